Context: an optimization exercise on an open-source flow, tuned for small area. The choices shown serve that exercise and are no tape-out recipe.
The RTL was checked by simulation tests, not by an equivalence proof against the original design.
Runs are listed by start time; runs that overlapped did not see each other's results, and the first one shown may already differ from the original design.
Not every run is shown, and edits may drop behaviour that the tests do not exercise.
No activity file was given, so power comes from the tool's default toggle rates.

`run.sh`:
```
#!/bin/bash
# synth_recipe.tcl (not shown) runs the flow's synth.tcl, then flattens the netlist and writes it again
# the make line also repeats each setting of config.mk as NAME=value (left out here)
make -C /OpenROAD-flow-scripts/flow DESIGN_CONFIG=/design/flow/config.mk WORK_HOME=/design/flow/orfs CLKGATE_MAP_FILE= SYNTH_SCRIPT=/design/flow/synth_recipe.tcl finish
```
`config.mk`:
```
export PLATFORM = sky130hd
export DESIGN_NAME = archive_toc_keystream_xor_core
export DESIGN_NICKNAME = archive_toc_keystream_xor_core
export VERILOG_FILES = /design/flow/design.v
export SDC_FILE = /design/flow/constraint.sdc
export NUM_CORES = 4
export LEC_CHECK = 0
export CAP_MARGIN = 20
export CORE_MARGIN = 2
export CORE_UTILIZATION = 40
export SLEW_MARGIN = 20
```
`constraint.sdc`:
```
create_clock -name core_clock -period 25.0 [get_ports {i_clk}]
set_input_delay 5.0000 -clock core_clock [delete_from_list [all_inputs] [get_ports {i_clk}]]
set_output_delay 5.0000 -clock core_clock [all_outputs]
set_load 0.01 [all_outputs]
```
`design.v`:
```
`timescale 1ns / 1ps
package atkx_pkg;
    localparam int KEY_BYTES  = 32;
    localparam int PHASE_MOD  = 29;
    localparam int KEY_WORD_W = 64;
    localparam int KEY_WORDS  = KEY_BYTES / (KEY_WORD_W / 8);
    localparam int CFG_IDX_W  = 3;
    localparam int CFG_DATA_W = KEY_WORD_W;
    localparam int START_W    = 32;
    localparam logic [7:0] BYTE_MASK = 8'hFF;
    typedef enum logic [CFG_IDX_W-1:0] {
        CFG_KEY_WORD_0  = 3'd0,
        CFG_KEY_WORD_1  = 3'd1,
        CFG_KEY_WORD_2  = 3'd2,
        CFG_KEY_WORD_3  = 3'd3,
        CFG_START_INDEX = 3'd4
    } t_cfg_reg;
    typedef logic [$clog2(KEY_WORDS)-1:0] t_key_addr;
    typedef logic [KEY_WORD_W-1:0]        t_key_word;
    typedef struct packed {
        logic [7:0] idx;
        logic [4:0] ph;
    } t_pos;
    function automatic logic [4:0] mod29(input logic [START_W-1:0] v);
        logic [14:0] s1;
        logic [11:0] s2;
        logic [9:0]  s3;
        logic [18:0] prod;
        logic [4:0]  q;
        logic [9:0]  r;
        s1 = 15'(v[7:0]) + 15'(v[15:8]) * 15'd24
           + 15'(v[23:16]) * 15'd25 + 15'(v[31:24]) * 15'd20;
        s2 = 12'(s1[7:0]) + 12'(s1[14:8]) * 12'd24;
        s3 = 10'(s2[7:0]) + 10'(s2[11:8]) * 10'd24;
        prod = 19'(s3) * 19'd565;
        q = prod[18:14];
        r = s3 - 10'(q) * 10'(PHASE_MOD);
        if (r >= 10'(PHASE_MOD)) begin
            r = r - 10'(PHASE_MOD);
        end
        mod29 = r[4:0];
    endfunction
endpackage
`timescale 1ns / 1ps
module atkx_idx (
    input  logic                           i_clk,
    input  logic                           i_rst_n,
    input  logic                           i_cfg_we,
    input  logic [atkx_pkg::CFG_IDX_W-1:0] i_cfg_idx,
    input  logic [atkx_pkg::START_W-1:0]   i_cfg_start,
    input  logic                           i_adv,
    input  logic                           i_run_start,
    output atkx_pkg::t_pos                 o_pos
);
    logic [7:0] r_start_low;
    logic [4:0] r_start_ph;
    logic [7:0] r_index_low;
    logic [4:0] r_phase;
    atkx_pkg::t_pos       n_pos;
    always_comb begin
        if (i_run_start) begin
            o_pos.idx = r_start_low;
            o_pos.ph  = r_start_ph;
        end else begin
            o_pos.idx = r_index_low;
            o_pos.ph  = r_phase;
        end
        n_pos.idx = o_pos.idx + 8'd1;
        n_pos.ph  = (o_pos.ph == 5'(atkx_pkg::PHASE_MOD - 1)) ? 5'd0 : o_pos.ph + 5'd1;
    end
    always_ff @(posedge i_clk) begin
        if (!i_rst_n) begin
            r_start_low <= '0;
            r_start_ph  <= '0;
            r_index_low <= '0;
            r_phase     <= '0;
        end else begin
            if (i_cfg_we && i_cfg_idx == atkx_pkg::CFG_START_INDEX) begin
                r_start_low <= i_cfg_start[7:0];
                r_start_ph  <= atkx_pkg::mod29(i_cfg_start);
            end
            if (i_adv) begin
                r_index_low <= n_pos.idx;
                r_phase     <= n_pos.ph;
            end
        end
    end
endmodule
`timescale 1ns / 1ps
module atkx_key (
    input  logic                            i_clk,
    input  logic                            i_rst_n,
    input  logic                            i_cfg_we,
    input  logic [atkx_pkg::CFG_IDX_W-1:0]  i_cfg_idx,
    input  logic [atkx_pkg::CFG_DATA_W-1:0] i_cfg_data,
    input  logic                            i_rd_en,
    input  atkx_pkg::t_key_addr             i_addr_a,
    input  atkx_pkg::t_key_addr             i_addr_b,
    output atkx_pkg::t_key_word             o_word_a,
    output atkx_pkg::t_key_word             o_word_b
);
    atkx_pkg::t_key_word r_mem [atkx_pkg::KEY_WORDS];
    atkx_pkg::t_key_word r_word_a;
    atkx_pkg::t_key_word r_word_b;
    always_ff @(posedge i_clk) begin
        if (!i_rst_n) begin
            for (int i = 0; i < atkx_pkg::KEY_WORDS; i++) begin
                r_mem[i] <= '0;
            end
        end else if (i_cfg_we) begin
            case (i_cfg_idx)
                atkx_pkg::CFG_KEY_WORD_0: r_mem[0] <= i_cfg_data;
                atkx_pkg::CFG_KEY_WORD_1: r_mem[1] <= i_cfg_data;
                atkx_pkg::CFG_KEY_WORD_2: r_mem[2] <= i_cfg_data;
                atkx_pkg::CFG_KEY_WORD_3: r_mem[3] <= i_cfg_data;
                default: ;
            endcase
        end
    end
    always_ff @(posedge i_clk) begin
        if (i_rd_en) begin
            r_word_a <= r_mem[i_addr_a];
            r_word_b <= r_mem[i_addr_b];
        end
    end
    assign o_word_a = r_word_a;
    assign o_word_b = r_word_b;
endmodule
`timescale 1ns / 1ps
module atkx_ks (
    input  atkx_pkg::t_pos      i_pos,
    input  atkx_pkg::t_key_word i_word_a,
    input  atkx_pkg::t_key_word i_word_b,
    input  logic [7:0]          i_data,
    output logic [7:0]          o_data
);
    logic [7:0]  key_a;
    logic [7:0]  key_b;
    logic [15:0] prod;
    logic [7:0]  ks;
    always_comb begin
        key_a = i_word_a[{i_pos.idx[2:0], 3'b000} +: 8];
        key_b = i_word_b[{i_pos.ph[2:0], 3'b000} +: 8];
        prod  = 16'(key_a) * 16'(key_b);
        ks    = i_pos.idx + (prod[7:0] & atkx_pkg::BYTE_MASK);
        o_data = i_data ^ ks;
    end
endmodule
`timescale 1ns / 1ps
module archive_toc_keystream_xor_core (
    input  logic                            i_clk,
    input  logic                            i_rst_n,
    input  logic                            i_in_valid,
    output logic                            o_in_ready,
    input  logic [7:0]                      i_in_data,
    input  logic                            i_in_run_start,
    input  logic                            i_in_last,
    output logic                            o_out_valid,
    input  logic                            i_out_ready,
    output logic [7:0]                      o_out_data,
    output logic                            o_out_last,
    input  logic                            i_cfg_we,
    input  logic [atkx_pkg::CFG_IDX_W-1:0]  i_cfg_idx,
    input  logic [atkx_pkg::CFG_DATA_W-1:0] i_cfg_data
);
    logic s2_ready;
    logic s1_go;
    logic in_ready;
    logic in_acc;
    atkx_pkg::t_pos      cur_pos;
    atkx_pkg::t_key_word word_a;
    atkx_pkg::t_key_word word_b;
    logic [7:0] ks_data;
    logic       r_s1_v;
    atkx_pkg::t_pos       r_s1_pos;
    logic [7:0] r_s1_data;
    logic       r_s1_last;
    logic       r_s2_v;
    logic [7:0] r_s2_data;
    logic       r_s2_last;
    assign s2_ready = !r_s2_v || i_out_ready;
    assign s1_go    = r_s1_v && s2_ready;
    assign in_ready = !r_s1_v || s2_ready;
    assign in_acc   = i_in_valid && in_ready;
    assign o_in_ready  = in_ready;
    assign o_out_valid = r_s2_v;
    assign o_out_data  = r_s2_data;
    assign o_out_last  = r_s2_last;
    atkx_idx u_idx (
        .i_clk       (i_clk),
        .i_rst_n     (i_rst_n),
        .i_cfg_we    (i_cfg_we),
        .i_cfg_idx   (i_cfg_idx),
        .i_cfg_start (i_cfg_data[atkx_pkg::START_W-1:0]),
        .i_adv       (in_acc),
        .i_run_start (i_in_run_start),
        .o_pos       (cur_pos)
    );
    atkx_key u_key (
        .i_clk      (i_clk),
        .i_rst_n    (i_rst_n),
        .i_cfg_we   (i_cfg_we),
        .i_cfg_idx  (i_cfg_idx),
        .i_cfg_data (i_cfg_data),
        .i_rd_en    (in_acc),
        .i_addr_a   (cur_pos.idx[4:3]),
        .i_addr_b   (cur_pos.ph[4:3]),
        .o_word_a   (word_a),
        .o_word_b   (word_b)
    );
    atkx_ks u_ks (
        .i_pos    (r_s1_pos),
        .i_word_a (word_a),
        .i_word_b (word_b),
        .i_data   (r_s1_data),
        .o_data   (ks_data)
    );
    always_ff @(posedge i_clk) begin
        if (!i_rst_n) begin
            r_s1_v <= 1'b0;
            r_s2_v <= 1'b0;
        end else begin
            if (in_acc) begin
                r_s1_v <= 1'b1;
            end else if (s1_go) begin
                r_s1_v <= 1'b0;
            end
            if (s1_go) begin
                r_s2_v <= 1'b1;
            end else if (i_out_ready) begin
                r_s2_v <= 1'b0;
            end
        end
    end
    always_ff @(posedge i_clk) begin
        if (in_acc) begin
            r_s1_pos  <= cur_pos;
            r_s1_data <= i_in_data;
            r_s1_last <= i_in_last;
        end
        if (s1_go) begin
            r_s2_data <= ks_data;
            r_s2_last <= r_s1_last;
        end
    end
endmodule
```
==> impl_metrics.tcl, run 1 <==
set metrics [dict create \
    post_synthesis_cell_count 2826 \
    number_of_vias_after_detailed_routing 20703 \
    floorplan.die_area_mm2 0.06831 \
    antenna_found_initial 0 \
    timing.critical_path.from_type "primary input" \
    post_cts_resized 0 \
    htree_num_levels 2 \
    wire_per_inst_um 20.74 \
    synthSimpleGateAreaFrac_pct 17.08 \
    synth_fa_ha_area_share_pct 14.34 \
    largest_fanout_on_the_critical_path 9 \
    yosys.area.top_type_share_pct 21.46 \
    cts.path.max_buffers 3 \
    netlist_top_cells_area "sky130_fd_sc_hd__dfxtp_1 (21%), sky130_fd_sc_hd__edfxtp_1 (18%), sky130_fd_sc_hd__nand2_1 (12%)" \
    total_track_usage_pct 22.74 \
    i_o_pin_count 93 \
    async_flop_share_pct 0 \
    fin_skew_ns 0.04743 \
    crit_required_ns 25.48 \
    place.port_buffers 92 \
    wirelength_mm 77.37 \
    initial_utilization_pct 40.37 \
    synth-compound-area-share_pct 12.15 \
    layout-drive-gt1-share_pct 8.269 \
    grt_busiest_layer "met2" \
    number_of_design_rule_violations_left_after_detail_routing 0 \
    timing_worst_slew_pin_value_ns 1.091 \
    setup_repair_after_global_routing_missed_its_margin "no" \
    syn_avg_cell_area_um2 9.375 \
    status "finished clean" \
    area_growth_syn_to_layout_pct 12.27 \
    grt_max_degree 94 \
    max_slew_margin_pct 27.28 \
    max_freq_mhz 44.61 \
    crit_arrival_ns 22.89 \
    final-setup-viol-count 0 \
    critical_path.max_stage_delay_ns 0.68 \
    min_period_ns 22.42 \
    fp.dieW_um 261.4 \
    accumulated_negative_setup_slack_ns 0 \
    globalRouteMet1Util_pct 29.74 \
    nets 3175 \
    dominantRegCellSynth "sky130_fd_sc_hd__dfxtp_1" \
    standard_cell_with_the_maximum_stage_delay_on_the_critical_path "sky130_fd_sc_hd__clkdlybuf4s50_1" \
    globalRouteOverflowTotal 0 \
    yosys-mux-area-fraction_pct 9.398 \
    sink_count_of_the_clock_tree 441 \
    clk_latency_ns 0.60 \
    layout_common_cells "sky130_fd_sc_hd__nand2_1 (854), sky130_fd_sc_hd__dfxtp_1 (284), sky130_fd_sc_hd__ha_1 (198)" \
    synth_largest_area_cell "sky130_fd_sc_hd__dfxtp_1" \
    met3_track_demand_over_resource_in_global_routing_pct 2.952 \
    floorplan.rows 94 \
    globalRouteMet2Util_pct 39.04 \
    synth.lib_cells_used.distinct 75 \
    gpl.final_weighted_congestion 0.8242 \
    cts_tree "built" \
    final_hold_viol_count 0 \
    antenna_violating_nets_post_route 0 \
    ys_warn_count 5 \
    finalMaxSlewViolations 0 \
    synth_nets 3172 \
    maxCapViolCount 0 \
    detailedRoute.firstIterationViolations 1853 \
    path_common_cell "sky130_fd_sc_hd__ha_1" \
    min_delay_path_class "reg2reg" \
    post-cts-setup-buffer-count 0 \
    layout.cells.most_common "sky130_fd_sc_hd__nand2_1" \
    drt_pre_antenna_iters 5 \
    dieHeight_um 261.4 \
    number_of_hold_buffers_added_after_cts 0 \
    synth_xor_area_share_pct 3.145 \
    sequential_to_total_area_share_from_yosys_stat_pct 39.26 \
    cts_buffers 47 \
    antenna-diode-count 0 \
    first_global_vias 20684 \
    wire_length_of_the_first_global_routing_pass_mm 120.2 \
    place.detailed.hpwl_mm 47.92 \
    cts-root-buf "sky130_fd_sc_hd__clkbuf_16" \
    sort_of_element_at_the_end_of_the_critical_path "register" \
    setup.worst_path.class "in2reg" \
    synth_seq_cells 441 \
    synth_enable_flop_cells 157 \
    coreArea_mm2 0.06563 \
    post-route-period-util_pct 89.66 \
    combinational_family_with_the_most_area_after_synthesis "simple AND/OR/NAND/NOR gates" \
    synth_area_mm2 0.02649 \
    via_per_inst 5.550 \
    clkTransAtPathRegs_ns 0.06 \
]
[layer usage]
metal  up-vias  part of all wire, %
li1       9733                    -
met1     10059                   42
met2       779                   49
met3       132                  6.4
met4         0                  2.9
met5         -                    0
[metrics by stage]
| step | hold WS, ns | setup slack [ns] | utilization [%] | area [um^2] | cells |
|---|---|---|---|---|---|
| 2_1_floorplan | 0.4003 | 4.042 | - | 26490 | 2826 |
| 3_3_place_gp | 0.4096 | 2.496 | 42.87 | 28140 | 3643 |
| 3_5_place_dp | 0.4052 | 2.099 | 42.87 | 28140 | 3643 |
| 4_1_cts | 0.4186 | 2.666 | 45.28 | 29720 | 3729 |
| 5_1_grt | 0.4325 | 1.420 | 45.32 | 29740 | 3730 |
| 6_report | 0.4164 | 2.584 | 45.32 | 29740 | 3730 |
[cells in the mapped netlist (all sizes together) (26+ instances only)]
cell type and number:
xor2 29, and3 74, nand2 855, clkbuf 152, xnor2 64, dfxtp 284
ha 198, a31oi 70, o21ai 26, inv 161, fa 66, a21boi 131
nor2 44, mux4 96, edfxtp 157, a21oi 193
[sequential cells by signal (all words and copies together), names as in the netlist]
| signal | flops |
|---|---|
| u_idx.r_start_low | 8 |
| u_idx.r_index_low | 8 |
| r_s2_last | 1 |
| u_idx.r_phase | 5 |
| r_s1_data | 8 |
| r_s1_v | 1 |
| u_key.r_word_b | 64 |
| u_idx.r_start_ph | 5 |
| r_s2_data | 8 |
| r_s1_pos | 11 |
| r_s2_v | 1 |
| u_key.r_word_a | 64 |
| u_key.r_mem | 256 |
| r_s1_last | 1 |
[path summary, 6_finish.rpt]
kind | to | start | cells past startpoint | slack [ns]
max reg2reg | r_s2_data[7] | r_s1_pos[5] | 18 | 19.24
min | r_s2_last | r_s1_last | 0 | 0.42
min reg2reg | r_s2_last | r_s1_last | 0 | 0.42
max | u_idx.r_start_ph[0] | i_cfg_data[18] | 69 | 2.58
[cell type report]
type | count | area [um^2]
Sequential cell | 441 | 10400
Fill cell | 6191 | 35880
Timing Repair Buffer | 117 | 1126
Multi-Input combinational cell | 2061 | 14940
Inverter | 161 | 614.3
Tap cell | 864 | 1081
Clock buffer | 64 | 1321
Clock inverter | 22 | 259.0
[critical path: cells and delay by family]
family	cells	cell delay, ns
AOI/OAI and AO/OA	21	4.01
xor gates and xnor gates	5	1.19
adders and majority gates	20	7.53
buffers and inverters	8	1.09
muxes	2	0.20
and+or+nand+nor	13	3.81
[logic make-up (layout without fill, tap and decap cells)]
family | Yosys count | in the layout
simple gates | 1078 | 1078
compound gates | 499 | 499
flops | 441 | 441
buf+inv | 324 | 364
fa+ha+maj | 264 | 264
mux | 127 | 127
xor+xnor | 93 | 93
Power of run 1 is not shown: default switching activity piles up to over one toggle a cycle in this logic, so the estimate is an artifact.
==> inputs of run 2 (changes only) <==
==> design.v (replaced) <==
`timescale 1ns / 1ps
package atkx_pkg;
    localparam int PHASE_MOD  = 29;
    localparam int CFG_IDX_W  = 3;
    localparam int CFG_DATA_W = 64;
    localparam int START_W    = 32;
endpackage
module atkx_fa (
    input  logic a,
    input  logic b,
    input  logic c,
    output logic s,
    output logic co
);
    assign s  = a ^ b ^ c;
    assign co = (a & b) | (a & c) | (b & c);
endmodule
module atkx_ha (
    input  logic a,
    input  logic b,
    output logic s,
    output logic co
);
    assign s  = a ^ b;
    assign co = a & b;
endmodule
module atkx_aoi222 (
    input  logic a1,
    input  logic a2,
    input  logic b1,
    input  logic b2,
    input  logic c1,
    input  logic c2,
    output logic y
);
    assign y = ~((a1 & a2) | (b1 & b2) | (c1 & c2));
endmodule
module atkx_aoi22 (
    input  logic a1,
    input  logic a2,
    input  logic b1,
    input  logic b2,
    output logic y
);
    assign y = ~((a1 & a2) | (b1 & b2));
endmodule
module atkx_mod29 (
    input  logic [31:0] i_v,
    output logic [4:0]  o_r
);
    logic m_w1;
    logic m_w2;
    atkx_fa u_m_w1 (.a(i_v[0]), .b(~i_v[14]), .c(i_v[28]), .s(m_w1), .co(m_w2));
    logic m_w3;
    logic m_w4;
    atkx_fa u_m_w3 (.a(i_v[1]), .b(~i_v[15]), .c(i_v[29]), .s(m_w3), .co(m_w4));
    logic m_w5;
    logic m_w6;
    atkx_ha u_m_w5 (.a(m_w2), .b(m_w3), .s(m_w5), .co(m_w6));
    logic m_w7;
    logic m_w8;
    atkx_fa u_m_w7 (.a(i_v[2]), .b(~i_v[16]), .c(i_v[30]), .s(m_w7), .co(m_w8));
    logic m_w9;
    logic m_w10;
    atkx_fa u_m_w9 (.a(m_w4), .b(m_w6), .c(m_w7), .s(m_w9), .co(m_w10));
    logic m_w11;
    logic m_w12;
    atkx_fa u_m_w11 (.a(i_v[3]), .b(~i_v[17]), .c(i_v[31]), .s(m_w11), .co(m_w12));
    logic m_w13;
    logic m_w14;
    atkx_fa u_m_w13 (.a(m_w8), .b(m_w10), .c(m_w11), .s(m_w13), .co(m_w14));
    logic m_w15;
    logic m_w16;
    atkx_fa u_m_w15 (.a(i_v[4]), .b(~i_v[18]), .c(m_w12), .s(m_w15), .co(m_w16));
    logic m_w17;
    logic m_w18;
    atkx_ha u_m_w17 (.a(m_w14), .b(m_w15), .s(m_w17), .co(m_w18));
    logic m_w19;
    logic m_w20;
    atkx_fa u_m_w19 (.a(i_v[5]), .b(~i_v[19]), .c(m_w16), .s(m_w19), .co(m_w20));
    logic m_w21;
    logic m_w22;
    atkx_ha u_m_w21 (.a(m_w18), .b(m_w19), .s(m_w21), .co(m_w22));
    logic m_w23;
    logic m_w24;
    atkx_fa u_m_w23 (.a(i_v[6]), .b(~i_v[20]), .c(m_w20), .s(m_w23), .co(m_w24));
    logic m_w25;
    logic m_w26;
    atkx_ha u_m_w25 (.a(m_w22), .b(m_w23), .s(m_w25), .co(m_w26));
    logic m_w27;
    logic m_w28;
    atkx_fa u_m_w27 (.a(i_v[7]), .b(~i_v[21]), .c(m_w24), .s(m_w27), .co(m_w28));
    logic m_w29;
    logic m_w30;
    atkx_ha u_m_w29 (.a(m_w26), .b(m_w27), .s(m_w29), .co(m_w30));
    logic m_w31;
    logic m_w32;
    atkx_fa u_m_w31 (.a(i_v[8]), .b(~i_v[22]), .c(m_w28), .s(m_w31), .co(m_w32));
    logic m_w33;
    logic m_w34;
    atkx_ha u_m_w33 (.a(m_w30), .b(m_w31), .s(m_w33), .co(m_w34));
    logic m_w35;
    logic m_w36;
    atkx_fa u_m_w35 (.a(i_v[9]), .b(~i_v[23]), .c(m_w32), .s(m_w35), .co(m_w36));
    logic m_w37;
    logic m_w38;
    atkx_ha u_m_w37 (.a(m_w34), .b(m_w35), .s(m_w37), .co(m_w38));
    logic m_w39;
    logic m_w40;
    atkx_fa u_m_w39 (.a(i_v[10]), .b(~i_v[24]), .c(m_w36), .s(m_w39), .co(m_w40));
    logic m_w41;
    logic m_w42;
    atkx_ha u_m_w41 (.a(m_w38), .b(m_w39), .s(m_w41), .co(m_w42));
    logic m_w43;
    logic m_w44;
    atkx_fa u_m_w43 (.a(i_v[11]), .b(~i_v[25]), .c(m_w40), .s(m_w43), .co(m_w44));
    logic m_w45;
    logic m_w46;
    atkx_ha u_m_w45 (.a(m_w42), .b(m_w43), .s(m_w45), .co(m_w46));
    logic m_w47;
    logic m_w48;
    atkx_fa u_m_w47 (.a(i_v[12]), .b(~i_v[26]), .c(m_w44), .s(m_w47), .co(m_w48));
    logic m_w49;
    logic m_w50;
    atkx_ha u_m_w49 (.a(m_w46), .b(m_w47), .s(m_w49), .co(m_w50));
    logic m_w51;
    logic m_w52;
    atkx_fa u_m_w51 (.a(i_v[13]), .b(~i_v[27]), .c(m_w48), .s(m_w51), .co(m_w52));
    logic m_w53;
    logic m_w54;
    atkx_ha u_m_w53 (.a(m_w50), .b(m_w51), .s(m_w53), .co(m_w54));
    logic m_w55;
    assign m_w55 = m_w52 ^ m_w54;
    logic m_w56;
    logic m_w57;
    atkx_fa u_m_w56 (.a(m_w1), .b(m_w21), .c(~m_w33), .s(m_w56), .co(m_w57));
    logic m_w58;
    logic m_w59;
    atkx_fa u_m_w58 (.a(m_w41), .b(~m_w45), .c(m_w49), .s(m_w58), .co(m_w59));
    logic m_w60;
    logic m_w61;
    atkx_fa u_m_w60 (.a(~m_w55), .b(m_w56), .c(m_w58), .s(m_w60), .co(m_w61));
    logic m_w62;
    logic m_w63;
    atkx_fa u_m_w62 (.a(m_w5), .b(m_w21), .c(m_w25), .s(m_w62), .co(m_w63));
    logic m_w64;
    logic m_w65;
    atkx_fa u_m_w64 (.a(~m_w37), .b(~m_w45), .c(m_w49), .s(m_w64), .co(m_w65));
    logic m_w66;
    logic m_w67;
    atkx_fa u_m_w66 (.a(m_w53), .b(m_w57), .c(m_w59), .s(m_w66), .co(m_w67));
    logic m_w68;
    logic m_w69;
    atkx_fa u_m_w68 (.a(m_w61), .b(m_w62), .c(m_w64), .s(m_w68), .co(m_w69));
    logic m_w70;
    logic m_w71;
    atkx_ha u_m_w70 (.a(m_w66), .b(m_w68), .s(m_w70), .co(m_w71));
    logic m_w72;
    logic m_w73;
    atkx_fa u_m_w72 (.a(m_w9), .b(m_w25), .c(m_w29), .s(m_w72), .co(m_w73));
    logic m_w74;
    logic m_w75;
    atkx_fa u_m_w74 (.a(~m_w33), .b(m_w49), .c(m_w53), .s(m_w74), .co(m_w75));
    logic m_w76;
    logic m_w77;
    atkx_fa u_m_w76 (.a(m_w63), .b(m_w65), .c(m_w67), .s(m_w76), .co(m_w77));
    logic m_w78;
    logic m_w79;
    atkx_fa u_m_w78 (.a(m_w69), .b(m_w71), .c(m_w72), .s(m_w78), .co(m_w79));
    logic m_w80;
    logic m_w81;
    atkx_fa u_m_w80 (.a(m_w74), .b(m_w76), .c(m_w78), .s(m_w80), .co(m_w81));
    logic m_w82;
    assign m_w82 = ~m_w80;
    logic m_w83;
    logic m_w84;
    atkx_fa u_m_w83 (.a(m_w13), .b(m_w29), .c(~m_w37), .s(m_w83), .co(m_w84));
    logic m_w85;
    logic m_w86;
    atkx_fa u_m_w85 (.a(m_w41), .b(~m_w45), .c(m_w53), .s(m_w85), .co(m_w86));
    logic m_w87;
    logic m_w88;
    atkx_fa u_m_w87 (.a(m_w73), .b(m_w75), .c(m_w77), .s(m_w87), .co(m_w88));
    logic m_w89;
    logic m_w90;
    atkx_fa u_m_w89 (.a(m_w79), .b(m_w81), .c(m_w80), .s(m_w89), .co(m_w90));
    logic m_w91;
    logic m_w92;
    atkx_fa u_m_w91 (.a(m_w83), .b(m_w85), .c(m_w87), .s(m_w91), .co(m_w92));
    logic m_w93;
    logic m_w94;
    atkx_ha u_m_w93 (.a(m_w89), .b(m_w91), .s(m_w93), .co(m_w94));
    logic m_w95;
    logic m_w96;
    atkx_fa u_m_w95 (.a(m_w17), .b(m_w84), .c(m_w86), .s(m_w95), .co(m_w96));
    logic m_w97;
    logic m_w98;
    atkx_fa u_m_w97 (.a(m_w88), .b(m_w90), .c(m_w92), .s(m_w97), .co(m_w98));
    logic m_w99;
    logic m_w100;
    atkx_fa u_m_w99 (.a(m_w94), .b(m_w95), .c(m_w97), .s(m_w99), .co(m_w100));
    logic m_w101;
    logic m_w102;
    atkx_fa u_m_w101 (.a(m_w96), .b(m_w98), .c(m_w100), .s(m_w101), .co(m_w102));
    logic m_w103;
    assign m_w103 = m_w102;
    logic m_w104;
    logic m_w105;
    atkx_ha u_m_w104 (.a(m_w60), .b(m_w101), .s(m_w104), .co(m_w105));
    logic m_w106;
    logic m_w107;
    atkx_fa u_m_w106 (.a(m_w70), .b(m_w101), .c(m_w103), .s(m_w106), .co(m_w107));
    logic m_w108;
    logic m_w109;
    atkx_ha u_m_w108 (.a(m_w105), .b(m_w106), .s(m_w108), .co(m_w109));
    logic m_w110;
    logic m_w111;
    atkx_fa u_m_w110 (.a(m_w82), .b(m_w103), .c(m_w107), .s(m_w110), .co(m_w111));
    logic m_w112;
    logic m_w113;
    atkx_ha u_m_w112 (.a(m_w109), .b(m_w110), .s(m_w112), .co(m_w113));
    logic m_w114;
    logic m_w115;
    atkx_fa u_m_w114 (.a(m_w93), .b(m_w111), .c(m_w113), .s(m_w114), .co(m_w115));
    logic m_w116;
    logic m_w117;
    atkx_ha u_m_w116 (.a(m_w99), .b(m_w115), .s(m_w116), .co(m_w117));
    logic m_w118;
    assign m_w118 = m_w117;
    logic m_w119;
    logic m_w120;
    atkx_ha u_m_w119 (.a(m_w104), .b(m_w118), .s(m_w119), .co(m_w120));
    logic m_w121;
    logic m_w122;
    atkx_fa u_m_w121 (.a(m_w108), .b(m_w118), .c(m_w120), .s(m_w121), .co(m_w122));
    logic m_w123;
    logic m_w124;
    atkx_ha u_m_w123 (.a(m_w112), .b(m_w122), .s(m_w123), .co(m_w124));
    logic m_w125;
    logic m_w126;
    atkx_ha u_m_w125 (.a(m_w114), .b(m_w124), .s(m_w125), .co(m_w126));
    logic m_w127;
    assign m_w127 = m_w116 ^ m_w126;
    assign o_r[0] = m_w119;
    assign o_r[1] = m_w121;
    assign o_r[2] = m_w123;
    assign o_r[3] = m_w125;
    assign o_r[4] = m_w127;
endmodule
`timescale 1ns / 1ps
module atkx_idx (
    input  logic       i_run_start,
    input  logic       i_start_v,
    input  logic [7:0] i_start_low,
    input  logic [4:0] i_start_ph,
    input  logic       i_pos_v,
    input  logic [7:0] i_index_low,
    input  logic [4:0] i_phase,
    output logic [7:0] o_idx,
    output logic [4:0] o_ph,
    output logic [7:0] o_n_idx,
    output logic [4:0] o_n_ph
);
    logic       sel_start;
    logic       sel_cur;
    logic [7:0] cy;
    logic [4:0] ph_inc;
    logic [4:0] cp;
    assign sel_start = i_run_start && i_start_v;
    assign sel_cur   = !i_run_start && i_pos_v;
    assign o_idx = ({8{sel_start}} & i_start_low) | ({8{sel_cur}} & i_index_low);
    assign o_ph  = ({5{sel_start}} & i_start_ph)  | ({5{sel_cur}} & i_phase);
    always_comb begin
        cy[0] = 1'b1;
        for (int k = 1; k < 8; k++) begin
            cy[k] = cy[k-1] & o_idx[k-1];
        end
        cp[0] = 1'b1;
        for (int k = 1; k < 5; k++) begin
            cp[k] = cp[k-1] & o_ph[k-1];
        end
    end
    assign o_n_idx = o_idx ^ cy;
    assign ph_inc  = o_ph ^ cp;
    assign o_n_ph  = (&o_ph[4:2]) ? {3'b000, o_ph[1:0]} : ph_inc;
endmodule
`timescale 1ns / 1ps
module atkx_dec32 (
    input  logic [4:0]  i_addr,
    input  logic [3:0]  i_vld,
    output logic [31:0] o_sel
);
    logic [3:0] w;
    logic [7:0] b;
    always_comb begin
        for (int i = 0; i < 4; i++) begin
            w[i] = (i_addr[4:3] == 2'(i)) && i_vld[i];
        end
        for (int i = 0; i < 8; i++) begin
            b[i] = (i_addr[2:0] == 3'(i));
        end
        for (int i = 0; i < 32; i++) begin
            o_sel[i] = w[i / 8] && b[i % 8];
        end
    end
endmodule
module atkx_dec29 (
    input  logic [4:0]  i_addr,
    input  logic [3:0]  i_vld,
    output logic [28:0] o_sel
);
    logic [31:0] d;
    always_comb begin
        for (int i = 0; i < 32; i++) begin
            d[i] = (i_addr == 5'(i)) && i_vld[(i % 29) / 8];
        end
        for (int i = 0; i < 29; i++) begin
            o_sel[i] = (i < 3) ? (d[i] || d[i + 29]) : d[i];
        end
    end
endmodule
module atkx_or32 (
    input  logic [31:0] i_sel,
    input  logic [31:0] i_d,
    output logic        o_y
);
    logic [10:0] t;
    for (genvar j = 0; j < 10; j++) begin : g_t
        atkx_aoi222 u_aoi (
            .a1 (i_sel[3*j]),   .a2 (i_d[3*j]),
            .b1 (i_sel[3*j+1]), .b2 (i_d[3*j+1]),
            .c1 (i_sel[3*j+2]), .c2 (i_d[3*j+2]),
            .y  (t[j])
        );
    end
    atkx_aoi22 u_aoi_last (
        .a1 (i_sel[30]), .a2 (i_d[30]),
        .b1 (i_sel[31]), .b2 (i_d[31]),
        .y  (t[10])
    );
    assign o_y = ~&t;
endmodule
module atkx_or29 (
    input  logic [28:0] i_sel,
    input  logic [28:0] i_d,
    output logic        o_y
);
    logic [9:0] t;
    for (genvar j = 0; j < 9; j++) begin : g_t
        atkx_aoi222 u_aoi (
            .a1 (i_sel[3*j]),   .a2 (i_d[3*j]),
            .b1 (i_sel[3*j+1]), .b2 (i_d[3*j+1]),
            .c1 (i_sel[3*j+2]), .c2 (i_d[3*j+2]),
            .y  (t[j])
        );
    end
    atkx_aoi22 u_aoi_last (
        .a1 (i_sel[27]), .a2 (i_d[27]),
        .b1 (i_sel[28]), .b2 (i_d[28]),
        .y  (t[9])
    );
    assign o_y = ~&t;
endmodule
module atkx_key (
    input  logic [255:0] i_key,
    input  logic [3:0]   i_vld,
    input  logic [4:0]   i_addr_a,
    input  logic [4:0]   i_addr_b,
    output logic [7:0]   o_byte_a,
    output logic [7:0]   o_byte_b
);
    logic [31:0] sel_a;
    logic [28:0] sel_b;
    atkx_dec32 u_dec_a (.i_addr(i_addr_a), .i_vld(i_vld), .o_sel(sel_a));
    atkx_dec29 u_dec_b (.i_addr(i_addr_b), .i_vld(i_vld), .o_sel(sel_b));
    for (genvar b = 0; b < 8; b++) begin : g_bit
        logic [31:0] col;
        for (genvar i = 0; i < 32; i++) begin : g_col
            assign col[i] = i_key[8*i + b];
        end
        atkx_or32 u_or_a (.i_sel(sel_a), .i_d(col),       .o_y(o_byte_a[b]));
        atkx_or29 u_or_b (.i_sel(sel_b), .i_d(col[28:0]), .o_y(o_byte_b[b]));
    end
endmodule
`timescale 1ns / 1ps
module atkx_ks (
    input  logic [7:0] i_idx,
    input  logic [7:0] i_key_a,
    input  logic [7:0] i_key_b,
    input  logic [7:0] i_data,
    output logic [7:0] o_data
);
    logic pp_0_0;
    assign pp_0_0 = i_key_a[0] & i_key_b[0];
    logic pp_0_1;
    assign pp_0_1 = i_key_a[0] & i_key_b[1];
    logic pp_0_2;
    assign pp_0_2 = i_key_a[0] & i_key_b[2];
    logic pp_0_3;
    assign pp_0_3 = i_key_a[0] & i_key_b[3];
    logic pp_0_4;
    assign pp_0_4 = i_key_a[0] & i_key_b[4];
    logic pp_0_5;
    assign pp_0_5 = i_key_a[0] & i_key_b[5];
    logic pp_0_6;
    assign pp_0_6 = i_key_a[0] & i_key_b[6];
    logic pp_0_7;
    assign pp_0_7 = i_key_a[0] & i_key_b[7];
    logic pp_1_0;
    assign pp_1_0 = i_key_a[1] & i_key_b[0];
    logic pp_1_1;
    assign pp_1_1 = i_key_a[1] & i_key_b[1];
    logic pp_1_2;
    assign pp_1_2 = i_key_a[1] & i_key_b[2];
    logic pp_1_3;
    assign pp_1_3 = i_key_a[1] & i_key_b[3];
    logic pp_1_4;
    assign pp_1_4 = i_key_a[1] & i_key_b[4];
    logic pp_1_5;
    assign pp_1_5 = i_key_a[1] & i_key_b[5];
    logic pp_1_6;
    assign pp_1_6 = i_key_a[1] & i_key_b[6];
    logic pp_2_0;
    assign pp_2_0 = i_key_a[2] & i_key_b[0];
    logic pp_2_1;
    assign pp_2_1 = i_key_a[2] & i_key_b[1];
    logic pp_2_2;
    assign pp_2_2 = i_key_a[2] & i_key_b[2];
    logic pp_2_3;
    assign pp_2_3 = i_key_a[2] & i_key_b[3];
    logic pp_2_4;
    assign pp_2_4 = i_key_a[2] & i_key_b[4];
    logic pp_2_5;
    assign pp_2_5 = i_key_a[2] & i_key_b[5];
    logic pp_3_0;
    assign pp_3_0 = i_key_a[3] & i_key_b[0];
    logic pp_3_1;
    assign pp_3_1 = i_key_a[3] & i_key_b[1];
    logic pp_3_2;
    assign pp_3_2 = i_key_a[3] & i_key_b[2];
    logic pp_3_3;
    assign pp_3_3 = i_key_a[3] & i_key_b[3];
    logic pp_3_4;
    assign pp_3_4 = i_key_a[3] & i_key_b[4];
    logic pp_4_0;
    assign pp_4_0 = i_key_a[4] & i_key_b[0];
    logic pp_4_1;
    assign pp_4_1 = i_key_a[4] & i_key_b[1];
    logic pp_4_2;
    assign pp_4_2 = i_key_a[4] & i_key_b[2];
    logic pp_4_3;
    assign pp_4_3 = i_key_a[4] & i_key_b[3];
    logic pp_5_0;
    assign pp_5_0 = i_key_a[5] & i_key_b[0];
    logic pp_5_1;
    assign pp_5_1 = i_key_a[5] & i_key_b[1];
    logic pp_5_2;
    assign pp_5_2 = i_key_a[5] & i_key_b[2];
    logic pp_6_0;
    assign pp_6_0 = i_key_a[6] & i_key_b[0];
    logic pp_6_1;
    assign pp_6_1 = i_key_a[6] & i_key_b[1];
    logic pp_7_0;
    assign pp_7_0 = i_key_a[7] & i_key_b[0];
    logic k_w1;
    logic k_w2;
    atkx_ha u_k_w1 (.a(pp_0_0), .b(i_idx[0]), .s(k_w1), .co(k_w2));
    logic k_w3;
    logic k_w4;
    atkx_fa u_k_w3 (.a(pp_0_1), .b(pp_1_0), .c(i_idx[1]), .s(k_w3), .co(k_w4));
    logic k_w5;
    logic k_w6;
    atkx_ha u_k_w5 (.a(k_w2), .b(k_w3), .s(k_w5), .co(k_w6));
    logic k_w7;
    logic k_w8;
    atkx_fa u_k_w7 (.a(pp_0_2), .b(pp_1_1), .c(pp_2_0), .s(k_w7), .co(k_w8));
    logic k_w9;
    logic k_w10;
    atkx_fa u_k_w9 (.a(i_idx[2]), .b(k_w4), .c(k_w6), .s(k_w9), .co(k_w10));
    logic k_w11;
    logic k_w12;
    atkx_ha u_k_w11 (.a(k_w7), .b(k_w9), .s(k_w11), .co(k_w12));
    logic k_w13;
    logic k_w14;
    atkx_fa u_k_w13 (.a(pp_0_3), .b(pp_1_2), .c(pp_2_1), .s(k_w13), .co(k_w14));
    logic k_w15;
    logic k_w16;
    atkx_fa u_k_w15 (.a(pp_3_0), .b(i_idx[3]), .c(k_w8), .s(k_w15), .co(k_w16));
    logic k_w17;
    logic k_w18;
    atkx_fa u_k_w17 (.a(k_w10), .b(k_w12), .c(k_w13), .s(k_w17), .co(k_w18));
    logic k_w19;
    logic k_w20;
    atkx_ha u_k_w19 (.a(k_w15), .b(k_w17), .s(k_w19), .co(k_w20));
    logic k_w21;
    logic k_w22;
    atkx_fa u_k_w21 (.a(pp_0_4), .b(pp_1_3), .c(pp_2_2), .s(k_w21), .co(k_w22));
    logic k_w23;
    logic k_w24;
    atkx_fa u_k_w23 (.a(pp_3_1), .b(pp_4_0), .c(i_idx[4]), .s(k_w23), .co(k_w24));
    logic k_w25;
    logic k_w26;
    atkx_fa u_k_w25 (.a(k_w14), .b(k_w16), .c(k_w18), .s(k_w25), .co(k_w26));
    logic k_w27;
    logic k_w28;
    atkx_fa u_k_w27 (.a(k_w20), .b(k_w21), .c(k_w23), .s(k_w27), .co(k_w28));
    logic k_w29;
    logic k_w30;
    atkx_ha u_k_w29 (.a(k_w25), .b(k_w27), .s(k_w29), .co(k_w30));
    logic k_w31;
    logic k_w32;
    atkx_fa u_k_w31 (.a(pp_0_5), .b(pp_1_4), .c(pp_2_3), .s(k_w31), .co(k_w32));
    logic k_w33;
    logic k_w34;
    atkx_fa u_k_w33 (.a(pp_3_2), .b(pp_4_1), .c(pp_5_0), .s(k_w33), .co(k_w34));
    logic k_w35;
    logic k_w36;
    atkx_fa u_k_w35 (.a(i_idx[5]), .b(k_w22), .c(k_w24), .s(k_w35), .co(k_w36));
    logic k_w37;
    logic k_w38;
    atkx_fa u_k_w37 (.a(k_w26), .b(k_w28), .c(k_w30), .s(k_w37), .co(k_w38));
    logic k_w39;
    logic k_w40;
    atkx_fa u_k_w39 (.a(k_w31), .b(k_w33), .c(k_w35), .s(k_w39), .co(k_w40));
    logic k_w41;
    logic k_w42;
    atkx_ha u_k_w41 (.a(k_w37), .b(k_w39), .s(k_w41), .co(k_w42));
    logic k_w43;
    logic k_w44;
    atkx_fa u_k_w43 (.a(pp_0_6), .b(pp_1_5), .c(pp_2_4), .s(k_w43), .co(k_w44));
    logic k_w45;
    logic k_w46;
    atkx_fa u_k_w45 (.a(pp_3_3), .b(pp_4_2), .c(pp_5_1), .s(k_w45), .co(k_w46));
    logic k_w47;
    logic k_w48;
    atkx_fa u_k_w47 (.a(pp_6_0), .b(i_idx[6]), .c(k_w32), .s(k_w47), .co(k_w48));
    logic k_w49;
    logic k_w50;
    atkx_fa u_k_w49 (.a(k_w34), .b(k_w36), .c(k_w38), .s(k_w49), .co(k_w50));
    logic k_w51;
    logic k_w52;
    atkx_fa u_k_w51 (.a(k_w40), .b(k_w42), .c(k_w43), .s(k_w51), .co(k_w52));
    logic k_w53;
    logic k_w54;
    atkx_fa u_k_w53 (.a(k_w45), .b(k_w47), .c(k_w49), .s(k_w53), .co(k_w54));
    logic k_w55;
    logic k_w56;
    atkx_ha u_k_w55 (.a(k_w51), .b(k_w53), .s(k_w55), .co(k_w56));
    logic k_w57;
    assign k_w57 = pp_0_7 ^ pp_1_6 ^ pp_2_5 ^ pp_3_4 ^ pp_4_3 ^ pp_5_2 ^ pp_6_1 ^ pp_7_0 ^ i_idx[7] ^ k_w44 ^ k_w46 ^ k_w48 ^ k_w50 ^ k_w52 ^ k_w54 ^ k_w56;
    assign o_data[0] = i_data[0] ^ k_w1;
    assign o_data[1] = i_data[1] ^ k_w5;
    assign o_data[2] = i_data[2] ^ k_w11;
    assign o_data[3] = i_data[3] ^ k_w19;
    assign o_data[4] = i_data[4] ^ k_w29;
    assign o_data[5] = i_data[5] ^ k_w41;
    assign o_data[6] = i_data[6] ^ k_w55;
    assign o_data[7] = i_data[7] ^ k_w57;
endmodule
`timescale 1ns / 1ps
module archive_toc_keystream_xor_core (
    input  logic                            i_clk,
    input  logic                            i_rst_n,
    input  logic                            i_in_valid,
    output logic                            o_in_ready,
    input  logic [7:0]                      i_in_data,
    input  logic                            i_in_run_start,
    input  logic                            i_in_last,
    output logic                            o_out_valid,
    input  logic                            i_out_ready,
    output logic [7:0]                      o_out_data,
    output logic                            o_out_last,
    input  logic                            i_cfg_we,
    input  logic [atkx_pkg::CFG_IDX_W-1:0]  i_cfg_idx,
    input  logic [atkx_pkg::CFG_DATA_W-1:0] i_cfg_data
);
    logic s2_ready;
    logic s1_go;
    logic in_ready;
    logic in_acc;
    logic we_start;
    logic [3:0] we_key;
    logic [255:0] r_key;
    logic [3:0]   r_key_v;
    logic [7:0]   r_start_low;
    logic [4:0]   r_start_ph;
    logic         r_start_v;
    logic [7:0]   r_index_low;
    logic [4:0]   r_phase;
    logic         r_pos_v;
    logic         r_s1_v;
    logic [7:0]   r_s1_data;
    logic         r_s1_last;
    logic         r_s2_v;
    logic [7:0]   r_s2_data;
    logic         r_s2_last;
    logic [4:0]   start_ph;
    logic [7:0]   pos_idx;
    logic [4:0]   pos_ph;
    logic [7:0]   n_idx;
    logic [4:0]   n_ph;
    logic [7:0]   key_a;
    logic [7:0]   key_b;
    logic [7:0]   enc;
    assign s2_ready = !r_s2_v || i_out_ready;
    assign s1_go    = r_s1_v && s2_ready;
    assign in_ready = !r_s1_v || s2_ready;
    assign in_acc   = i_in_valid && in_ready;
    assign o_in_ready  = in_ready;
    assign o_out_valid = r_s2_v;
    assign o_out_data  = r_s2_data;
    assign o_out_last  = r_s2_last;
    assign we_start = i_cfg_we && i_cfg_idx == 3'd4;
    always_comb begin
        for (int w = 0; w < 4; w++) begin
            we_key[w] = i_cfg_we && i_cfg_idx == 3'(w);
        end
    end
    atkx_mod29 u_mod29 (
        .i_v (i_cfg_data[atkx_pkg::START_W-1:0]),
        .o_r (start_ph)
    );
    atkx_idx u_idx (
        .i_run_start (i_in_run_start),
        .i_start_v   (r_start_v),
        .i_start_low (r_start_low),
        .i_start_ph  (r_start_ph),
        .i_pos_v     (r_pos_v),
        .i_index_low (r_index_low),
        .i_phase     (r_phase),
        .o_idx       (pos_idx),
        .o_ph        (pos_ph),
        .o_n_idx     (n_idx),
        .o_n_ph      (n_ph)
    );
    atkx_key u_key (
        .i_key    (r_key),
        .i_vld    (r_key_v),
        .i_addr_a (pos_idx[4:0]),
        .i_addr_b (pos_ph),
        .o_byte_a (key_a),
        .o_byte_b (key_b)
    );
    atkx_ks u_ks (
        .i_idx   (pos_idx),
        .i_key_a (key_a),
        .i_key_b (key_b),
        .i_data  (i_in_data),
        .o_data  (enc)
    );
    always_ff @(posedge i_clk) begin
        if (!i_rst_n) begin
            r_key_v   <= '0;
            r_start_v <= 1'b0;
            r_pos_v   <= 1'b0;
            r_s1_v    <= 1'b0;
            r_s2_v    <= 1'b0;
        end else begin
            r_key_v <= r_key_v | we_key;
            if (we_start) begin
                r_start_v <= 1'b1;
            end
            if (in_acc) begin
                r_pos_v <= 1'b1;
            end
            if (in_acc) begin
                r_s1_v <= 1'b1;
            end else if (s1_go) begin
                r_s1_v <= 1'b0;
            end
            if (s1_go) begin
                r_s2_v <= 1'b1;
            end else if (i_out_ready) begin
                r_s2_v <= 1'b0;
            end
        end
    end
    always_ff @(posedge i_clk) begin
        for (int w = 0; w < 4; w++) begin
            if (we_key[w]) begin
                r_key[64*w +: 64] <= i_cfg_data;
            end
        end
        if (we_start) begin
            r_start_low <= i_cfg_data[7:0];
            r_start_ph  <= start_ph;
        end
        if (in_acc) begin
            r_index_low <= n_idx;
            r_phase     <= n_ph;
        end
        if (in_ready) begin
            r_s1_data <= enc;
            r_s1_last <= i_in_last;
        end
        if (s2_ready) begin
            r_s2_data <= r_s1_data;
            r_s2_last <= r_s1_last;
        end
    end
endmodule
--- a/config.mk
+++ b/config.mk
@@ -11 +11,2 @@
 export SLEW_MARGIN = 20
+export SYNTH_HIERARCHICAL = 1
==> impl_metrics.tcl, run 2 <==
set metrics [dict create \
    status "finished clean" \
    fin_skew_ns 0.02776 \
    ys_warn_count 10 \
    synthTopCellsByCount "sky130_fd_sc_hd__edfxtp_1 (300), sky130_fd_sc_hd__a222oi_1 (153), sky130_fd_sc_hd__fa_1 (62), sky130_fd_sc_hd__nor2_1 (57), sky130_fd_sc_hd__ha_1 (36)" \
    crit_arrival_ns 17.15 \
    layout_common_cells "sky130_fd_sc_hd__edfxtp_1 (300), sky130_fd_sc_hd__a222oi_1 (153), sky130_fd_sc_hd__clkdlybuf4s50_1 (92)" \
    initial_utilization_pct 40.60 \
    cts.path.max_buffers 3 \
    fp.dieW_um 194.0 \
    post-cts-setup-buffer-count 0 \
    wire_length_of_the_first_global_routing_pass_mm 66.01 \
    holdPathStages 0 \
    sequential_to_total_area_share_from_yosys_stat_pct 63.49 \
    crit_required_ns 25.26 \
    drt_pre_antenna_iters 9 \
    hold_end "r_s2_data[3]" \
    cts-root-buf "sky130_fd_sc_hd__clkbuf_16" \
    path_common_cell "sky130_fd_sc_hd__fa_1" \
    netlist_top_cells_area "sky130_fd_sc_hd__edfxtp_1 (62%), sky130_fd_sc_hd__a222oi_1 (11%), sky130_fd_sc_hd__fa_1 (8.6%)" \
    antenna_violating_nets_post_route 0 \
    setup.worst_path.class "in2reg" \
    min_delay_path_class "reg2reg" \
    layout-drive-gt1-share_pct 11.47 \
    min_period_ns 16.90 \
    post-route-period-util_pct 67.58 \
    dieHeight_um 194.0 \
    first_global_vias 9886 \
    standard_cell_with_the_maximum_stage_delay_on_the_critical_path "sky130_fd_sc_hd__clkdlybuf4s50_1" \
    maxCapViolCount 0 \
    floorplan.rows 69 \
    power_uw 2101 \
    grt_max_degree 66 \
    i_o_pin_count 93 \
    largest-register "r_key" \
    synth_nets 1069 \
    dpl-instance-area_mm2 0.01622 \
    power.density_mw_per_mm2 121.1 \
    setup_repair_after_global_routing_missed_its_margin "no" \
    wirelength_mm 46.50 \
    wire_per_inst_um 30.33 \
    layout.cells.most_common "sky130_fd_sc_hd__edfxtp_1" \
    antenna-diode-count 0 \
    total_track_usage_pct 24.16 \
    number_of_hold_buffers_added_after_cts 0 \
    postLayoutCellArea_mm2 0.01736 \
    static-leakage-power_uw 0.006075 \
    cts_tree "built" \
    largest_register_ffs 256 \
    synth_largest_area_cell "sky130_fd_sc_hd__edfxtp_1" \
    timing_worst_slew_pin_value_ns 1.030 \
    gpl.final_weighted_congestion 1.032 \
    r2r_start "r_pos_v" \
    yosys.area.top_type_share_pct 62.38 \
    number_of_design_rule_violations_left_after_detail_routing 0 \
    worst_hold_startpoint "r_s1_data[3]" \
    top_layer "met4" \
    cts_buffers 34 \
    globalRouteOverflowTotal 0 \
    synth_seq_cells 308 \
    ff2ff_path_depth 24 \
    dominantRegCellSynth "sky130_fd_sc_hd__edfxtp_1" \
    sink_count_of_the_clock_tree 308 \
    critical_path.max_stage_delay_ns 0.62 \
    synth_enable_flop_cells 300 \
    timing.critical_path.from_type "primary input" \
    max_freq_mhz 59.19 \
    post_cts_resized 0 \
    synth.lib_cells_used.distinct 42 \
    via_per_inst 6.549 \
    met1_length_mm 17.47 \
    post_synthesis_cell_count 889 \
    nets 1227 \
    final_hold_viol_count 0 \
    power.ir.vdd_worst_v 0.0004311 \
    most_used_standard_cell_by_instance_count_after_synthesis "sky130_fd_sc_hd__edfxtp_1" \
    accumulated_negative_setup_slack_ns 0 \
    area_growth_syn_to_layout_pct 20.18 \
    antenna_found_initial 1 \
    htree_num_levels 2 \
    routed-wl-met2_mm 21.23 \
    final-setup-viol-count 0 \
    place.port_buffers 92 \
    async_flop_share_pct 0 \
    syn_avg_cell_area_um2 16.24 \
    max_slew_margin_pct 31.35 \
    sort_of_element_at_the_end_of_the_critical_path "register" \
    place.detailed.hpwl_mm 33.16 \
    r2r_end "r_s1_data[7]" \
    largest_fanout_on_the_critical_path 6 \
    number_of_vias_after_detailed_routing 10040 \
    finalMaxSlewViolations 0 \
    reg2reg_slack_ns 15.85 \
    synth_area_mm2 0.01444 \
    detailedRoute.firstIterationViolations 1931 \
    clk_latency_ns 0.53 \
    clkTransAtPathRegs_ns 0.06 \
    detailroute.wirelength.met3_mm 5.101 \
    coreArea_mm2 0.03557 \
    floorplan.die_area_mm2 0.03764 \
]
run 2: through the flow:
| step | util (%) | instances | setup slack [ns] | hold WS [ns] |
|---|---|---|---|---|
| CTS | 48.79 | 1533 | 8.089 | 0.4184 |
| detailed placement | 45.59 | 1472 | 7.543 | 0.4045 |
| finish | 48.79 | 1533 | 8.104 | 0.4163 |
| global route | 48.79 | 1533 | 7.637 | 0.4222 |
| floorplan | - | 889 | 8.498 | 0.4003 |
| global placement | 45.59 | 1472 | 7.765 | 0.4003 |
run 2: kinds of logic after synthesis:
group           count (synthesis)  share of synthesized area, %
mux                             1                       0.07797
xor+xnor                       25                         1.811
buf+inv                        37                         1.100
simple gates                  227                         8.733
flops                         308                         63.49
fa+ha+maj                      98                         11.71
compound gates                193                         13.07
run 2: per-module statistics from Yosys, one instance, submodules excluded, a selection:
module                          times used  cells inside  flip-flops and latches  area (um^2)
atkx_aoi222                            152             1                       0        10.01
atkx_fa                                 62             1                       0        20.02
atkx_or32                                8             4                       0        23.77
atkx_aoi22                              16             1                       0        12.51
atkx_or29                                8             4                       0        22.52
archive_toc_keystream_xor_core           1           329                     308         9330
atkx_dec29                               1            47                       0        252.7
atkx_ks                                  1            57                       0        434.2
atkx_mod29                               1            25                       0        122.6
atkx_idx                                 1            63                       0        396.6
atkx_ha                                 27             1                       0        12.51
atkx_dec32                               1            47                       0        234.0
run 2: worst max path at each step:
stage,startpoint,endpoint
after floorplan,i_cfg_data[17],r_start_ph[4]
after detailed placement,i_cfg_data[3],r_start_ph[4]
after CTS,i_cfg_data[3],r_start_ph[4]
after global routing,i_cfg_data[3],r_start_ph[4]
after global placement,i_cfg_data[17],r_start_ph[4]
final,i_cfg_data[3],r_start_ph[4]
run 2: area by class of cell:
| type | count | area (um^2) |
|---|---|---|
| clock buffer | 39 | 869.6 |
| clock inverter | 22 | 269.0 |
| fill | 3082 | 18210 |
| inverter | 23 | 86.33 |
| multi-input combinational | 544 | 5134 |
| sequential | 308 | 9169 |
| tap | 461 | 576.8 |
| timing repair buffer | 136 | 1251 |
run 2: worst max-delay path: cells and delay by family:
kind | cells | cell delay (ns)
xor+xnor | 1 | 0.15
buf+inv | 1 | 0.62
fa+ha+maj | 30 | 11.39
run 2: metal layers:
layer | track usage (%) | up-vias
li1 | - | 4149
met3 | 4.575 | 151
met5 | 0 | -
met4 | 12.40 | 0
met2 | 38.07 | 715
met1 | 32.03 | 5025
run 2: power breakdown:
part	leakage, uW	internal, uW	switching [uW]
clock	0.000546	305	208
combinational	0.00270	418	459
sequential	0.00283	699	12.4
total	0.00607	1420	679
==> inputs of run 3 (changes only) <==
==> flow/run.sh (new file) <==
#!/bin/bash
# The standard layout (standard.sh, its synthesis unchanged) with two
# settings changed: ports are buffered with buf_1 instead of the larger
# default buffer, and the clock tree uses clkbuf_8 leaf clusters of up to 20
# sinks without dummy loads. The make output goes to flow.log; each ORFS
# step's own log is under orfs/logs.
set -euo pipefail
bash standard.sh \
  "BUFFER_PORTS_ARGS=-buffer_cell sky130_fd_sc_hd__buf_1" \
  "CTS_ARGS=-sink_clustering_enable -repair_clock_nets -dont_use_dummy_load -buf_list sky130_fd_sc_hd__clkbuf_8 -sink_clustering_size 20 -sink_clustering_max_diameter 60" \
  finish > flow.log 2>&1
==> standard.sh (new file) <==
#!/bin/bash
# synth_recipe.tcl (not shown) runs the flow's synth.tcl, then flattens the netlist and writes it again
# the make line also repeats each setting of config.mk as NAME=value (left out here)
make -C /OpenROAD-flow-scripts/flow DESIGN_CONFIG=/design/flow/config.mk WORK_HOME=/design/flow/orfs CLKGATE_MAP_FILE= SYNTH_SCRIPT=/design/flow/synth_recipe.tcl "${@:-finish}"
removed: run.sh
==> impl_metrics.tcl, run 3 <==
set metrics [dict create \
    status "finished clean" \
    place.detailed.hpwl_mm 33.45 \
    synth.lib_cells_used.distinct 42 \
    timing_worst_slew_pin_value_ns 1.087 \
    floorplan.die_area_mm2 0.03764 \
    place.port_buffers 92 \
    layout-drive-gt1-share_pct 9.188 \
    htree_num_levels 1 \
    r2r_start "r_pos_v" \
    setup.worst_path.class "in2reg" \
    power_uw 1818 \
    switching_power_uw 630.0 \
    wirelength_mm 45.97 \
    synth_seq_cells 308 \
    i_o_pin_count 93 \
    number_of_design_rule_violations_left_after_detail_routing 0 \
    maxCapViolCount 0 \
    antenna_found_initial 0 \
    post-cts-setup-buffer-count 0 \
    sequential_to_total_area_share_from_yosys_stat_pct 63.49 \
    largest_register_ffs 256 \
    power.share.combinational_pct 47.5 \
    initial_utilization_pct 40.60 \
    pwr-share-seq_pct 39.1 \
    min_delay_path_class "reg2reg" \
    coreArea_mm2 0.03557 \
    crit_required_ns 25.32 \
    largest-register "r_key" \
    syn_avg_cell_area_um2 16.24 \
    final-setup-viol-count 0 \
    wire_per_inst_um 30.75 \
    fp.dieW_um 194.0 \
    dominantRegCellSynth "sky130_fd_sc_hd__edfxtp_1" \
    largest_fanout_on_the_critical_path 5 \
    crit_arrival_ns 16.80 \
    share_clk_of_total_power_pct 13.4 \
    timing.critical_path.buf_inv 2 \
    via_per_inst 6.585 \
    critical_path.max_stage_delay_ns 0.52 \
    total_track_usage_pct 23.65 \
    timing.critical_path.from_type "primary input" \
    post_synthesis_cell_count 889 \
    setup_repair_after_global_routing_missed_its_margin "no" \
    grt_max_degree 66 \
    clkTransAtPathRegs_ns 0.09 \
    post-route-period-util_pct 65.92 \
    nets 1216 \
    power.switching_fraction_pct 34.65 \
    hold_ws_ns 0.4053 \
    drt_pre_antenna_iters 10 \
    number_of_hold_buffers_added_after_cts 0 \
    place.detailed.instances 1469 \
    synth_nets 1069 \
    finalMaxSlewViolations 0 \
    standard_cell_with_the_maximum_stage_delay_on_the_critical_path "sky130_fd_sc_hd__fa_1" \
    startpoint "i_cfg_data[17]" \
    static-leakage-power_uw 0.005445 \
    max_slew_margin_pct 26.76 \
    synth_enable_flop_cells 300 \
    async_flop_share_pct 0 \
    synthTopCellsByCount "sky130_fd_sc_hd__edfxtp_1 (300), sky130_fd_sc_hd__a222oi_1 (153), sky130_fd_sc_hd__fa_1 (62), sky130_fd_sc_hd__nor2_1 (57), sky130_fd_sc_hd__ha_1 (36)" \
    cts-root-buf "sky130_fd_sc_hd__clkbuf_8" \
    layout.cells.most_common "sky130_fd_sc_hd__edfxtp_1" \
    power.ir.vdd_worst_v 0.0003401 \
    first_global_vias 9449 \
    yosys.area.top_type_share_pct 62.38 \
    cts_tree "built" \
    power.density_mw_per_mm2 113.9 \
    ys_warn_count 10 \
    floorplan.rows 69 \
    max_freq_mhz 60.68 \
    antenna_violating_nets_post_route 0 \
    synth_area_mm2 0.01444 \
    worst_hold_startpoint "r_s1_data[4]" \
    accumulated_negative_setup_slack_ns 0 \
    sort_of_element_at_the_end_of_the_critical_path "register" \
    most_used_standard_cell_by_instance_count_after_synthesis "sky130_fd_sc_hd__edfxtp_1" \
    min_period_ns 16.48 \
    internal_power_uw 1188 \
    cts.path.max_buffers 3 \
    netlist_top_cells_area "sky130_fd_sc_hd__edfxtp_1 (62%), sky130_fd_sc_hd__a222oi_1 (11%), sky130_fd_sc_hd__fa_1 (8.6%)" \
    cts_buffers 25 \
    sink_count_of_the_clock_tree 308 \
    finish.cell_count_without_fillers 1495 \
    gpl.final_weighted_congestion 0.9741 \
    detailedRoute.firstIterationViolations 2048 \
    area_growth_syn_to_layout_pct 10.55 \
    path_common_cell "sky130_fd_sc_hd__fa_1" \
    layout_common_cells "sky130_fd_sc_hd__edfxtp_1 (300), sky130_fd_sc_hd__a222oi_1 (153), sky130_fd_sc_hd__buf_1 (92)" \
    final_hold_viol_count 0 \
    antenna-diode-count 0 \
    wire_length_of_the_first_global_routing_pass_mm 64.52 \
    globalRouteOverflowTotal 0 \
    clk_latency_ns 0.61 \
    post_cts_resized 0 \
    synth_largest_area_cell "sky130_fd_sc_hd__edfxtp_1" \
    dieHeight_um 194.0 \
    number_of_vias_after_detailed_routing 9845 \
    critPathTopFamily "adder cells" \
    fin_skew_ns 0.05358 \
]
run 3: cell counts after synthesis:
Identical to the previous run, type by type.
run 3: kinds of logic (layout without fill, tap and decap cells):
group	Yosys count	count (layout)	synth area share, %
AOI/OAI and AO/OA	193	193	13.07
xor gates and xnor gates	25	25	1.811
adders and majority gates	98	98	11.71
buffers and inverters	37	182	1.100
DFF	308	308	63.49
muxes	1	1	0.07797
and+or+nand+nor	227	227	8.733
run 3: per-module statistics from Yosys, one instance, submodules excluded, excerpt:
| module | cells inside | times used |
|---|---|---|
| atkx_dec29 | 47 | 1 |
| archive_toc_keystream_xor_core | 329 | 1 |
| atkx_aoi22 | 1 | 16 |
| atkx_ks | 57 | 1 |
| atkx_fa | 1 | 62 |
| atkx_ha | 1 | 27 |
| atkx_or32 | 4 | 8 |
| atkx_aoi222 | 1 | 152 |
| atkx_or29 | 4 | 8 |
| atkx_dec32 | 47 | 1 |
| atkx_idx | 63 | 1 |
| atkx_mod29 | 25 | 1 |
run 3: worst reg2reg max path, cell delays in order, from the launching register on:
cell	delay, ns
sky130_fd_sc_hd__dfxtp_1	0.67
sky130_fd_sc_hd__nand2_1	0.10
sky130_fd_sc_hd__o21ai_0	0.85
sky130_fd_sc_hd__nand4b_1	0.44
sky130_fd_sc_hd__nor2_1	0.84
sky130_fd_sc_hd__a222oi_1	0.27
sky130_fd_sc_hd__nand4_1	0.16
sky130_fd_sc_hd__or3_1	0.41
sky130_fd_sc_hd__and2_1	0.22
sky130_fd_sc_hd__fa_1	0.43
sky130_fd_sc_hd__ha_1	0.21
sky130_fd_sc_hd__fa_1	0.44
sky130_fd_sc_hd__ha_1	0.21
sky130_fd_sc_hd__fa_1	0.45
sky130_fd_sc_hd__ha_1	0.22
sky130_fd_sc_hd__fa_1	0.48
sky130_fd_sc_hd__ha_1	0.21
sky130_fd_sc_hd__fa_1	0.39
sky130_fd_sc_hd__fa_1	0.51
sky130_fd_sc_hd__fa_1	0.41
sky130_fd_sc_hd__ha_1	0.21
sky130_fd_sc_hd__xnor2_1	0.14
sky130_fd_sc_hd__xnor2_1	0.21
sky130_fd_sc_hd__xnor2_1	0.13
sky130_fd_sc_hd__xnor3_1	0.40
run 3: path summary, 6_finish.rpt:
check,end,slack (ns),cells past startpoint
max,r_start_ph[4],8.52,33
min,r_s2_data[4],0.41,0
max reg2reg,r_s1_data[7],15.73,24
min reg2reg,r_s2_data[4],0.41,0
run 3: through the flow:
| step | worst slack, ns | util, % | cell area, um^2 |
|---|---|---|---|
| final | 8.520 | 44.89 | 15970 |
| after global routing | 8.120 | 44.89 | 15970 |
| after CTS | 8.503 | 44.87 | 15960 |
| after detailed placement | 7.884 | 43.90 | 15620 |
| after global placement | 8.120 | 43.90 | 15620 |
| after floorplan | 8.498 | - | 14440 |
run 3: power groups by stage:
| stage | Sequential, uW | Clock, uW | Combinational (uW) |
|---|---|---|---|
| final | 710 | 244 | 864 |
| after global routing | 712 | 267 | 1030 |
| after CTS | 710 | 249 | 887 |
| after detailed placement | 722 | 0 | 867 |
| after global placement | 722 | 0 | 825 |
| after floorplan | 720 | 0 | 1080 |
run 3: layout make-up:
cell class / instances / area [um^2]
repair buffers: 134 / 658.1
well taps: 461 / 576.8
clock buffers: 25 / 344.1
flip-flops and latches: 308 / 9169
fillers: 3192 / 19600
multi-input cells: 544 / 5131
inverters: 23 / 86.33
run 3: metal layers:
metal,vias up,wire (um),part of all wire (%),track usage [%]
li1,4095,-,-,-
met1,4930,17260,38,31.74
met2,702,21300,46,37.72
met3,118,4818,10,4.175
met4,0,2591,5.6,10.83
met5,-,0,0,0
==> inputs of run 4 (changes only) <==
--- a/design.v
+++ b/design.v
@@ -46,2 +46,11 @@
 endmodule
+module atkx_ao22 (
+    input  logic a1,
+    input  logic a2,
+    input  logic b1,
+    input  logic b2,
+    output logic y
+);
+    assign y = (a1 & a2) | (b1 & b2);
+endmodule
 module atkx_mod29 (
@@ -52,198 +61,167 @@
     logic m_w2;
-    atkx_fa u_m_w1 (.a(i_v[0]), .b(~i_v[14]), .c(i_v[28]), .s(m_w1), .co(m_w2));
+    atkx_ha u_m_w1 (.a(i_v[0]), .b(~i_v[14]), .s(m_w1), .co(m_w2));
     logic m_w3;
     logic m_w4;
-    atkx_fa u_m_w3 (.a(i_v[1]), .b(~i_v[15]), .c(i_v[29]), .s(m_w3), .co(m_w4));
+    atkx_fa u_m_w3 (.a(i_v[1]), .b(~i_v[15]), .c(m_w2), .s(m_w3), .co(m_w4));
     logic m_w5;
     logic m_w6;
-    atkx_ha u_m_w5 (.a(m_w2), .b(m_w3), .s(m_w5), .co(m_w6));
+    atkx_fa u_m_w5 (.a(i_v[2]), .b(~i_v[16]), .c(m_w4), .s(m_w5), .co(m_w6));
     logic m_w7;
     logic m_w8;
-    atkx_fa u_m_w7 (.a(i_v[2]), .b(~i_v[16]), .c(i_v[30]), .s(m_w7), .co(m_w8));
+    atkx_fa u_m_w7 (.a(i_v[3]), .b(~i_v[17]), .c(m_w6), .s(m_w7), .co(m_w8));
     logic m_w9;
     logic m_w10;
-    atkx_fa u_m_w9 (.a(m_w4), .b(m_w6), .c(m_w7), .s(m_w9), .co(m_w10));
+    atkx_fa u_m_w9 (.a(i_v[4]), .b(~i_v[18]), .c(m_w8), .s(m_w9), .co(m_w10));
     logic m_w11;
     logic m_w12;
-    atkx_fa u_m_w11 (.a(i_v[3]), .b(~i_v[17]), .c(i_v[31]), .s(m_w11), .co(m_w12));
+    atkx_fa u_m_w11 (.a(i_v[5]), .b(~i_v[19]), .c(m_w10), .s(m_w11), .co(m_w12));
     logic m_w13;
     logic m_w14;
-    atkx_fa u_m_w13 (.a(m_w8), .b(m_w10), .c(m_w11), .s(m_w13), .co(m_w14));
+    atkx_fa u_m_w13 (.a(i_v[6]), .b(~i_v[20]), .c(m_w12), .s(m_w13), .co(m_w14));
     logic m_w15;
     logic m_w16;
-    atkx_fa u_m_w15 (.a(i_v[4]), .b(~i_v[18]), .c(m_w12), .s(m_w15), .co(m_w16));
+    atkx_fa u_m_w15 (.a(i_v[7]), .b(~i_v[21]), .c(m_w14), .s(m_w15), .co(m_w16));
     logic m_w17;
     logic m_w18;
-    atkx_ha u_m_w17 (.a(m_w14), .b(m_w15), .s(m_w17), .co(m_w18));
+    atkx_fa u_m_w17 (.a(i_v[8]), .b(~i_v[22]), .c(m_w16), .s(m_w17), .co(m_w18));
     logic m_w19;
     logic m_w20;
-    atkx_fa u_m_w19 (.a(i_v[5]), .b(~i_v[19]), .c(m_w16), .s(m_w19), .co(m_w20));
+    atkx_fa u_m_w19 (.a(i_v[9]), .b(~i_v[23]), .c(m_w18), .s(m_w19), .co(m_w20));
     logic m_w21;
     logic m_w22;
-    atkx_ha u_m_w21 (.a(m_w18), .b(m_w19), .s(m_w21), .co(m_w22));
+    atkx_fa u_m_w21 (.a(i_v[10]), .b(~i_v[24]), .c(m_w20), .s(m_w21), .co(m_w22));
     logic m_w23;
     logic m_w24;
-    atkx_fa u_m_w23 (.a(i_v[6]), .b(~i_v[20]), .c(m_w20), .s(m_w23), .co(m_w24));
+    atkx_fa u_m_w23 (.a(i_v[11]), .b(~i_v[25]), .c(m_w22), .s(m_w23), .co(m_w24));
     logic m_w25;
     logic m_w26;
-    atkx_ha u_m_w25 (.a(m_w22), .b(m_w23), .s(m_w25), .co(m_w26));
+    atkx_fa u_m_w25 (.a(i_v[12]), .b(~i_v[26]), .c(m_w24), .s(m_w25), .co(m_w26));
     logic m_w27;
     logic m_w28;
-    atkx_fa u_m_w27 (.a(i_v[7]), .b(~i_v[21]), .c(m_w24), .s(m_w27), .co(m_w28));
+    atkx_fa u_m_w27 (.a(i_v[13]), .b(~i_v[27]), .c(m_w26), .s(m_w27), .co(m_w28));
     logic m_w29;
+    assign m_w29 = m_w28;
     logic m_w30;
-    atkx_ha u_m_w29 (.a(m_w26), .b(m_w27), .s(m_w29), .co(m_w30));
     logic m_w31;
+    atkx_fa u_m_w30 (.a(m_w1), .b(m_w11), .c(~m_w17), .s(m_w30), .co(m_w31));
     logic m_w32;
-    atkx_fa u_m_w31 (.a(i_v[8]), .b(~i_v[22]), .c(m_w28), .s(m_w31), .co(m_w32));
     logic m_w33;
+    atkx_fa u_m_w32 (.a(~m_w29), .b(i_v[28]), .c(m_w30), .s(m_w32), .co(m_w33));
     logic m_w34;
-    atkx_ha u_m_w33 (.a(m_w30), .b(m_w31), .s(m_w33), .co(m_w34));
     logic m_w35;
+    atkx_fa u_m_w34 (.a(m_w3), .b(m_w11), .c(m_w13), .s(m_w34), .co(m_w35));
     logic m_w36;
-    atkx_fa u_m_w35 (.a(i_v[9]), .b(~i_v[23]), .c(m_w32), .s(m_w35), .co(m_w36));
     logic m_w37;
+    atkx_fa u_m_w36 (.a(~m_w19), .b(m_w23), .c(~m_w25), .s(m_w36), .co(m_w37));
     logic m_w38;
-    atkx_ha u_m_w37 (.a(m_w34), .b(m_w35), .s(m_w37), .co(m_w38));
     logic m_w39;
+    atkx_fa u_m_w38 (.a(m_w27), .b(i_v[29]), .c(m_w31), .s(m_w38), .co(m_w39));
     logic m_w40;
-    atkx_fa u_m_w39 (.a(i_v[10]), .b(~i_v[24]), .c(m_w36), .s(m_w39), .co(m_w40));
     logic m_w41;
+    atkx_fa u_m_w40 (.a(m_w33), .b(m_w34), .c(m_w36), .s(m_w40), .co(m_w41));
     logic m_w42;
-    atkx_ha u_m_w41 (.a(m_w38), .b(m_w39), .s(m_w41), .co(m_w42));
     logic m_w43;
+    assign m_w42 = ~(m_w38 ^ m_w40);
+    assign m_w43 = m_w38 | m_w40;
     logic m_w44;
-    atkx_fa u_m_w43 (.a(i_v[11]), .b(~i_v[25]), .c(m_w40), .s(m_w43), .co(m_w44));
     logic m_w45;
+    atkx_fa u_m_w44 (.a(m_w5), .b(m_w13), .c(m_w15), .s(m_w44), .co(m_w45));
     logic m_w46;
-    atkx_ha u_m_w45 (.a(m_w42), .b(m_w43), .s(m_w45), .co(m_w46));
     logic m_w47;
+    atkx_fa u_m_w46 (.a(~m_w17), .b(~m_w21), .c(~m_w25), .s(m_w46), .co(m_w47));
     logic m_w48;
-    atkx_fa u_m_w47 (.a(i_v[12]), .b(~i_v[26]), .c(m_w44), .s(m_w47), .co(m_w48));
     logic m_w49;
+    atkx_fa u_m_w48 (.a(m_w27), .b(i_v[30]), .c(m_w35), .s(m_w48), .co(m_w49));
     logic m_w50;
-    atkx_ha u_m_w49 (.a(m_w46), .b(m_w47), .s(m_w49), .co(m_w50));
     logic m_w51;
+    atkx_fa u_m_w50 (.a(m_w37), .b(m_w39), .c(m_w41), .s(m_w50), .co(m_w51));
     logic m_w52;
-    atkx_fa u_m_w51 (.a(i_v[13]), .b(~i_v[27]), .c(m_w48), .s(m_w51), .co(m_w52));
     logic m_w53;
+    atkx_fa u_m_w52 (.a(m_w43), .b(m_w44), .c(m_w46), .s(m_w52), .co(m_w53));
     logic m_w54;
-    atkx_ha u_m_w53 (.a(m_w50), .b(m_w51), .s(m_w53), .co(m_w54));
     logic m_w55;
-    assign m_w55 = m_w52 ^ m_w54;
+    atkx_fa u_m_w54 (.a(m_w48), .b(m_w50), .c(m_w52), .s(m_w54), .co(m_w55));
     logic m_w56;
     logic m_w57;
-    atkx_fa u_m_w56 (.a(m_w1), .b(m_w21), .c(~m_w33), .s(m_w56), .co(m_w57));
+    atkx_fa u_m_w56 (.a(m_w7), .b(m_w15), .c(~m_w19), .s(m_w56), .co(m_w57));
     logic m_w58;
     logic m_w59;
-    atkx_fa u_m_w58 (.a(m_w41), .b(~m_w45), .c(m_w49), .s(m_w58), .co(m_w59));
+    atkx_fa u_m_w58 (.a(m_w27), .b(i_v[31]), .c(m_w45), .s(m_w58), .co(m_w59));
     logic m_w60;
     logic m_w61;
-    atkx_fa u_m_w60 (.a(~m_w55), .b(m_w56), .c(m_w58), .s(m_w60), .co(m_w61));
+    atkx_fa u_m_w60 (.a(m_w47), .b(m_w49), .c(m_w51), .s(m_w60), .co(m_w61));
     logic m_w62;
     logic m_w63;
-    atkx_fa u_m_w62 (.a(m_w5), .b(m_w21), .c(m_w25), .s(m_w62), .co(m_w63));
+    atkx_fa u_m_w62 (.a(m_w53), .b(m_w55), .c(m_w56), .s(m_w62), .co(m_w63));
     logic m_w64;
     logic m_w65;
-    atkx_fa u_m_w64 (.a(~m_w37), .b(~m_w45), .c(m_w49), .s(m_w64), .co(m_w65));
+    atkx_fa u_m_w64 (.a(m_w58), .b(m_w60), .c(m_w62), .s(m_w64), .co(m_w65));
     logic m_w66;
     logic m_w67;
-    atkx_fa u_m_w66 (.a(m_w53), .b(m_w57), .c(m_w59), .s(m_w66), .co(m_w67));
+    atkx_fa u_m_w66 (.a(m_w9), .b(~m_w21), .c(m_w23), .s(m_w66), .co(m_w67));
     logic m_w68;
     logic m_w69;
-    atkx_fa u_m_w68 (.a(m_w61), .b(m_w62), .c(m_w64), .s(m_w68), .co(m_w69));
+    atkx_fa u_m_w68 (.a(~m_w25), .b(m_w57), .c(m_w59), .s(m_w68), .co(m_w69));
     logic m_w70;
     logic m_w71;
-    atkx_ha u_m_w70 (.a(m_w66), .b(m_w68), .s(m_w70), .co(m_w71));
+    atkx_fa u_m_w70 (.a(m_w61), .b(m_w63), .c(m_w65), .s(m_w70), .co(m_w71));
     logic m_w72;
     logic m_w73;
-    atkx_fa u_m_w72 (.a(m_w9), .b(m_w25), .c(m_w29), .s(m_w72), .co(m_w73));
+    atkx_fa u_m_w72 (.a(m_w66), .b(m_w68), .c(m_w70), .s(m_w72), .co(m_w73));
     logic m_w74;
     logic m_w75;
-    atkx_fa u_m_w74 (.a(~m_w33), .b(m_w49), .c(m_w53), .s(m_w74), .co(m_w75));
+    atkx_fa u_m_w74 (.a(m_w67), .b(m_w69), .c(m_w71), .s(m_w74), .co(m_w75));
     logic m_w76;
     logic m_w77;
-    atkx_fa u_m_w76 (.a(m_w63), .b(m_w65), .c(m_w67), .s(m_w76), .co(m_w77));
+    atkx_ha u_m_w76 (.a(m_w73), .b(m_w74), .s(m_w76), .co(m_w77));
     logic m_w78;
     logic m_w79;
-    atkx_fa u_m_w78 (.a(m_w69), .b(m_w71), .c(m_w72), .s(m_w78), .co(m_w79));
+    atkx_ha u_m_w78 (.a(m_w75), .b(m_w77), .s(m_w78), .co(m_w79));
     logic m_w80;
+    assign m_w80 = m_w79;
     logic m_w81;
-    atkx_fa u_m_w80 (.a(m_w74), .b(m_w76), .c(m_w78), .s(m_w80), .co(m_w81));
     logic m_w82;
-    assign m_w82 = ~m_w80;
+    atkx_ha u_m_w81 (.a(m_w32), .b(m_w76), .s(m_w81), .co(m_w82));
     logic m_w83;
     logic m_w84;
-    atkx_fa u_m_w83 (.a(m_w13), .b(m_w29), .c(~m_w37), .s(m_w83), .co(m_w84));
+    atkx_fa u_m_w83 (.a(m_w42), .b(m_w76), .c(m_w78), .s(m_w83), .co(m_w84));
     logic m_w85;
     logic m_w86;
-    atkx_fa u_m_w85 (.a(m_w41), .b(~m_w45), .c(m_w53), .s(m_w85), .co(m_w86));
+    atkx_ha u_m_w85 (.a(m_w82), .b(m_w83), .s(m_w85), .co(m_w86));
     logic m_w87;
     logic m_w88;
-    atkx_fa u_m_w87 (.a(m_w73), .b(m_w75), .c(m_w77), .s(m_w87), .co(m_w88));
+    atkx_fa u_m_w87 (.a(m_w54), .b(m_w78), .c(m_w80), .s(m_w87), .co(m_w88));
     logic m_w89;
     logic m_w90;
-    atkx_fa u_m_w89 (.a(m_w79), .b(m_w81), .c(m_w80), .s(m_w89), .co(m_w90));
+    atkx_fa u_m_w89 (.a(m_w84), .b(m_w86), .c(m_w87), .s(m_w89), .co(m_w90));
     logic m_w91;
     logic m_w92;
-    atkx_fa u_m_w91 (.a(m_w83), .b(m_w85), .c(m_w87), .s(m_w91), .co(m_w92));
+    atkx_fa u_m_w91 (.a(m_w64), .b(m_w80), .c(m_w88), .s(m_w91), .co(m_w92));
     logic m_w93;
     logic m_w94;
-    atkx_ha u_m_w93 (.a(m_w89), .b(m_w91), .s(m_w93), .co(m_w94));
+    atkx_ha u_m_w93 (.a(m_w90), .b(m_w91), .s(m_w93), .co(m_w94));
     logic m_w95;
     logic m_w96;
-    atkx_fa u_m_w95 (.a(m_w17), .b(m_w84), .c(m_w86), .s(m_w95), .co(m_w96));
+    atkx_fa u_m_w95 (.a(m_w72), .b(m_w92), .c(m_w94), .s(m_w95), .co(m_w96));
     logic m_w97;
+    assign m_w97 = m_w96;
     logic m_w98;
-    atkx_fa u_m_w97 (.a(m_w88), .b(m_w90), .c(m_w92), .s(m_w97), .co(m_w98));
     logic m_w99;
+    atkx_ha u_m_w98 (.a(m_w81), .b(m_w97), .s(m_w98), .co(m_w99));
     logic m_w100;
-    atkx_fa u_m_w99 (.a(m_w94), .b(m_w95), .c(m_w97), .s(m_w99), .co(m_w100));
     logic m_w101;
+    atkx_fa u_m_w100 (.a(m_w85), .b(m_w97), .c(m_w99), .s(m_w100), .co(m_w101));
     logic m_w102;
-    atkx_fa u_m_w101 (.a(m_w96), .b(m_w98), .c(m_w100), .s(m_w101), .co(m_w102));
     logic m_w103;
-    assign m_w103 = m_w102;
+    atkx_ha u_m_w102 (.a(m_w89), .b(m_w101), .s(m_w102), .co(m_w103));
     logic m_w104;
     logic m_w105;
-    atkx_ha u_m_w104 (.a(m_w60), .b(m_w101), .s(m_w104), .co(m_w105));
+    atkx_ha u_m_w104 (.a(m_w93), .b(m_w103), .s(m_w104), .co(m_w105));
     logic m_w106;
-    logic m_w107;
-    atkx_fa u_m_w106 (.a(m_w70), .b(m_w101), .c(m_w103), .s(m_w106), .co(m_w107));
-    logic m_w108;
-    logic m_w109;
-    atkx_ha u_m_w108 (.a(m_w105), .b(m_w106), .s(m_w108), .co(m_w109));
-    logic m_w110;
-    logic m_w111;
-    atkx_fa u_m_w110 (.a(m_w82), .b(m_w103), .c(m_w107), .s(m_w110), .co(m_w111));
-    logic m_w112;
-    logic m_w113;
-    atkx_ha u_m_w112 (.a(m_w109), .b(m_w110), .s(m_w112), .co(m_w113));
-    logic m_w114;
-    logic m_w115;
-    atkx_fa u_m_w114 (.a(m_w93), .b(m_w111), .c(m_w113), .s(m_w114), .co(m_w115));
-    logic m_w116;
-    logic m_w117;
-    atkx_ha u_m_w116 (.a(m_w99), .b(m_w115), .s(m_w116), .co(m_w117));
-    logic m_w118;
-    assign m_w118 = m_w117;
-    logic m_w119;
-    logic m_w120;
-    atkx_ha u_m_w119 (.a(m_w104), .b(m_w118), .s(m_w119), .co(m_w120));
-    logic m_w121;
-    logic m_w122;
-    atkx_fa u_m_w121 (.a(m_w108), .b(m_w118), .c(m_w120), .s(m_w121), .co(m_w122));
-    logic m_w123;
-    logic m_w124;
-    atkx_ha u_m_w123 (.a(m_w112), .b(m_w122), .s(m_w123), .co(m_w124));
-    logic m_w125;
-    logic m_w126;
-    atkx_ha u_m_w125 (.a(m_w114), .b(m_w124), .s(m_w125), .co(m_w126));
-    logic m_w127;
-    assign m_w127 = m_w116 ^ m_w126;
-    assign o_r[0] = m_w119;
-    assign o_r[1] = m_w121;
-    assign o_r[2] = m_w123;
-    assign o_r[3] = m_w125;
-    assign o_r[4] = m_w127;
+    assign m_w106 = m_w95 ^ m_w105;
+    assign o_r[0] = m_w98;
+    assign o_r[1] = m_w100;
+    assign o_r[2] = m_w102;
+    assign o_r[3] = m_w104;
+    assign o_r[4] = m_w106;
 endmodule
@@ -270,4 +248,16 @@
     assign sel_cur   = !i_run_start && i_pos_v;
-    assign o_idx = ({8{sel_start}} & i_start_low) | ({8{sel_cur}} & i_index_low);
-    assign o_ph  = ({5{sel_start}} & i_start_ph)  | ({5{sel_cur}} & i_phase);
+    for (genvar k = 0; k < 8; k++) begin : g_idx
+        atkx_ao22 u_sel (
+            .a1 (sel_start), .a2 (i_start_low[k]),
+            .b1 (sel_cur),   .b2 (i_index_low[k]),
+            .y  (o_idx[k])
+        );
+    end
+    for (genvar k = 0; k < 5; k++) begin : g_ph
+        atkx_ao22 u_sel (
+            .a1 (sel_start), .a2 (i_start_ph[k]),
+            .b1 (sel_cur),   .b2 (i_phase[k]),
+            .y  (o_ph[k])
+        );
+    end
     always_comb begin
==> impl_metrics.tcl, run 4 <==
set metrics [dict create \
    static-leakage-power_uw 0.005407 \
    floorplan.rows 69 \
    multiInputGateArea_mm2 0.004935 \
    synth_largest_area_cell "sky130_fd_sc_hd__edfxtp_1" \
    finish.cell_count_without_fillers 1469 \
    nets 1180 \
    post_cts_resized 0 \
    place.port_buffers 92 \
    wire_per_inst_um 32.63 \
    floorplan.die_area_mm2 0.03714 \
    sequential_to_total_area_share_from_yosys_stat_pct 64.36 \
    synthSimpleGateAreaFrac_pct 8.019 \
    synth_enable_flop_cells 300 \
    grt_max_degree 66 \
    synth_fa_ha_area_share_pct 11.00 \
    area_growth_syn_to_layout_pct 11.29 \
    post-cts-setup-buffer-count 0 \
    number_of_vias_after_detailed_routing 9754 \
    synth_xor_area_share_pct 1.774 \
    place.detailed.hpwl_mm 34.16 \
    dpl-instance-area_mm2 0.01547 \
    fin_skew_ns 0.06091 \
    maxCapViolCount 0 \
    max_freq_mhz 57.91 \
    power.ir.vdd_worst_v 0.0002563 \
    syn_avg_cell_area_um2 16.70 \
    first_global_vias 9516 \
    drt_pre_antenna_iters 7 \
    htree_num_levels 1 \
    setup.worst_path.class "in2reg" \
    dieHeight_um 192.7 \
    cts-root-buf "sky130_fd_sc_hd__clkbuf_8" \
    post-route-period-util_pct 69.07 \
    synth_nets 1023 \
    min_period_ns 17.27 \
    final_hold_viol_count 0 \
    wire_length_of_the_first_global_routing_pass_mm 66.22 \
    via_per_inst 6.640 \
    cts_tree "built" \
    globalRouteOverflowTotal 0 \
    critical_path.max_stage_delay_ns 0.57 \
    largest_fanout_on_the_critical_path 5 \
    timing_worst_slew_pin_value_ns 1.107 \
    synth-compound-area-share_pct 13.53 \
    layout.cells.most_common "sky130_fd_sc_hd__edfxtp_1" \
    gpl.final_weighted_congestion 0.9805 \
    synth_area_mm2 0.01425 \
    synth_seq_cells 308 \
    sink_count_of_the_clock_tree 308 \
    crit_required_ns 25.34 \
    i_o_pin_count 93 \
    max_slew_margin_pct 25.96 \
    yosys.area.top_type_share_pct 63.24 \
    num-fill-cells 3106 \
    setup_repair_after_global_routing_missed_its_margin "no" \
    antenna_violating_nets_post_route 0 \
    coreArea_mm2 0.03531 \
    layout_common_cells "sky130_fd_sc_hd__edfxtp_1 (300), sky130_fd_sc_hd__a222oi_1 (152), sky130_fd_sc_hd__buf_1 (92)" \
    layout-drive-gt1-share_pct 10.42 \
    post_synthesis_cell_count 853 \
    number_of_hold_buffers_added_after_cts 0 \
    sort_of_element_at_the_end_of_the_critical_path "register" \
    combinational_family_with_the_most_area_after_synthesis "compound AO/OA/AOI/OAI gates" \
    postLayoutCellArea_mm2 0.01585 \
    async_flop_share_pct 0 \
    most_used_standard_cell_by_instance_count_after_synthesis "sky130_fd_sc_hd__edfxtp_1" \
    clk_latency_ns 0.62 \
    initial_utilization_pct 40.35 \
    antenna_found_initial 0 \
    yosys-mux-area-fraction_pct 0.1844 \
    largest-register "r_key" \
    total_track_usage_pct 25.80 \
    final-setup-viol-count 0 \
    ys_warn_count 10 \
    cts.path.max_buffers 3 \
    antenna-diode-count 0 \
    wirelength_mm 47.94 \
    power_uw 1611 \
    dominantRegCellSynth "sky130_fd_sc_hd__edfxtp_1" \
    synth.lib_cells_used.distinct 44 \
    largest_register_ffs 256 \
    fp.dieW_um 192.7 \
    standard_cell_with_the_maximum_stage_delay_on_the_critical_path "sky130_fd_sc_hd__fa_1" \
    timing.critical_path.from_type "primary input" \
    detailedRoute.firstIterationViolations 1791 \
    power.density_mw_per_mm2 101.6 \
    accumulated_negative_setup_slack_ns 0 \
    finalMaxSlewViolations 0 \
    synthTopCellsByCount "sky130_fd_sc_hd__edfxtp_1 (300), sky130_fd_sc_hd__a222oi_1 (152), sky130_fd_sc_hd__fa_1 (62), sky130_fd_sc_hd__nor2_1 (57), sky130_fd_sc_hd__nand4_1 (33)" \
    number_of_design_rule_violations_left_after_detail_routing 0 \
    netlist_top_cells_area "sky130_fd_sc_hd__edfxtp_1 (63%), sky130_fd_sc_hd__a222oi_1 (11%), sky130_fd_sc_hd__fa_1 (8.7%)" \
    crit_arrival_ns 17.61 \
    cts_buffers 28 \
    path_common_cell "sky130_fd_sc_hd__fa_1" \
    sequential_cell_area_mm2 0.009169 \
    clkTransAtPathRegs_ns 0.09 \
    min_delay_path_class "reg2reg" \
    status "finished clean" \
    place.detailed.instances 1441 \
]
run 4: cell types whose count changed in the layout (fill, tap and decap cells not counted), moves of 2 or more:
cell / before / now
sky130_fd_sc_hd__o21ai_0: 11 / 0
sky130_fd_sc_hd__clkbuf_8: 25 / 28
sky130_fd_sc_hd__inv_1: 23 / 28
sky130_fd_sc_hd__and2b_1: 2 / 0
sky130_fd_sc_hd__nand3_1: 24 / 10
sky130_fd_sc_hd__buf_4: 41 / 45
sky130_fd_sc_hd__xnor2_1: 10 / 8
sky130_fd_sc_hd__nand2_1: 32 / 19
sky130_fd_sc_hd__ha_1: 36 / 26
sky130_fd_sc_hd__and2_2: 0 / 2
sky130_fd_sc_hd__a22o_1: 0 / 13
sky130_fd_sc_hd__nand3b_1: 5 / 2
run 4: cells by family after synthesis:
group | Yosys count
buf+inv | 38
flops | 308
fa+ha+maj | 88
mux | 2
compound gates | 193
xor+xnor | 24
simple gates | 200
run 4: critical path, delay by kind of cell:
kind / cells / cell delay (ns)
adders and majority gates: 33 / 12.07
buffers and inverters: 4 / 0.41
xor gates and xnor gates: 1 / 0.15
run 4: modules after synthesis, one instance, submodules excluded, a selection:
module,cells,flops+latches,area (um^2)
archive_toc_keystream_xor_core,329,308,9330
atkx_ao22,1,0,8.758
atkx_aoi22,1,0,12.51
atkx_dec29,47,0,252.7
atkx_fa,1,0,20.02
atkx_idx,20,0,202.7
atkx_ks,57,0,434.2
atkx_mod29,30,0,145.1
atkx_or29,4,0,22.52
run 4: metrics by stage:
stage          hold slack (ns)  util (%)  setup WS (ns)
3_3_place_gp            0.4003     43.81          7.421
2_1_floorplan           0.4003         -          7.814
3_5_place_dp            0.4045     43.81          7.130
4_1_cts                 0.4026     44.90          7.731
5_1_grt                 0.4109     44.90          7.294
6_report                0.4013     44.90          7.732
run 4: cell type report:
| class | count | share of cell area [%] |
|---|---|---|
| flip-flops and latches | 308 | 57.83 |
| multi-input cells | 507 | 31.13 |
| inverters | 28 | 0.6629 |
| repair buffers | 137 | 4.309 |
| clock buffers | 28 | 2.431 |
| well taps | 461 | 3.638 |
run 4: path summary, 6_finish.rpt:
kind | slack [ns] | end | depth (start not counted) | startpoint
setup / recovery | 7.73 | r_start_ph[4] | 38 | i_cfg_data[14]
setup reg to reg | 15.81 | r_s1_data[7] | 24 | r_pos_v
hold reg to reg | 0.40 | r_s2_data[3] | 0 | r_s1_data[3]
hold / removal | 0.40 | r_s2_data[3] | 0 | r_s1_data[3]
run 4: where the power goes:
group | internal, uW | switching [uW] | leakage (uW)
clock network | 99.4 | 157 | 0.000201
logic | 315 | 356 | 0.00238
registers | 673 | 11.6 | 0.00283
total | 1090 | 524 | 0.00541
run 4: per-layer routing:
| metal | up-vias | global-route usage, % | wire [um] |
|---|---|---|---|
| met5 | - | 0 | 0 |
| li1 | 3985 | - | - |
| met2 | 681 | 40.28 | 21580 |
| met4 | 0 | 15.21 | 3115 |
| met1 | 4946 | 33.70 | 18310 |
| met3 | 142 | 4.728 | 4935 |
==> inputs of run 5 (changes only) <==
==> flow/run.sh (replaced) <==
#!/bin/bash
# The standard layout (standard.sh, its synthesis unchanged) with two
# settings changed: ports are buffered with buf_1 instead of the larger
# default buffer, and the clock tree uses clkbuf_8 leaf clusters of up to 16
# sinks without dummy loads. The make output goes to flow.log; each ORFS
# step's own log is under orfs/logs.
set -euo pipefail
bash standard.sh \
  "BUFFER_PORTS_ARGS=-buffer_cell sky130_fd_sc_hd__buf_1" \
  "CTS_ARGS=-sink_clustering_enable -repair_clock_nets -dont_use_dummy_load -buf_list sky130_fd_sc_hd__clkbuf_8 -sink_clustering_size 16 -sink_clustering_max_diameter 50" \
  finish > flow.log 2>&1
--- a/config.mk
+++ b/config.mk
@@ -10,2 +10,3 @@
 export CORE_UTILIZATION = 40
+export GPL_TIMING_DRIVEN = 0
 export SLEW_MARGIN = 20
==> impl_metrics.tcl, run 5 <==
set metrics [dict create \
    status "finished clean" \
    initial_utilization_pct 40.35 \
    synth_seq_cells 308 \
    cts_tree "built" \
    dominantRegCellSynth "sky130_fd_sc_hd__edfxtp_1" \
    number_of_design_rule_violations_left_after_detail_routing 0 \
    final_hold_viol_count 0 \
    static-leakage-power_uw 0.005290 \
    crit_arrival_ns 17.77 \
    timing.critical_path.buf_inv 5 \
    wire_length_of_the_first_global_routing_pass_mm 64.76 \
    synth_largest_area_cell "sky130_fd_sc_hd__edfxtp_1" \
    synthTopCellsByCount "sky130_fd_sc_hd__edfxtp_1 (300), sky130_fd_sc_hd__a222oi_1 (152), sky130_fd_sc_hd__fa_1 (62), sky130_fd_sc_hd__nor2_1 (57), sky130_fd_sc_hd__nand4_1 (33)" \
    synth_enable_flop_cells 300 \
    cts-root-buf "sky130_fd_sc_hd__clkbuf_8" \
    layout-drive-gt1-share_pct 9.026 \
    layout.cells.most_common "sky130_fd_sc_hd__edfxtp_1" \
    routed-wl-met2_mm 20.88 \
    antenna_found_initial 1 \
    min_period_ns 17.37 \
    multiInputGateArea_mm2 0.004960 \
    maxCapViolCount 0 \
    place_ws_ns 6.928 \
    finalMaxSlewViolations 0 \
    met1_length_mm 16.87 \
    area_growth_syn_to_layout_pct 10.78 \
    sequential_to_total_area_share_from_yosys_stat_pct 64.36 \
    place.detailed.hpwl_mm 33.16 \
    power.switching_fraction_pct 29.32 \
    max_slew_margin_pct 9.668 \
    cts_buffers 31 \
    largest_register_ffs 256 \
    nets 1158 \
    fin_skew_ns 0.07394 \
    crit_required_ns 25.39 \
    path_common_cell "sky130_fd_sc_hd__fa_1" \
    largest-register "r_key" \
    largest_fanout_on_the_critical_path 6 \
    pwr-share-seq_pct 35.5 \
    internal_power_uw 1363 \
    post-route-period-util_pct 69.50 \
    final-setup-viol-count 0 \
    num-fill-cells 3125 \
    antenna_violating_nets_post_route 0 \
    drt_pre_antenna_iters 9 \
    sink_count_of_the_clock_tree 308 \
    accumulated_negative_setup_slack_ns 0 \
    fp.dieW_um 192.7 \
    timing.critical_path.from_type "primary input" \
    max_freq_mhz 57.56 \
    number_of_vias_after_detailed_routing 9726 \
    top_layer "met4" \
    clkTransAtPathRegs_ns 0.10 \
    gpl.final_weighted_congestion 1.032 \
    most_used_standard_cell_by_instance_count_after_synthesis "sky130_fd_sc_hd__edfxtp_1" \
    detailroute.wirelength.met3_mm 6.027 \
    post_synthesis_cell_count 853 \
    coreArea_mm2 0.03531 \
    detailedRoute.firstIterationViolations 2031 \
    place.port_buffers 91 \
    htree_num_levels 1 \
    layout_setup_ws_ns 7.625 \
    synth.lib_cells_used.distinct 44 \
    setup.worst_path.class "in2reg" \
    standard_cell_with_the_maximum_stage_delay_on_the_critical_path "sky130_fd_sc_hd__fa_1" \
    critical_path.max_stage_delay_ns 0.52 \
    grt_max_degree 44 \
    i_o_pin_count 93 \
    power.share.combinational_pct 50.5 \
    first_global_vias 9365 \
    globalRouteOverflowTotal 0 \
    number_of_hold_buffers_added_after_cts 0 \
    synth_area_mm2 0.01425 \
    post-cts-setup-buffer-count 0 \
    wirelength_mm 46.36 \
    timing_worst_slew_pin_value_ns 1.350 \
    via_per_inst 6.717 \
    critPathTopFamily "adder cells" \
    syn_avg_cell_area_um2 16.70 \
    sequential_cell_area_mm2 0.009169 \
    clk_latency_ns 0.65 \
    power.density_mw_per_mm2 122.2 \
    ys_warn_count 10 \
    layout_common_cells "sky130_fd_sc_hd__edfxtp_1 (300), sky130_fd_sc_hd__a222oi_1 (152), sky130_fd_sc_hd__buf_1 (91)" \
    total_track_usage_pct 25.03 \
    share_clk_of_total_power_pct 13.9 \
    power.ir.vdd_worst_v 0.0003562 \
    min_delay_path_class "reg2reg" \
    async_flop_share_pct 0 \
    post_cts_resized 0 \
    switching_power_uw 565.5 \
    synth_nets 1023 \
    cts.path.max_buffers 3 \
    floorplan.die_area_mm2 0.03714 \
    netlist_top_cells_area "sky130_fd_sc_hd__edfxtp_1 (63%), sky130_fd_sc_hd__a222oi_1 (11%), sky130_fd_sc_hd__fa_1 (8.7%)" \
    wire_per_inst_um 32.02 \
    setup_repair_after_global_routing_missed_its_margin "no" \
    yosys.area.top_type_share_pct 63.24 \
    sort_of_element_at_the_end_of_the_critical_path "register" \
    dieHeight_um 192.7 \
    floorplan.rows 69 \
]
[run 5: cell counts after synthesis]
Identical to the previous run, type by type.
[run 5: power groups by stage]
stage          logic (uW)  clock network, uW  registers (uW)
6_report              975                268             685
5_1_grt              1140                292             687
4_1_cts              1000                273             685
3_5_place_dp          988                  0             697
3_3_place_gp          974                  0             697
2_1_floorplan         818                  0             694
[run 5: final cells by class]
class,count,area share (%)
diodes,1,0.01586
plain buffers,10,0.3647
clock buffers,31,2.704
inverters,28,0.6660
multi-input cells,507,31.43
flip-flops and latches,308,58.10
well taps,461,3.655
repair buffers,102,3.068
[run 5: metal layers]
metal / vias up / global-route usage (%)
met2: 764 / 39.32
li1: 3948 / -
met5: - / 0
met1: 4824 / 33.40
met4: 0 / 10.28
met3: 190 / 6.037
[run 5: per-stage QoR]
step                hold WS, ns  power (uW)  utilization [%]  cells  area, um^2
floorplan                0.4003        1512                -    853       14250
global placement         0.4011        1671            42.95   1405       15160
detailed placement       0.4052        1684            43.46   1416       15350
CTS                      0.4251        1963            44.67   1447       15770
global route             0.4361        2121            44.69   1447       15780
finish                   0.4227        1929            44.69   1448       15780
[run 5: worst reg2reg max path, stage by stage (launching register included)]
cell                       delay [ns]
sky130_fd_sc_hd__dfxtp_1         0.34
sky130_fd_sc_hd__nor2b_1         0.81
sky130_fd_sc_hd__a22o_1          0.45
sky130_fd_sc_hd__or2_2           0.17
sky130_fd_sc_hd__clkbuf_1        0.36
sky130_fd_sc_hd__nor2_1          0.37
sky130_fd_sc_hd__a222oi_1        0.57
sky130_fd_sc_hd__nand4_1         0.15
sky130_fd_sc_hd__or3_1           0.52
sky130_fd_sc_hd__and2_1          0.27
sky130_fd_sc_hd__fa_1            0.47
sky130_fd_sc_hd__ha_1            0.20
sky130_fd_sc_hd__fa_1            0.44
sky130_fd_sc_hd__ha_1            0.21
sky130_fd_sc_hd__fa_1            0.46
sky130_fd_sc_hd__ha_1            0.21
sky130_fd_sc_hd__fa_1            0.48
sky130_fd_sc_hd__ha_1            0.20
sky130_fd_sc_hd__fa_1            0.38
sky130_fd_sc_hd__fa_1            0.51
sky130_fd_sc_hd__fa_1            0.41
sky130_fd_sc_hd__ha_1            0.20
sky130_fd_sc_hd__xnor2_1         0.18
sky130_fd_sc_hd__xnor2_1         0.15
sky130_fd_sc_hd__xnor2_1         0.13
sky130_fd_sc_hd__xnor3_1         0.39
[run 5: cells by family after synthesis]
family	after synthesis	synth area share (%)
AND/OR/NAND/NOR	200	8.019
flip-flops	308	64.36
adder cells (fa/ha/maj)	88	11.00
XOR/XNOR	24	1.774
AO/OA/AOI/OAI	193	13.53
buffers and inverters	38	1.142
multiplexers	2	0.1844
[run 5: path summary, 6_finish.rpt]
check | depth (start not counted) | to | slack [ns] | start
setup / recovery | 39 | r_start_ph[4] | 7.63 | i_cfg_data[0]
hold / removal | 0 | r_s2_data[0] | 0.42 | r_s1_data[0]
setup reg to reg | 25 | r_s1_data[7] | 15.66 | r_pos_v
hold reg to reg | 0 | r_s2_data[0] | 0.42 | r_s1_data[0]
[run 5: per-module statistics from Yosys, one instance, submodules excluded, a selection]
module	cells	area (um^2)	flops+latches
archive_toc_keystream_xor_core	329	9330	308
atkx_ks	57	434.2	0
atkx_dec29	47	252.7	0
atkx_dec32	47	234.0	0
atkx_mod29	30	145.1	0
atkx_or32	4	23.77	0
atkx_or29	4	22.52	0
atkx_fa	1	20.02	0
atkx_ha	1	12.51	0
atkx_aoi222	1	10.01	0
==> inputs of run 6 (changes only) <==
--- a/design.v
+++ b/design.v
@@ -46,2 +46,9 @@
 endmodule
+module atkx_nor2 (
+    input  logic a,
+    input  logic b,
+    output logic y
+);
+    assign y = ~(a | b);
+endmodule
 module atkx_ao22 (
@@ -105,31 +112,30 @@
     logic m_w31;
-    atkx_fa u_m_w30 (.a(m_w1), .b(m_w11), .c(~m_w17), .s(m_w30), .co(m_w31));
+    atkx_fa u_m_w30 (.a(m_w1), .b(m_w11), .c(~m_w15), .s(m_w30), .co(m_w31));
     logic m_w32;
     logic m_w33;
-    atkx_fa u_m_w32 (.a(~m_w29), .b(i_v[28]), .c(m_w30), .s(m_w32), .co(m_w33));
+    atkx_fa u_m_w32 (.a(m_w19), .b(~m_w29), .c(i_v[28]), .s(m_w32), .co(m_w33));
     logic m_w34;
     logic m_w35;
-    atkx_fa u_m_w34 (.a(m_w3), .b(m_w11), .c(m_w13), .s(m_w34), .co(m_w35));
+    atkx_ha u_m_w34 (.a(m_w30), .b(m_w32), .s(m_w34), .co(m_w35));
     logic m_w36;
     logic m_w37;
-    atkx_fa u_m_w36 (.a(~m_w19), .b(m_w23), .c(~m_w25), .s(m_w36), .co(m_w37));
+    atkx_fa u_m_w36 (.a(m_w3), .b(m_w11), .c(m_w13), .s(m_w36), .co(m_w37));
     logic m_w38;
     logic m_w39;
-    atkx_fa u_m_w38 (.a(m_w27), .b(i_v[29]), .c(m_w31), .s(m_w38), .co(m_w39));
+    atkx_fa u_m_w38 (.a(m_w19), .b(m_w23), .c(~m_w25), .s(m_w38), .co(m_w39));
     logic m_w40;
     logic m_w41;
-    atkx_fa u_m_w40 (.a(m_w33), .b(m_w34), .c(m_w36), .s(m_w40), .co(m_w41));
+    atkx_fa u_m_w40 (.a(m_w27), .b(i_v[29]), .c(m_w31), .s(m_w40), .co(m_w41));
     logic m_w42;
     logic m_w43;
-    assign m_w42 = ~(m_w38 ^ m_w40);
-    assign m_w43 = m_w38 | m_w40;
+    atkx_fa u_m_w42 (.a(m_w33), .b(m_w35), .c(m_w36), .s(m_w42), .co(m_w43));
     logic m_w44;
     logic m_w45;
-    atkx_fa u_m_w44 (.a(m_w5), .b(m_w13), .c(m_w15), .s(m_w44), .co(m_w45));
+    atkx_fa u_m_w44 (.a(m_w38), .b(m_w40), .c(m_w42), .s(m_w44), .co(m_w45));
     logic m_w46;
     logic m_w47;
-    atkx_fa u_m_w46 (.a(~m_w17), .b(~m_w21), .c(~m_w25), .s(m_w46), .co(m_w47));
+    atkx_fa u_m_w46 (.a(m_w5), .b(m_w13), .c(~m_w21), .s(m_w46), .co(m_w47));
     logic m_w48;
     logic m_w49;
-    atkx_fa u_m_w48 (.a(m_w27), .b(i_v[30]), .c(m_w35), .s(m_w48), .co(m_w49));
+    atkx_fa u_m_w48 (.a(~m_w25), .b(m_w27), .c(i_v[30]), .s(m_w48), .co(m_w49));
     logic m_w50;
@@ -139,3 +145,3 @@
     logic m_w53;
-    atkx_fa u_m_w52 (.a(m_w43), .b(m_w44), .c(m_w46), .s(m_w52), .co(m_w53));
+    atkx_fa u_m_w52 (.a(m_w43), .b(m_w45), .c(m_w46), .s(m_w52), .co(m_w53));
     logic m_w54;
@@ -145,18 +151,18 @@
     logic m_w57;
-    atkx_fa u_m_w56 (.a(m_w7), .b(m_w15), .c(~m_w19), .s(m_w56), .co(m_w57));
+    atkx_fa u_m_w56 (.a(m_w7), .b(m_w17), .c(m_w27), .s(m_w56), .co(m_w57));
     logic m_w58;
     logic m_w59;
-    atkx_fa u_m_w58 (.a(m_w27), .b(i_v[31]), .c(m_w45), .s(m_w58), .co(m_w59));
+    atkx_fa u_m_w58 (.a(i_v[31]), .b(m_w47), .c(m_w49), .s(m_w58), .co(m_w59));
     logic m_w60;
     logic m_w61;
-    atkx_fa u_m_w60 (.a(m_w47), .b(m_w49), .c(m_w51), .s(m_w60), .co(m_w61));
+    atkx_fa u_m_w60 (.a(m_w51), .b(m_w53), .c(m_w55), .s(m_w60), .co(m_w61));
     logic m_w62;
     logic m_w63;
-    atkx_fa u_m_w62 (.a(m_w53), .b(m_w55), .c(m_w56), .s(m_w62), .co(m_w63));
+    atkx_fa u_m_w62 (.a(m_w56), .b(m_w58), .c(m_w60), .s(m_w62), .co(m_w63));
     logic m_w64;
     logic m_w65;
-    atkx_fa u_m_w64 (.a(m_w58), .b(m_w60), .c(m_w62), .s(m_w64), .co(m_w65));
+    atkx_fa u_m_w64 (.a(m_w9), .b(~m_w15), .c(m_w17), .s(m_w64), .co(m_w65));
     logic m_w66;
     logic m_w67;
-    atkx_fa u_m_w66 (.a(m_w9), .b(~m_w21), .c(m_w23), .s(m_w66), .co(m_w67));
+    atkx_fa u_m_w66 (.a(m_w19), .b(~m_w21), .c(m_w23), .s(m_w66), .co(m_w67));
     logic m_w68;
@@ -166,3 +172,3 @@
     logic m_w71;
-    atkx_fa u_m_w70 (.a(m_w61), .b(m_w63), .c(m_w65), .s(m_w70), .co(m_w71));
+    atkx_fa u_m_w70 (.a(m_w61), .b(m_w63), .c(m_w64), .s(m_w70), .co(m_w71));
     logic m_w72;
@@ -172,6 +178,6 @@
     logic m_w75;
-    atkx_fa u_m_w74 (.a(m_w67), .b(m_w69), .c(m_w71), .s(m_w74), .co(m_w75));
+    atkx_fa u_m_w74 (.a(m_w65), .b(m_w67), .c(m_w69), .s(m_w74), .co(m_w75));
     logic m_w76;
     logic m_w77;
-    atkx_ha u_m_w76 (.a(m_w73), .b(m_w74), .s(m_w76), .co(m_w77));
+    atkx_fa u_m_w76 (.a(m_w71), .b(m_w73), .c(m_w74), .s(m_w76), .co(m_w77));
     logic m_w78;
@@ -183,6 +189,6 @@
     logic m_w82;
-    atkx_ha u_m_w81 (.a(m_w32), .b(m_w76), .s(m_w81), .co(m_w82));
+    atkx_ha u_m_w81 (.a(m_w34), .b(m_w76), .s(m_w81), .co(m_w82));
     logic m_w83;
     logic m_w84;
-    atkx_fa u_m_w83 (.a(m_w42), .b(m_w76), .c(m_w78), .s(m_w83), .co(m_w84));
+    atkx_fa u_m_w83 (.a(m_w44), .b(m_w76), .c(m_w78), .s(m_w83), .co(m_w84));
     logic m_w85;
@@ -198,3 +204,3 @@
     logic m_w92;
-    atkx_fa u_m_w91 (.a(m_w64), .b(m_w80), .c(m_w88), .s(m_w91), .co(m_w92));
+    atkx_fa u_m_w91 (.a(m_w62), .b(m_w80), .c(m_w88), .s(m_w91), .co(m_w92));
     logic m_w93;
@@ -207,21 +213,11 @@
     assign m_w97 = m_w96;
-    logic m_w98;
     logic m_w99;
-    atkx_ha u_m_w98 (.a(m_w81), .b(m_w97), .s(m_w98), .co(m_w99));
-    logic m_w100;
+    atkx_ha u_m_w98 (.a(m_w81), .b(m_w97), .s(o_r[0]), .co(m_w99));
     logic m_w101;
-    atkx_fa u_m_w100 (.a(m_w85), .b(m_w97), .c(m_w99), .s(m_w100), .co(m_w101));
-    logic m_w102;
+    atkx_fa u_m_w100 (.a(m_w85), .b(m_w97), .c(m_w99), .s(o_r[1]), .co(m_w101));
     logic m_w103;
-    atkx_ha u_m_w102 (.a(m_w89), .b(m_w101), .s(m_w102), .co(m_w103));
-    logic m_w104;
+    atkx_ha u_m_w102 (.a(m_w89), .b(m_w101), .s(o_r[2]), .co(m_w103));
     logic m_w105;
-    atkx_ha u_m_w104 (.a(m_w93), .b(m_w103), .s(m_w104), .co(m_w105));
-    logic m_w106;
-    assign m_w106 = m_w95 ^ m_w105;
-    assign o_r[0] = m_w98;
-    assign o_r[1] = m_w100;
-    assign o_r[2] = m_w102;
-    assign o_r[3] = m_w104;
-    assign o_r[4] = m_w106;
+    atkx_ha u_m_w104 (.a(m_w93), .b(m_w103), .s(o_r[3]), .co(m_w105));
+    assign o_r[4] = m_w95 ^ m_w105;
 endmodule
@@ -282,15 +278,15 @@
 );
-    logic [3:0] w;
-    logic [7:0] b;
+    logic [3:0] wn;
+    logic [7:0] bn;
     always_comb begin
         for (int i = 0; i < 4; i++) begin
-            w[i] = (i_addr[4:3] == 2'(i)) && i_vld[i];
+            wn[i] = !((i_addr[4:3] == 2'(i)) && i_vld[i]);
         end
         for (int i = 0; i < 8; i++) begin
-            b[i] = (i_addr[2:0] == 3'(i));
-        end
-        for (int i = 0; i < 32; i++) begin
-            o_sel[i] = w[i / 8] && b[i % 8];
+            bn[i] = !(i_addr[2:0] == 3'(i));
         end
     end
+    for (genvar i = 0; i < 32; i++) begin : g_sel
+        atkx_nor2 u_nor (.a(wn[i / 8]), .b(bn[i % 8]), .y(o_sel[i]));
+    end
 endmodule
@@ -301,9 +297,19 @@
 );
-    logic [31:0] d;
+    logic [3:0]  wn;
+    logic [7:0]  bn;
+    logic [2:0]  d;
     always_comb begin
-        for (int i = 0; i < 32; i++) begin
-            d[i] = (i_addr == 5'(i)) && i_vld[(i % 29) / 8];
+        for (int i = 0; i < 4; i++) begin
+            wn[i] = !((i_addr[4:3] == 2'(i)) && i_vld[i]);
+        end
+        for (int i = 0; i < 8; i++) begin
+            bn[i] = !(i_addr[2:0] == 3'(i));
         end
-        for (int i = 0; i < 29; i++) begin
-            o_sel[i] = (i < 3) ? (d[i] || d[i + 29]) : d[i];
+    end
+    for (genvar i = 0; i < 29; i++) begin : g_d
+        if (i < 3) begin : g_fold
+            atkx_nor2 u_nor (.a(wn[i / 8]), .b(bn[i % 8]), .y(d[i]));
+            assign o_sel[i] = d[i] || (i_addr == 5'(29 + i) && i_vld[0]);
+        end else begin : g_sel
+            atkx_nor2 u_nor (.a(wn[i / 8]), .b(bn[i % 8]), .y(o_sel[i]));
         end
==> impl_metrics.tcl, run 6 <==
set metrics [dict create \
    max_freq_mhz 55.03 \
    standard_cell_with_the_maximum_stage_delay_on_the_critical_path "sky130_fd_sc_hd__fa_1" \
    largest_register_ffs 256 \
    synth-compound-area-share_pct 13.58 \
    dieHeight_um 192.0 \
    wirelength_mm 43.47 \
    setup.worst_path.end "r_start_ph[4]" \
    htree_num_levels 1 \
    place_ws_ns 6.162 \
    antenna_found_initial 0 \
    min_delay_path_class "reg2reg" \
    netlist_top_cells_area "sky130_fd_sc_hd__edfxtp_1 (64%), sky130_fd_sc_hd__a222oi_1 (11%), sky130_fd_sc_hd__fa_1 (8.9%)" \
    largest_fanout_on_the_critical_path 5 \
    maxCapViolCount 0 \
    setup.worst_path.class "in2reg" \
    r2r_end "r_s1_data[7]" \
    crit_required_ns 25.34 \
    detailedRoute.firstIterationViolations 1947 \
    wire_per_inst_um 30.48 \
    post_synthesis_cell_count 840 \
    area_growth_syn_to_layout_pct 10.48 \
    post-cts-setup-buffer-count 0 \
    sort_of_element_at_the_end_of_the_critical_path "register" \
    synthTopCellsByCount "sky130_fd_sc_hd__edfxtp_1 (300), sky130_fd_sc_hd__a222oi_1 (152), sky130_fd_sc_hd__fa_1 (63), sky130_fd_sc_hd__nor2_1 (63), sky130_fd_sc_hd__nand4_1 (32)" \
    finalMaxSlewViolations 0 \
    fp.dieW_um 192.0 \
    fin_skew_ns 0.07058 \
    sequential_to_total_area_share_from_yosys_stat_pct 64.83 \
    drt_pre_antenna_iters 11 \
    globalRouteOverflowTotal 0 \
    place.detailed.hpwl_mm 33.62 \
    number_of_design_rule_violations_left_after_detail_routing 0 \
    antenna_violating_nets_post_route 0 \
    layout.cells.most_common "sky130_fd_sc_hd__edfxtp_1" \
    most_used_standard_cell_by_instance_count_after_synthesis "sky130_fd_sc_hd__edfxtp_1" \
    i_o_pin_count 93 \
    first_global_vias 9197 \
    timing.critical_path.from_type "primary input" \
    path_common_cell "sky130_fd_sc_hd__fa_1" \
    synth_largest_area_cell "sky130_fd_sc_hd__edfxtp_1" \
    grt_max_degree 35 \
    nets 1143 \
    coreArea_mm2 0.03471 \
    power.density_mw_per_mm2 98.97 \
    static-leakage-power_uw 0.005194 \
    layout_setup_ws_ns 6.828 \
    dominantRegCellSynth "sky130_fd_sc_hd__edfxtp_1" \
    yosys.area.top_type_share_pct 63.70 \
    clk_latency_ns 0.65 \
    synth_seq_cells 308 \
    floorplan.rows 68 \
    syn_avg_cell_area_um2 16.84 \
    synth_nets 1010 \
    via_per_inst 6.626 \
    sink_count_of_the_clock_tree 308 \
    finish.cell_count_without_fillers 1426 \
    r2r_start "r_pos_v" \
    number_of_hold_buffers_added_after_cts 0 \
    min_period_ns 18.17 \
    final_hold_viol_count 0 \
    wire_length_of_the_first_global_routing_pass_mm 62.15 \
    place.detailed.instances 1395 \
    largest-register "r_key" \
    synth_fa_ha_area_share_pct 11.13 \
    number_of_vias_after_detailed_routing 9448 \
    gpl.final_weighted_congestion 0.9941 \
    startpoint "i_cfg_data[14]" \
    max_slew_margin_pct 25.48 \
    initial_utilization_pct 40.74 \
    layout-drive-gt1-share_pct 7.415 \
    layout_common_cells "sky130_fd_sc_hd__edfxtp_1 (300), sky130_fd_sc_hd__a222oi_1 (152), sky130_fd_sc_hd__buf_1 (91)" \
    combinational_family_with_the_most_area_after_synthesis "compound AO/OA/AOI/OAI gates" \
    power.ir.vdd_worst_v 0.0002233 \
    yosys-mux-area-fraction_pct 0.1858 \
    post-route-period-util_pct 72.69 \
    cts.path.max_buffers 3 \
    post_cts_resized 0 \
    synth_area_mm2 0.01414 \
    antenna-diode-count 0 \
    cts_buffers 31 \
    setup_repair_after_global_routing_missed_its_margin "no" \
    critical_path.max_stage_delay_ns 0.48 \
    ff2ff_path_depth 24 \
    synth.lib_cells_used.distinct 38 \
    clkTransAtPathRegs_ns 0.08 \
    synthSimpleGateAreaFrac_pct 7.892 \
    place.port_buffers 91 \
    synth_xor_area_share_pct 1.787 \
    status "finished clean" \
    timing_worst_slew_pin_value_ns 1.114 \
    cts-root-buf "sky130_fd_sc_hd__clkbuf_8" \
    reg2reg_slack_ns 15.85 \
    floorplan.die_area_mm2 0.03688 \
    crit_arrival_ns 18.52 \
    synth_enable_flop_cells 300 \
    accumulated_negative_setup_slack_ns 0 \
    async_flop_share_pct 0 \
    cts_tree "built" \
    ys_warn_count 10 \
    hold_ws_ns 0.4242 \
    final-setup-viol-count 0 \
    total_track_usage_pct 23.75 \
]
-- run 6: cell count changes after synthesis, sizes merged, moves of 3 or more --
| cell | previous run | this run |
|---|---|---|
| nand3b | 2 | 10 |
| nor2 | 57 | 63 |
| clkbuf | 4 | 0 |
| nand4b | 6 | 0 |
| nand3 | 11 | 14 |
| o21bai | 0 | 3 |
| inv | 28 | 21 |
| buf | 6 | 1 |
| or3b | 0 | 6 |
| nand4bb | 6 | 0 |
| nand2b | 5 | 1 |
-- run 6: per-layer routing --
layer,share of wire [%],vias to the layer above,track usage [%]
li1,-,3905,-
met4,4.9,0,10.10
met2,46,647,37.99
met5,0,-,0
met1,39,4784,32.43
met3,10,112,3.563
-- run 6: per-module statistics from Yosys (local to each module, per instance), a selection --
module / cells / copies in the design / flops+latches / cell area [um^2]
atkx_ks: 57 / 1 / 0 / 434.2
archive_toc_keystream_xor_core: 329 / 1 / 308 / 9330
atkx_aoi222: 1 / 152 / 0 / 10.01
atkx_ao22: 1 / 13 / 0 / 8.758
atkx_dec32: 12 / 1 / 0 / 88.84
atkx_aoi22: 1 / 16 / 0 / 12.51
atkx_ha: 1 / 16 / 0 / 12.51
atkx_fa: 1 / 63 / 0 / 20.02
atkx_mod29: 19 / 1 / 0 / 76.32
atkx_or32: 4 / 8 / 0 / 23.77
-- run 6: worst max-delay path, delay by kind of cell --
family	cells	cell delay [ns]
buffers and inverters	3	0.46
XOR/XNOR	1	0.16
adder cells (fa/ha/maj)	35	12.89
-- run 6: cell families (layout without fill, tap and decap cells) --
logic type / count (synthesis) / in the layout
AOI/OAI and AO/OA: 193 / 193
xor gates and xnor gates: 24 / 24
adders and majority gates: 88 / 88
buffers and inverters: 22 / 153
DFF: 308 / 308
muxes: 2 / 2
and+or+nand+nor: 203 / 203
-- run 6: worst min path at each step --
stage / startpoint / endpoint / slack (ns) / depth (start not counted)
after global routing: r_s1_data[1] / r_s2_data[1] / 0.44 / 0
final: r_s1_data[0] / r_s2_data[0] / 0.42 / 0
after CTS: r_s1_data[0] / r_s2_data[0] / 0.43 / 0
after global placement: r_s1_data[0] / r_s2_data[0] / 0.40 / 0
after detailed placement: r_s1_data[0] / r_s2_data[0] / 0.41 / 0
after floorplan: r_s1_data[0] / r_s2_data[0] / 0.40 / 0
-- run 6: area by class of cell --
type / count / area, um^2
Clock buffer: 31 / 426.7
Tap cell: 455 / 569.3
Buffer: 1 / 5.005
Sequential cell: 308 / 9169
Fill cell: 3103 / 19090
Multi-Input combinational cell: 510 / 4915
Timing Repair Buffer: 100 / 461.7
Inverter: 21 / 78.83
-- run 6: power by group --
group,total [uW],internal [uW],switching [uW],leakage (uW)
combinational,601,281,320,0.00214
clock,269,109,159,0.000223
sequential,676,666,10.8,0.00283
total,1550,1060,491,0.00519
-- run 6: through the flow --
stage               utilization [%]  instance area (um^2)  power [uW]
floorplan                         -                 14140        1125
global placement              43.36                 15050        1272
detailed placement            43.78                 15200        1293
CTS                           45.01                 15630        1571
global route                  45.01                 15630        1673
finish                        45.01                 15630        1546

[port drivers added, routing unchanged]
The flow's constraints put no driver on any port. The routed layouts listed below were extracted and timed again, unchanged, in two steps. Step 1 assumes that a clkbuf_16 drives the clock port and a buf_2 every other input. Step 2, shift: input delay + t, output delay - t, t = (earliest + latest rising clock arrival at the registers) / 2. This alone moves slack from input paths to output paths. a / b / c = ideal / step 1 / step 2; a / b = the first two.
| run | t (ns) | setup WS [ns] | worst setup path after step 2 | latest minus earliest clock arrival (ns) |
|---|---|---|---|---|
| run 1 | 0.646 | 2.584 / 2.627 / 1.981 | input to register | 0.048 / 0.048 |
| run 2 | 0.566 | 8.104 / 8.118 / 7.552 | input to register | 0.028 / 0.028 |
| run 3 | 0.625 | 8.520 / 8.533 / 7.908 | input to register | 0.064 / 0.063 |
| run 4 | 0.636 | 7.732 / 7.760 / 7.124 | input to register | 0.074 / 0.074 |
| run 5 | 0.655 | 7.625 / 7.644 / 6.989 | input to register | 0.080 / 0.081 |
| run 6 | 0.647 | 6.828 / 6.851 / 6.204 | input to register | 0.091 / 0.092 |
After both steps setup and hold are still met in every run listed. For run 5, which loses most, drivers alone change the setup slack by +0.019 ns; drivers and shift together by -0.636 ns.
